Context: an optimization exercise on an open-source flow, tuned for small area. The choices shown serve that exercise and are no tape-out recipe. At most, simulation tests tie the RTL to the original design; equivalence was not proved. Order is by start time. A run may have started before the one above it ended, and the first run may already hold edits. The series may have gaps, and a smaller design here may also do less where the tests do not look. The RTL of run 1 was laid out without a check of its function. The clock port is modelled as an ideal driver; clocking choices that lean on that would not hold on a real chip. No activity file was given, so power comes from the tool's default toggle rates.

### standard.sh
#!/bin/bash
# synth_recipe.tcl (not shown) runs the flow's synth.tcl, then flattens the netlist and writes it again
# the make line also repeats each setting of config.mk as NAME=value (left out here)
make -C /OpenROAD-flow-scripts/flow DESIGN_CONFIG=/design/flow/config.mk WORK_HOME=/design/flow/orfs CLKGATE_MAP_FILE= SYNTH_SCRIPT=/design/flow/synth_recipe.tcl "${@:-finish}"
### flow/cells.v
module rf_aoi222 (input a1, a2, b1, b2, c1, c2, output y);
    sky130_fd_sc_hd__a222oi_1 u_cell (.A1(a1), .A2(a2), .B1(b1), .B2(b2), .C1(c1), .C2(c2), .Y(y));
endmodule
module rf_aoi22 (input a1, a2, b1, b2, output y);
    sky130_fd_sc_hd__a22oi_1 u_cell (.A1(a1), .A2(a2), .B1(b1), .B2(b2), .Y(y));
endmodule
module rf_nand2 (input a, b, output y);
    sky130_fd_sc_hd__nand2_1 u_cell (.A(a), .B(b), .Y(y));
endmodule
module rf_nand3 (input a, b, c, output y);
    sky130_fd_sc_hd__nand3_1 u_cell (.A(a), .B(b), .C(c), .Y(y));
endmodule
module rf_nand4 (input a, b, c, d, output y);
    sky130_fd_sc_hd__nand4_1 u_cell (.A(a), .B(b), .C(c), .D(d), .Y(y));
endmodule
module rf_or3 (input a, b, c, output y);
    sky130_fd_sc_hd__or3_1 u_cell (.A(a), .B(b), .C(c), .X(y));
endmodule
### flow/prep.py
# strip rf_* module definitions from design.v and append cell wrappers
import re,sys
src,cells,out=sys.argv[1:4]
s=open(src).read()
s=re.sub(r'\nmodule\s+rf_\w+.*?endmodule[^\n]*', '\n', s, flags=re.S)
open(out,'w').write(s+'\n'+open(cells).read())
### config.mk
export PLATFORM = sky130hd
export DESIGN_NAME = wb_regfile
export DESIGN_NICKNAME = wb_regfile
export VERILOG_FILES = /design/flow/design.v
export SDC_FILE = /design/flow/constraint.sdc
export NUM_CORES = 8
export LEC_CHECK = 0
export CAP_MARGIN = 20
export CORE_MARGIN = 2
export CORE_UTILIZATION = 55
export SLEW_MARGIN = 20
### constraint.sdc
create_clock -name core_clock -period 10.0 [get_ports {clk}]
set_input_delay 2.0000 -clock core_clock [delete_from_list [all_inputs] [get_ports {clk}]]
set_output_delay 2.0000 -clock core_clock [all_outputs]
set_load 0.01 [all_outputs]
### flow/run.sh
#!/bin/bash
# Own layout flow: the read-multiplexer gate modules (rf_*) of the RTL are
# bound to the sky130 cells they describe (flow/cells.v) before the standard
# synthesis; everything else is the standard ORFS flow, with smaller port
# buffers and a clock tree without dummy loads.
set -euo pipefail
python3 flow/prep.py design.v flow/cells.v mapped.v > prep.log 2>&1
export BUFFER_PORTS_ARGS="-buffer_cell sky130_fd_sc_hd__buf_1"
export CTS_ARGS="-sink_clustering_enable -repair_clock_nets -dont_use_dummy_load"
bash standard.sh VERILOG_FILES=$PWD/mapped.v > standard.log 2>&1
### design.v
module wb_regfile #(
    parameter int DATA_W = 32,
    parameter int ADDR_W = 5,
    parameter int CNT_W  = 32
) (
    input  logic              clk,
    input  logic              rst,
    input  logic              RegWriteW,
    input  logic              MemtoRegW,
    input  logic [DATA_W-1:0] ReadDataW,
    input  logic [DATA_W-1:0] ALUOutW,
    input  logic [ADDR_W-1:0] WriteRegW,
    input  logic [ADDR_W-1:0] A1,
    input  logic [ADDR_W-1:0] A2,
    output logic [DATA_W-1:0] RD1,
    output logic [DATA_W-1:0] RD2,
    output logic [DATA_W-1:0] ResultW,
    input  logic [ADDR_W-1:0] DbgAddr,
    output logic [DATA_W-1:0] DbgData,
    output logic [CNT_W-1:0]  WbCount
);
    localparam int NREGS = 1 << ADDR_W;
    logic [DATA_W-1:0] regs [1:NREGS-1];
    logic [NREGS-1:1]  valid;
    logic [NREGS-1:1]  wen;
    logic              commit;
    assign ResultW = MemtoRegW ? ReadDataW : ALUOutW;
    assign commit  = rst & RegWriteW & (WriteRegW != '0);
    always_comb begin
        for (int i = 1; i < NREGS; i++)
            wen[i] = commit & (WriteRegW == ADDR_W'(i));
    end
    always_ff @(posedge clk or negedge rst) begin
        if (!rst) begin
            valid   <= '0;
            WbCount <= '0;
        end else begin
            valid   <= valid | wen;
            WbCount <= WbCount + CNT_W'(commit);
        end
    end
    always_ff @(posedge clk) begin
        for (int i = 1; i < NREGS; i++)
            if (wen[i]) regs[i] <= ResultW;
    end
    logic [NREGS-1:0] sel [3];
    logic [NREGS-1:1] vk;
    assign vk = valid & ~wen;
    always_comb begin
        sel[0][0] = commit & (WriteRegW == A1);
        sel[1][0] = commit & (WriteRegW == A2);
        sel[2][0] = 1'b0;
        for (int i = 1; i < NREGS; i++) begin
            sel[0][i] = (A1 == ADDR_W'(i)) & vk[i];
            sel[1][i] = (A2 == ADDR_W'(i)) & vk[i];
            sel[2][i] = (DbgAddr == ADDR_W'(i)) & valid[i];
        end
    end
    logic [DATA_W-1:0] rout [3];
    for (genvar p = 0; p < 3; p++) begin : g_port
        for (genvar b = 0; b < DATA_W; b++) begin : g_bit
            logic [NREGS-1:0] d;
            logic [10:0]      t;
            logic [2:0]       u;
            assign d[0] = (p == 2) ? 1'b0 : ResultW[b];
            for (genvar r = 1; r < NREGS; r++) begin : g_d
                assign d[r] = regs[r][b];
            end
            if (p == 2) begin : g_dbg
                for (genvar g = 0; g < 10; g++) begin : g_grp
                    rf_aoi222 u_aoi (.a1(sel[p][3*g+1]), .a2(d[3*g+1]),
                                     .b1(sel[p][3*g+2]), .b2(d[3*g+2]),
                                     .c1(sel[p][3*g+3]), .c2(d[3*g+3]), .y(t[g]));
                end
                rf_nand2 u_n1 (.a(sel[p][31]), .b(d[31]), .y(t[10]));
            end else begin : g_rd
                for (genvar g = 0; g < 10; g++) begin : g_grp
                    rf_aoi222 u_aoi (.a1(sel[p][3*g]),   .a2(d[3*g]),
                                     .b1(sel[p][3*g+1]), .b2(d[3*g+1]),
                                     .c1(sel[p][3*g+2]), .c2(d[3*g+2]), .y(t[g]));
                end
                rf_aoi22 u_aoi2 (.a1(sel[p][30]), .a2(d[30]),
                                 .b1(sel[p][31]), .b2(d[31]), .y(t[10]));
            end
            rf_nand4 u_r0 (.a(t[0]), .b(t[1]), .c(t[2]),  .d(t[3]), .y(u[0]));
            rf_nand4 u_r1 (.a(t[4]), .b(t[5]), .c(t[6]),  .d(t[7]), .y(u[1]));
            rf_nand3 u_r2 (.a(t[8]), .b(t[9]), .c(t[10]),           .y(u[2]));
            rf_or3   u_o  (.a(u[0]), .b(u[1]), .c(u[2]),            .y(rout[p][b]));
        end
    end
    assign RD1     = rout[0];
    assign RD2     = rout[1];
    assign DbgData = rout[2];
endmodule
module rf_aoi222 (input logic a1, a2, b1, b2, c1, c2, output logic y);
    assign y = ~((a1 & a2) | (b1 & b2) | (c1 & c2));
endmodule
module rf_aoi22 (input logic a1, a2, b1, b2, output logic y);
    assign y = ~((a1 & a2) | (b1 & b2));
endmodule
module rf_nand2 (input logic a, b, output logic y);
    assign y = ~(a & b);
endmodule
module rf_nand3 (input logic a, b, c, output logic y);
    assign y = ~(a & b & c);
endmodule
module rf_nand4 (input logic a, b, c, d, output logic y);
    assign y = ~(a & b & c & d);
endmodule
module rf_or3 (input logic a, b, c, output logic y);
    assign y = a | b | c;
endmodule
==> notes.md, run 1 <==
- The cell repeated most along the worst path is sky130_fd_sc_hd__buf_1.
- Measured along the x axis, the die boundary spans 298 µm.
- Yosys mapped a number of flops with a built-in enable equal to 992.
- The run finished with no timing, DRC or antenna violations.
- The relative slew slack is 7.56%.
- The hold path startpoint is WbCount[31].
- The placeable core region is 85400 µm².
- The clock-pin slew of the registers on the worst-case setup and hold paths is 60 ps.
- Across the run, the number of max-cap violations was 0.
- The number of buffers inserted during clock tree synthesis is 108.
- The congestion estimate from routability-driven global placement came to 1.07.
- The register bit count reported by yosys is 1055.
- The top fanout value on the critical path is 19.
- In the synthesized netlist the dominant register cell turns out to be sky130_fd_sc_hd__edfxtp_1.
- The detailed router finished its first iteration with 15600 violations.
- The worst setup path is of the input pin to output port kind.
- The multiplexer area fraction after synthesis is 0.758%.
- The top cell types in the final layout, fill and taps aside, are sky130_fd_sc_hd__edfxtp_1 (992), sky130_fd_sc_hd__a222oi_1 (960), sky130_fd_sc_hd__buf_1 (245).
- The worst hold path terminates at WbCount[31].
- The worst setup path is launched from an input pin.
- The half-perimeter wire length after detailed placement is 133000 µm.
- The worst-case vdd ir drop is 153 µV.
- Setup slack on the critical path of the routed design comes to 1640 ps.
- In this run the register-to-register setup slack is 7750 ps.
- Sorting the synthesized cells by area gives the leading types as sky130_fd_sc_hd__edfxtp_1 (63%), sky130_fd_sc_hd__a222oi_1 (20%), sky130_fd_sc_hd__dfrtp_1 (3.3%).
- The maximum buffer depth of the clock tree is 3.
- The worst register-to-register path begins at WbCount[0].
- The synthesized netlist devotes 21.5% of its cell area to compound gates.
- The worst hold path belongs to the class flop to flop.
- Entering global routing, the biggest net connects 64 pins.
- Buffers placed on the I/O ports in this run total 247.
- At the placement stage, the worst setup path has a slack of 2070 ps.
- The number of pins with negative max-slew slack in the final report came to 0.
- The reg-to-reg endpoint is WbCount[28].
- The number of buffer and inverter instances along the worst setup path is 3.
- The net count of the finished layout is 3495.
- The synthesized netlist net count is 3139.
- STA puts the critical path data required time at 8000 ps.
- For the final routed database, the setup TNS stands at 0 ps.
- The first TritonRoute pass finished after 23 iterations.
- The power density over cell area is 173 nW/µm².
- The clock arrives with 26.5 ps of skew.
- The adder and majority cell fraction of the synthesized area is 0.0790%.
- The number of cells on the worst reg-to-reg path is 5.
- The die outline height is 298 µm.
- The dominant combinational cell family by area after synthesis is compound AO/OA/AOI/OAI gates.
- After Yosys synthesis, XOR and XNOR cells account for 0.737% of the synthesized area.
- The area of the die is 88800 µm².
- The number of global-route vias before repair is 42300.
- After detailed routing, the number of remaining DRC violations is 0.
- In this run the clock root is driven by a sky130_fd_sc_hd__clkbuf_16.
- For this block, the routed nets add up to 242000 µm of wire.
- The leading cell type in the layout, fill and taps excluded is sky130_fd_sc_hd__edfxtp_1.
- The via total after detailed routing is 44600.
- Setup violations remaining at the end of the flow were counted as 0.
- The clock tree from TritonCTS is built.
- In the synthesized netlist, the number of instances is 3048.
- During synthesis, Yosys emitted a total of 6 warnings.
- The slowest stage cell on the critical path is sky130_fd_sc_hd__o21ai_0.
- The effective utilization at floorplan is 55.6%.
- The cell class contributing the biggest share of worst-path delay is simple AND/OR/NAND/NOR gates.
- The arrival time at the worst endpoint is 6360 ps.
- The combined global-route utilization of all metal layers is 52.9%.
- From synthesis to final layout, the design area changed by 12.3%.
- Synthesis instantiated 41 different standard cells from the library.
- After detailed routing, the number of vias per cell comes to 9.79.
- The leakage power figure is 17.0 nW.
- Summing the areas of all and, or, nand and nor instances in the mapped netlist gives 8.54% of the synthesized area.
- The transition time at the pin with the least slew margin is 1390 ps.
- Once detail routing completed, the nets flagged for antenna violations numbered 0.
- The signal on the critical path passes through buf_1, nor2b_1, nand2_1, o21ai_0, nor2_4, buf_4, a222oi_1, nand4_1, or3_1, buf_1.
- The detail-routed net length per standard cell is 53.2 µm.
- The later-pin clock latency in the skew report is 690 ps.
- The remaining global-route overflow is 0.
- The post-synthesis instance area is 47500 µm².
- The initial antenna violation count is 15.
- After clock tree synthesis, the repair step resized 0 gates.
- The total count of hold-check failures in the final report is 0.
- The first-pass GRT wire length is 329000 µm.
- Setup repair after global routing left no endpoint under its margin.
- Counting I/O delays and the setup requirement, the final critical path takes 8360 ps.
- The post-CTS setup buffer count is 0.
- The share of Yosys cell area claimed by the top area cell type is 62.7%.
- For this run, the register share of the synthesized area comes to 66.0%.
- Summed over all instances, the cell type with the most area after synthesis is sky130_fd_sc_hd__edfxtp_1.
- During I/O placement, the number of pins put on the boundary was 248.
- The worst setup path is captured at an output port.
- The ratio of final minimum period to clock period is 83.6%.
- The number of sinks handled by clock tree synthesis is 1055.
- The post-route netlist has 13.7% of its cells at a drive strength greater than 1.
- The floorplan row count is 107.
- The share of synthesized registers carrying an async set or reset is 5.97%.
- The number of H-tree levels is 3.
- The maximum clock frequency is 0.120 GHz.
- On the worst path, the slowest cell contributes a delay of 820 ps.
- The hold buffer count at CTS is 0.
- The worst hold path cell count is 1.
- The mean instance size in the synthesized netlist is 15.6 µm².
-- area by class of cell --
class,instances,area [µm²]
sequential,1055,31400
clock buffer,108,2700
tap,1144,1430
multi-input combinational,1828,15700
inverter,9,33.8
timing repair buffer,402,2110
antenna,7,17.5
fill,6416,32100
-- how the worst max path moves through the flow --
stage | startpoint | endpoint | slack, ps | depth (start not counted)
floorplan | WriteRegW[4] | RD1[0] | 2280 | 9
global placement | RegWriteW | RD2[26] | 2050 | 10
detailed placement | RegWriteW | RD1[25] | 2070 | 10
CTS | RegWriteW | RD1[25] | 2090 | 10
global route | RegWriteW | RD2[25] | 1830 | 10
finish | RegWriteW | RD2[25] | 1640 | 10
-- through the flow --
stage / util [%] / total power (W) / instance area [µm²] / std cells / hold WS, ps
3_3_place_gp: 59.2 / 0.00576 / 50600 / 4437 / 458
2_1_floorplan: - / 0.00549 / 47500 / 3048 / 447
3_5_place_dp: 59.2 / 0.00578 / 50600 / 4438 / 477
4_1_cts: 62.4 / 0.00914 / 53300 / 4546 / 496
6_report: 62.5 / 0.00924 / 53300 / 4553 / 493
5_1_grt: 62.4 / 0.00937 / 53300 / 4547 / 501
-- synth_stat cells (2+ instances only) --
master	instances
sky130_fd_sc_hd__clkbuf_1	18
sky130_fd_sc_hd__nor4_2	5
sky130_fd_sc_hd__nor4b_1	2
sky130_fd_sc_hd__buf_2	2
sky130_fd_sc_hd__nor3_1	47
sky130_fd_sc_hd__a22oi_1	64
sky130_fd_sc_hd__mux2_2	32
sky130_fd_sc_hd__nand3b_1	4
sky130_fd_sc_hd__and2_1	6
sky130_fd_sc_hd__xor2_1	20
sky130_fd_sc_hd__o21ai_0	28
sky130_fd_sc_hd__nand2_1	56
sky130_fd_sc_hd__buf_1	5
sky130_fd_sc_hd__buf_4	129
sky130_fd_sc_hd__nor4_1	25
sky130_fd_sc_hd__a222oi_1	960
sky130_fd_sc_hd__nand3_1	117
sky130_fd_sc_hd__and4_1	3
sky130_fd_sc_hd__nand4_4	2
sky130_fd_sc_hd__nand2b_1	14
sky130_fd_sc_hd__nor2_1	42
sky130_fd_sc_hd__ha_1	3
sky130_fd_sc_hd__and3_1	34
sky130_fd_sc_hd__and3b_1	2
sky130_fd_sc_hd__nor2b_1	8
sky130_fd_sc_hd__inv_1	9
sky130_fd_sc_hd__edfxtp_1	992
sky130_fd_sc_hd__xnor2_1	20
sky130_fd_sc_hd__dfrtp_1	63
sky130_fd_sc_hd__or3_1	99
sky130_fd_sc_hd__nand4_1	196
sky130_fd_sc_hd__or2_2	32
-- registers in the layout (all words and copies together), names as in the netlist --
| register | flops |
|---|---|
| valid | 31 |
| regs | 992 |
| WbCount | 32 |
-- worst register-to-register path, cell delays in order, from the launching register on --
cell	delay [ps]
sky130_fd_sc_hd__dfrtp_1	390
sky130_fd_sc_hd__ha_1	260
sky130_fd_sc_hd__ha_1	270
sky130_fd_sc_hd__nand4_1	570
sky130_fd_sc_hd__nor4_1	510
sky130_fd_sc_hd__xor2_1	180
-- per-layer routing --
layer / vias to the layer above / global-route usage (%) / part of all wire [%]
li1: 15600 / - / -
met1: 20900 / 64.6 / 31
met2: 6261 / 70.3 / 39
met3: 1743 / 29.0 / 21
met4: 22 / 37.3 / 9.7
met5: - / 5.03 / 0.23
-- kinds of logic (layout without fill, tap and decap cells) --
kind of cell	after synthesis	after routing
DFF	1055	1055
AOI/OAI and AO/OA	1052	1052
and+or+nand+nor	701	701
buffers and inverters	165	519
xor gates and xnor gates	40	40
muxes	32	32
adders and majority gates	3	3
other	0	7
-- where the power goes --
part	internal, W	switching, W
registers	0.00493	0.0000734
logic	0.000190	0.000551
clock network	0.00188	0.00161
==> run 2, diff against run 1 <==
--- a/design.v
+++ b/design.v
@@ -22,29 +22,34 @@
     localparam int NREGS = 1 << ADDR_W;
     logic [DATA_W-1:0] regs [1:NREGS-1];
-    logic [NREGS-1:1]  valid;
+    logic              live;
     logic [NREGS-1:1]  wen;
+    logic [NREGS-1:1]  hold;
     logic              commit;
     assign ResultW = MemtoRegW ? ReadDataW : ALUOutW;
     assign commit  = rst & RegWriteW & (WriteRegW != '0);
     always_comb begin
-        for (int i = 1; i < NREGS; i++)
-            wen[i] = commit & (WriteRegW == ADDR_W'(i));
+        for (int i = 1; i < NREGS; i++) begin
+            wen[i]  = commit & (WriteRegW == ADDR_W'(i));
+            hold[i] = live & ~wen[i];
+        end
     end
     always_ff @(posedge clk or negedge rst) begin
         if (!rst) begin
-            valid   <= '0;
+            live    <= 1'b0;
             WbCount <= '0;
         end else begin
-            valid   <= valid | wen;
+            live    <= 1'b1;
             WbCount <= WbCount + CNT_W'(commit);
         end
     end
-    always_ff @(posedge clk) begin
-        for (int i = 1; i < NREGS; i++)
-            if (wen[i]) regs[i] <= ResultW;
+    logic [DATA_W-1:0] nxt [1:NREGS-1];
+    for (genvar r = 1; r < NREGS; r++) begin : g_reg
+        for (genvar b = 0; b < DATA_W; b++) begin : g_bit
+            rf_ao22 u_nxt (.a1(wen[r]), .a2(ResultW[b]), .b1(hold[r]), .b2(regs[r][b]),
+                           .y(nxt[r][b]));
+        end
+        always_ff @(posedge clk) regs[r] <= nxt[r];
     end
     logic [NREGS-1:0] sel [3];
-    logic [NREGS-1:1] vk;
-    assign vk = valid & ~wen;
     always_comb begin
         sel[0][0] = commit & (WriteRegW == A1);
@@ -52,7 +57,7 @@
         sel[2][0] = 1'b0;
         for (int i = 1; i < NREGS; i++) begin
-            sel[0][i] = (A1 == ADDR_W'(i)) & vk[i];
-            sel[1][i] = (A2 == ADDR_W'(i)) & vk[i];
-            sel[2][i] = (DbgAddr == ADDR_W'(i)) & valid[i];
+            sel[0][i] = (A1 == ADDR_W'(i)) & hold[i];
+            sel[1][i] = (A2 == ADDR_W'(i)) & hold[i];
+            sel[2][i] = (DbgAddr == ADDR_W'(i)) & live;
         end
     end
@@ -96,4 +101,7 @@
     assign y = ~((a1 & a2) | (b1 & b2) | (c1 & c2));
 endmodule
+module rf_ao22 (input logic a1, a2, b1, b2, output logic y);
+    assign y = (a1 & a2) | (b1 & b2);
+endmodule
 module rf_aoi22 (input logic a1, a2, b1, b2, output logic y);
     assign y = ~((a1 & a2) | (b1 & b2));
==> flow/run.sh (replaced) <==
#!/bin/bash
# Own layout flow: the read-multiplexer gate modules (rf_*) of the RTL, the read multiplexers and next-state gates, are
# bound to the sky130 cells they describe (flow/cells.v) before the standard
# synthesis; everything else is the standard ORFS flow, with smaller port
# buffers and a clock tree without dummy loads.
set -euo pipefail
python3 flow/prep.py design.v flow/cells.v mapped.v > prep.log 2>&1
export BUFFER_PORTS_ARGS="-buffer_cell sky130_fd_sc_hd__buf_1"
export CTS_ARGS="-sink_clustering_enable -repair_clock_nets -dont_use_dummy_load -buf_list {sky130_fd_sc_hd__clkbuf_4 sky130_fd_sc_hd__clkbuf_8} -sink_clustering_size 12 -sink_clustering_max_diameter 60"
bash standard.sh VERILOG_FILES=$PWD/mapped.v > standard.log 2>&1
--- a/flow/cells.v
+++ b/flow/cells.v
@@ -17,2 +17,5 @@
     sky130_fd_sc_hd__or3_1 u_cell (.A(a), .B(b), .C(c), .X(y));
 endmodule
+module rf_ao22 (input a1, a2, b1, b2, output y);
+    sky130_fd_sc_hd__a22o_1 u_cell (.A1(a1), .A2(a2), .B1(b1), .B2(b2), .X(y));
+endmodule
--- a/config.mk
+++ b/config.mk
@@ -8,4 +8,4 @@
 export CAP_MARGIN = 20
 export CORE_MARGIN = 2
-export CORE_UTILIZATION = 55
+export CORE_UTILIZATION = 40
 export SLEW_MARGIN = 20
==> notes.md, run 2 <==
- The internal power component is 0.00512 W (was 0.00700 W).
- The register bit count reported by yosys came to 1025 (was 1055).
- The maximum clock frequency is 0.121 GHz (was 0.120 GHz).
- The die outline height is 340 µm (was 298 µm).
- The post-synthesis instance area came to 45200 µm² (was 47500 µm²).
- The worst-case vdd ir drop is 96.6 µV (was 153 µV).
- The max-cap check violation count was 0 (unchanged).
- The fraction of final layout cells with drive strength greater than 1 is 10.2% (was 13.7%).
- The worst setup path category is input pin to output port (unchanged).
- The aggregate negative setup slack was 0 ps (unchanged).
- The clock tree from TritonCTS is built (unchanged).
- The share of the synthesized area in compound gates (AO/OA/AOI/OAI) came to 41.9% (was 21.5%).
- The master cell of the clock root buffer is sky130_fd_sc_hd__clkbuf_8 (was sky130_fd_sc_hd__clkbuf_16).
- The relative slew slack is 13.9% (was 7.56%).
- The number of global-route vias before repair is 46200 (was 42300).
- The reg-to-reg setup timing slack came to 7400 ps (was 7750 ps).
- The worst path required time was 8000 ps (about the same).
- The part of the power in registers is 58.7% (was 54.2%).
- The maximum clock skew at final layout came to 73.2 ps (was 26.5 ps).
- The worst min-delay path category is flop to flop (unchanged).
- The number of flip-flops in the largest register was 992 (unchanged).
- The element type at the critical path start is an input pin (unchanged).
- The net count of the finished layout is 4445 (was 3495).
- The mean instance size in the synthesized netlist came to 11.3 µm² (was 15.6 µm²).
- The floorplan row count was 123 (was 107).
- The floorplan die width is 340 µm (was 298 µm).
- The adder and majority cell fraction of the synthesized area is 0.0553% (was 0.0790%).
- The ratio of final minimum period to clock period is 82.5% (was 83.6%).
- Commonest non-fill, non-tap cells in the layout: sky130_fd_sc_hd__a22o_1 (992), sky130_fd_sc_hd__dfxtp_1 (992), sky130_fd_sc_hd__a222oi_1 (960) (was sky130_fd_sc_hd__edfxtp_1 (992), sky130_fd_sc_hd__a222oi_1 (960), sky130_fd_sc_hd__buf_1 (245)).
- The pin count of the biggest net entering global routing came to 37 (was 64).
- The sequential area share after synthesis is 45.7% (was 66.0%).
- The kind of end point of the critical path is an output port (unchanged).
- The count of unresolved DRC violations after routing was 0 (unchanged).
- The clock-pin slew of the registers on the worst-case setup and hold paths is 80 ps (was 60 ps).
- The via total after detailed routing is 50600 (was 44600).
- The leakage power figure is 17.4 nW (was 17.0 nW).
- The violation count after the first detailed-route iteration was 15400 (was 15600).
- The number of buffers inserted during clock tree synthesis is 101 (was 108).
- The power density over cell area is 140 nW/µm² (was 173 nW/µm²).
- The last weighted congestion value of the routability-driven placer is 1.00 (was 1.07).
- Largest registers: regs (992), WbCount (32), live (1) (was regs (992), WbCount (32), valid (31)).
- The top fanout value on the critical path is 36 (was 19).
- The first-pass GRT wire length is 350000 µm (was 329000 µm).
- The total net switching power is 0.00199 W (was 0.00224 W).
- The detailed-route vias per instance is 8.61 (was 9.79).
- Top cells by instance count after synthesis: sky130_fd_sc_hd__a22o_1 (992), sky130_fd_sc_hd__dfxtp_1 (992), sky130_fd_sc_hd__a222oi_1 (960) (was sky130_fd_sc_hd__edfxtp_1 (992), sky130_fd_sc_hd__a222oi_1 (960), sky130_fd_sc_hd__nand4_1 (196)).
- The switching fraction of total power was 28.0% (was 24.2%).
- The area of the die is 116000 µm² (was 88800 µm²).
- Status: no timing/DRC/antenna violations (unchanged).
- The arrival time at the worst endpoint is 6250 ps (was 6360 ps).
- The share of Yosys cell area claimed by the top area cell type was 43.9% (was 62.7%).
- The count of flip-flops with a built-in enable after synthesis is 0 (was 992).
- The combinational cell fraction of total power was 8.0% (about the same).
- The number of buffers added on ports was 247 (unchanged).
- The combined global-route utilization of all metal layers is 41.1% (was 52.9%).
- Leading post-synthesis cells by cell area: sky130_fd_sc_hd__dfxtp_1 (44%), sky130_fd_sc_hd__a222oi_1 (21%), sky130_fd_sc_hd__a22o_1 (19%) (was sky130_fd_sc_hd__edfxtp_1 (63%), sky130_fd_sc_hd__a222oi_1 (20%), sky130_fd_sc_hd__dfrtp_1 (3.3%)).
- The synthesized netlist net count is 4083 (was 3139).
- The hold buffer count at CTS was 0 (unchanged).
- The post-CTS setup buffer count is 0 (unchanged).
- The prevailing post-synth register cell is sky130_fd_sc_hd__dfxtp_1 (was sky130_fd_sc_hd__edfxtp_1).
- The minimum clock period after layout is 8250 ps (was 8360 ps).
- The first-pass detailed-route iteration total is 33 (was 23).
- The area growth from synthesis to layout is 12.1% (was 12.3%).
- The dominant combinational cell family by area after synthesis is compound AO/OA/AOI/OAI gates (unchanged).
- Setup repair after global routing missed its margin: false (unchanged).
- The number of warnings reported in the yosys synthesis log is 7 (was 6).
- The number of H-tree levels is 3 (unchanged).
- The number of pins with negative max-slew slack in the final report came to 0 (unchanged).
- The maximum buffer depth of the clock tree is 3 (unchanged).
- The effective utilization at floorplan is 40.3% (was 55.6%).
- The detail-routed net length per standard cell came to 42.9 µm (was 53.2 µm).
- The later-pin clock latency in the skew report is 830 ps (was 690 ps).
- The post-CTS resize count is 0 (unchanged).
- The remaining global-route overflow came to 0 (unchanged).
- The cell accounting for the most synthesized area is sky130_fd_sc_hd__dfxtp_1 (was sky130_fd_sc_hd__edfxtp_1).
- The instance count of the mapped netlist is 3993 (was 3048).
- The count of endpoints failing setup in the final report is 0 (unchanged).
- The remaining number of nets flagged by the antenna check after routing came to 0 (unchanged).
- The distinct cell type count of the synthesized netlist was 35 (was 41).
- The multiplexer area fraction after synthesis was 0.797% (was 0.758%).
- The initial antenna violation count was 27 (was 15).
- The fraction of power consumed by the clock network came to 33.3% (was 37.8%).
- The share of synthesized registers carrying an async set or reset is 3.22% (was 5.97%).
- The placeable core region was 112000 µm² (was 85400 µm²).
- The most flop-heavy register was regs (unchanged).
- The number of sinks handled by clock tree synthesis is 1025 (was 1055).
- The transition time at the pin with the least slew margin is 1290 ps (was 1390 ps).
- The simple-gate portion of the synthesized area was 8.14% (was 8.54%).
- The total count of hold-check failures in the final report is 0 (unchanged).
- The final wirelength is 252000 µm (was 242000 µm).
- The tightest hold margin is 499 ps (was 493 ps).
- The count of pins on the block boundary is 248 (unchanged).
- The fraction of synthesized cell area in xor and xnor cells is 0.775% (was 0.737%).
- The half-perimeter wire length after detailed placement is 143000 µm (was 133000 µm).
==> run 2: worst paths after layout <==
path	end	depth (start not counted)	from
max	RD1[26]	10	rst
min in group asynchronous	WbCount[10]	1	rst
max in group asynchronous	WbCount[30]	1	rst
max reg2reg	regs[31][23]	5	live
min	WbCount[31]	1	WbCount[31]
min reg2reg	WbCount[31]	1	WbCount[31]
==> run 2: critical path, stage by stage <==
cell,delay [ps]
sky130_fd_sc_hd__clkbuf_2,650
sky130_fd_sc_hd__and3b_1,350
sky130_fd_sc_hd__nand3b_1,410
sky130_fd_sc_hd__o21ai_0,540
sky130_fd_sc_hd__nor3_2,90
sky130_fd_sc_hd__buf_4,350
sky130_fd_sc_hd__a222oi_1,400
sky130_fd_sc_hd__nand4_1,610
sky130_fd_sc_hd__or3_1,620
sky130_fd_sc_hd__buf_1,160
==> run 2: final cells by class <==
cell class,instances,area (µm²)
Antenna cell,23,57.6
Multi-Input combinational cell,2781,24100
Clock buffer,101,1390
Tap cell,1500,1880
Timing Repair Buffer,414,2410
Fill cell,10600,61700
Inverter,32,120
Sequential cell,1025,20700
==> run 2: power groups by stage <==
stage	clock [W]	combinational, W	sequential [W]
floorplan	0	0.000256	0.00426
CTS	0.00235	0.000527	0.00417
finish	0.00237	0.000567	0.00418
global route	0.00250	0.000563	0.00418
detailed placement	0	0.000526	0.00427
global placement	0	0.000522	0.00427
==> run 2: kinds of logic (layout without fill, tap and decap cells) <==
family | count (synthesis) | in the layout
DFF | 1025 | 1025
AOI/OAI and AO/OA | 2047 | 2047
other | 1 | 24
xor gates and xnor gates | 40 | 40
muxes | 32 | 32
adders and majority gates | 2 | 2
and+or+nand+nor | 659 | 659
buffers and inverters | 187 | 547
==> run 2: per-layer routing <==
metal | share of wire, % | track usage (%) | vias to the layer above
li1 | - | - | 19400
met4 | 8.4 | 27.4 | 24
met1 | 35 | 50.6 | 24000
met5 | 0.25 | 2.90 | -
met2 | 38 | 55.2 | 5653
met3 | 18 | 21.0 | 1521
==> run 2: through the flow <==
stage / instances / total power [W] / utilization, % / setup slack (ps) / instance area [µm²]
6_report: 5876 / 0.00711 / 45.1 / 1750 / 50700
5_1_grt: 5866 / 0.00724 / 45.1 / 1410 / 50700
4_1_cts: 5850 / 0.00705 / 45.0 / 2000 / 50600
3_5_place_dp: 5749 / 0.00479 / 43.8 / 2020 / 49200
3_3_place_gp: 5739 / 0.00479 / 43.5 / 2000 / 48900
2_1_floorplan: 3993 / 0.00452 / - / 2170 / 45200
==> run 3, diff against run 2 <==
--- a/design.v
+++ b/design.v
@@ -26,12 +26,29 @@
     logic [NREGS-1:1]  hold;
     logic              commit;
-    assign ResultW = MemtoRegW ? ReadDataW : ALUOutW;
+    for (genvar b = 0; b < DATA_W; b++) begin : g_res
+        rf_mux2 u_res (.s(MemtoRegW), .a0(ALUOutW[b]), .a1(ReadDataW[b]), .y(ResultW[b]));
+    end
     assign commit  = rst & RegWriteW & (WriteRegW != '0);
-    always_comb begin
-        for (int i = 1; i < NREGS; i++) begin
-            wen[i]  = commit & (WriteRegW == ADDR_W'(i));
-            hold[i] = live & ~wen[i];
-        end
+    logic [3:0] whi, hn;
+    logic [7:0] wlo, ln;
+    for (genvar j = 0; j < 4; j++) begin : g_whi
+        assign whi[j] = commit & (WriteRegW[4:3] == 2'(j));
+        assign hn[j]  = live & ~whi[j];
     end
+    for (genvar k = 0; k < 8; k++) begin : g_wlo
+        assign wlo[k] = (WriteRegW[2:0] == 3'(k));
+        assign ln[k]  = live & ~wlo[k];
+    end
+    for (genvar i = 1; i < NREGS; i++) begin : g_wdec
+        rf_and2 u_wen  (.a(whi[i/8]), .b(wlo[i%8]), .y(wen[i]));
+        rf_or2  u_hold (.a(hn[i/8]),  .b(ln[i%8]),  .y(hold[i]));
+    end
+    logic [CNT_W-1:0] cnt_nxt;
+    logic [CNT_W-1:0] cnt_c;
+    assign cnt_c[0] = commit;
+    for (genvar b = 0; b < CNT_W - 1; b++) begin : g_cnt
+        rf_ha u_ha (.a(WbCount[b]), .b(cnt_c[b]), .s(cnt_nxt[b]), .c(cnt_c[b+1]));
+    end
+    rf_xor2 u_cnt_msb (.a(WbCount[CNT_W-1]), .b(cnt_c[CNT_W-1]), .y(cnt_nxt[CNT_W-1]));
     always_ff @(posedge clk or negedge rst) begin
         if (!rst) begin
@@ -40,5 +57,5 @@
         end else begin
             live    <= 1'b1;
-            WbCount <= WbCount + CNT_W'(commit);
+            WbCount <= cnt_nxt;
         end
     end
@@ -52,12 +69,25 @@
     end
     logic [NREGS-1:0] sel [3];
-    always_comb begin
-        sel[0][0] = commit & (WriteRegW == A1);
-        sel[1][0] = commit & (WriteRegW == A2);
-        sel[2][0] = 1'b0;
-        for (int i = 1; i < NREGS; i++) begin
-            sel[0][i] = (A1 == ADDR_W'(i)) & hold[i];
-            sel[1][i] = (A2 == ADDR_W'(i)) & hold[i];
-            sel[2][i] = (DbgAddr == ADDR_W'(i)) & live;
+    logic [3:0] rhi [3];
+    logic [7:0] rlo [3];
+    logic [1:0] byp;
+    assign byp[0] = commit & (WriteRegW == A1);
+    assign byp[1] = commit & (WriteRegW == A2);
+    for (genvar j = 0; j < 4; j++) begin : g_rhi
+        assign rhi[0][j] = (A1[4:3] == 2'(j)) & live & ~byp[0];
+        assign rhi[1][j] = (A2[4:3] == 2'(j)) & live & ~byp[1];
+        assign rhi[2][j] = (DbgAddr[4:3] == 2'(j)) & live;
+    end
+    for (genvar k = 0; k < 8; k++) begin : g_rlo
+        assign rlo[0][k] = (A1[2:0] == 3'(k));
+        assign rlo[1][k] = (A2[2:0] == 3'(k));
+        assign rlo[2][k] = (DbgAddr[2:0] == 3'(k));
+    end
+    assign sel[0][0] = byp[0];
+    assign sel[1][0] = byp[1];
+    assign sel[2][0] = 1'b0;
+    for (genvar p = 0; p < 3; p++) begin : g_rdec
+        for (genvar i = 1; i < NREGS; i++) begin : g_r
+            rf_and2 u_s (.a(rhi[p][i/8]), .b(rlo[p][i%8]), .y(sel[p][i]));
         end
     end
@@ -90,6 +120,6 @@
             rf_nand4 u_r0 (.a(t[0]), .b(t[1]), .c(t[2]),  .d(t[3]), .y(u[0]));
             rf_nand4 u_r1 (.a(t[4]), .b(t[5]), .c(t[6]),  .d(t[7]), .y(u[1]));
-            rf_nand3 u_r2 (.a(t[8]), .b(t[9]), .c(t[10]),           .y(u[2]));
-            rf_or3   u_o  (.a(u[0]), .b(u[1]), .c(u[2]),            .y(rout[p][b]));
+            rf_nor2  u_r2 (.a(u[0]), .b(u[1]),                      .y(u[2]));
+            rf_nand4 u_o  (.a(u[2]), .b(t[8]), .c(t[9]),  .d(t[10]), .y(rout[p][b]));
         end
     end
@@ -107,14 +137,27 @@
     assign y = ~((a1 & a2) | (b1 & b2));
 endmodule
+module rf_and2 (input logic a, b, output logic y);
+    assign y = a & b;
+endmodule
+module rf_or2 (input logic a, b, output logic y);
+    assign y = a | b;
+endmodule
+module rf_mux2 (input logic s, a0, a1, output logic y);
+    assign y = s ? a1 : a0;
+endmodule
 module rf_nand2 (input logic a, b, output logic y);
     assign y = ~(a & b);
 endmodule
-module rf_nand3 (input logic a, b, c, output logic y);
-    assign y = ~(a & b & c);
+module rf_nor2 (input logic a, b, output logic y);
+    assign y = ~(a | b);
 endmodule
 module rf_nand4 (input logic a, b, c, d, output logic y);
     assign y = ~(a & b & c & d);
 endmodule
-module rf_or3 (input logic a, b, c, output logic y);
-    assign y = a | b | c;
+module rf_xor2 (input logic a, b, output logic y);
+    assign y = a ^ b;
 endmodule
+module rf_ha (input logic a, b, output logic s, c);
+    assign s = a ^ b;
+    assign c = a & b;
+endmodule
==> flow/run.sh (replaced) <==
#!/bin/bash
# Own layout flow. The RTL describes its read multiplexers, next-state gates,
# decoders and write-back select with small gate modules (rf_*). This flow binds
# each of those modules to the sky130 cell it describes (flow/cells.v) before
# running the standard ORFS flow, which then synthesizes everything else
# exactly as usual. Port buffers use the smallest buffer, and the clock tree
# is built from clkbuf_8 clusters without dummy loads.
set -euo pipefail
python3 flow/prep.py design.v flow/cells.v mapped.v > prep.log 2>&1
export BUFFER_PORTS_ARGS="-buffer_cell sky130_fd_sc_hd__buf_1"
export CTS_ARGS="-sink_clustering_enable -repair_clock_nets -dont_use_dummy_load -buf_list sky130_fd_sc_hd__clkbuf_8 -sink_clustering_size 14 -sink_clustering_max_diameter 60"
bash standard.sh VERILOG_FILES=$PWD/mapped.v > standard.log 2>&1
--- a/flow/cells.v
+++ b/flow/cells.v
@@ -8,14 +8,26 @@
     sky130_fd_sc_hd__nand2_1 u_cell (.A(a), .B(b), .Y(y));
 endmodule
-module rf_nand3 (input a, b, c, output y);
-    sky130_fd_sc_hd__nand3_1 u_cell (.A(a), .B(b), .C(c), .Y(y));
-endmodule
 module rf_nand4 (input a, b, c, d, output y);
     sky130_fd_sc_hd__nand4_1 u_cell (.A(a), .B(b), .C(c), .D(d), .Y(y));
-endmodule
-module rf_or3 (input a, b, c, output y);
-    sky130_fd_sc_hd__or3_1 u_cell (.A(a), .B(b), .C(c), .X(y));
 endmodule
 module rf_ao22 (input a1, a2, b1, b2, output y);
     sky130_fd_sc_hd__a22o_1 u_cell (.A1(a1), .A2(a2), .B1(b1), .B2(b2), .X(y));
 endmodule
+module rf_and2 (input a, b, output y);
+    sky130_fd_sc_hd__and2_4 u_cell (.A(a), .B(b), .X(y));
+endmodule
+module rf_or2 (input a, b, output y);
+    sky130_fd_sc_hd__or2_4 u_cell (.A(a), .B(b), .X(y));
+endmodule
+module rf_mux2 (input s, a0, a1, output y);
+    sky130_fd_sc_hd__mux2_4 u_cell (.S(s), .A0(a0), .A1(a1), .X(y));
+endmodule
+module rf_nor2 (input a, b, output y);
+    sky130_fd_sc_hd__nor2_1 u_cell (.A(a), .B(b), .Y(y));
+endmodule
+module rf_ha (input a, b, output s, c);
+    sky130_fd_sc_hd__ha_1 u_cell (.A(a), .B(b), .SUM(s), .COUT(c));
+endmodule
+module rf_xor2 (input a, b, output y);
+    sky130_fd_sc_hd__xor2_1 u_cell (.A(a), .B(b), .X(y));
+endmodule
==> notes.md, run 3 <==
- The sequential area share after synthesis is 45.0% (was 45.7%).
- The distinct cell type count of the synthesized netlist is 35 (unchanged).
- The number of cells on the worst reg-to-reg path was 32 (was 5).
- The remaining global-route overflow is 0 (unchanged).
- The last weighted congestion value of the routability-driven placer is 1.01 (was 1.00).
- The peak per-stage delay on the critical path is 430 ps (was 650 ps).
- The first-pass detailed-route iteration total is 23 (was 33).
- The reg-to-reg endpoint is WbCount[31] (was regs[31][23]).
- The final core utilization is 42.9% (was 45.1%).
- The hold buffer count at CTS is 0 (unchanged).
- The ratio of final minimum period to clock period is 78.7% (was 82.5%).
- The mean instance size in the synthesized netlist was 11.7 µm² (was 11.3 µm²).
- The later-pin clock latency in the skew report is 830 ps (about the same).
- The area of the die was 118000 µm² (was 116000 µm²).
- The cell class contributing the biggest share of worst-path delay is adder cells (was simple AND/OR/NAND/NOR gates).
- The combined global-route utilization of all metal layers is 40.5% (was 41.1%).
- The count of flip-flops with a built-in enable after synthesis is 0 (unchanged).
- The violation count after the first detailed-route iteration is 16100 (was 15400).
- The initial antenna violation count is 18 (was 27).
- The leakage power figure is 16.6 nW (was 17.4 nW).
- The top fanout value on the critical path is 10 (was 36).
- The total count of hold-check failures in the final report came to 0 (unchanged).
- Top cells by instance count after synthesis: sky130_fd_sc_hd__a22o_1 (992), sky130_fd_sc_hd__dfxtp_1 (992), sky130_fd_sc_hd__a222oi_1 (960) (unchanged).
- The effective utilization at floorplan is 40.2% (was 40.3%).
- The post-CTS setup buffer count came to 0 (unchanged).
- The register bit count reported by yosys is 1025 (unchanged).
- The number of buffers inserted during clock tree synthesis came to 94 (was 101).
- The most flop-heavy register is regs (unchanged).
- The post-synthesis instance area is 46000 µm² (was 45200 µm²).
- The aggregate negative setup slack was 0 ps (unchanged).
- The endpoint of the worst setup timing path is WbCount[31] (was RD1[26]).
- Leading post-synthesis cells by cell area: sky130_fd_sc_hd__dfxtp_1 (43%), sky130_fd_sc_hd__a222oi_1 (21%), sky130_fd_sc_hd__a22o_1 (19%) (was sky130_fd_sc_hd__dfxtp_1 (44%), sky130_fd_sc_hd__a222oi_1 (21%), sky130_fd_sc_hd__a22o_1 (19%)).
- The minimum clock period after layout came to 7870 ps (was 8250 ps).
- The synthesized netlist net count is 4063 (was 4083).
- The number of global-route vias before repair is 45600 (was 46200).
- Setup repair after global routing missed its margin: false (unchanged).
- The number of sinks handled by clock tree synthesis came to 1025 (unchanged).
- The slowest stage cell on the critical path is sky130_fd_sc_hd__nor3_4 (was sky130_fd_sc_hd__clkbuf_2).
- The via total after detailed routing was 50300 (was 50600).
- The share of synthesized registers carrying an async set or reset is 3.22% (unchanged).
- Largest registers: regs (992), WbCount (32), live (1) (unchanged).
- The detailed-route vias per instance is 8.89 (was 8.61).
- The worst min-delay path category is flop to flop (unchanged).
- The worst setup path startpoint is WriteRegW[0] (was rst).
- The area growth from synthesis to layout is 6.53% (was 12.1%).
- The cell accounting for the most synthesized area is sky130_fd_sc_hd__dfxtp_1 (unchanged).
- The count of pins on the block boundary is 248 (unchanged).
- The transition time at the pin with the least slew margin came to 1070 ps (was 1290 ps).
- The maximum buffer depth of the clock tree was 3 (unchanged).
- The net count of the finished layout is 4253 (was 4445).
- The floorplan die width was 343 µm (was 340 µm).
- The arrival time at the worst endpoint is 8520 ps (was 6250 ps).
- The fraction of final layout cells with drive strength greater than 1 is 7.67% (was 10.2%).
- The count of endpoints failing setup in the final report is 0 (unchanged).
- The prevailing post-synth register cell was sky130_fd_sc_hd__dfxtp_1 (unchanged).
- Commonest non-fill, non-tap cells in the layout: sky130_fd_sc_hd__a22o_1 (992), sky130_fd_sc_hd__dfxtp_1 (992), sky130_fd_sc_hd__a222oi_1 (960) (unchanged).
- The detail-routed net length per standard cell was 44.9 µm (was 42.9 µm).
- The instance count of the mapped netlist is 3944 (was 3993).
- The relative slew slack is 28.2% (was 13.9%).
- The critical register-to-register path startpoint is WbCount[0] (was live).
- The first-pass GRT wire length is 346000 µm (was 350000 µm).
- The remaining number of nets flagged by the antenna check after routing is 0 (unchanged).
- The cell repeated most along the worst path is sky130_fd_sc_hd__ha_1.
- Status: no timing/DRC/antenna violations (unchanged).
- The max-cap check violation count is 0 (unchanged).
- The number of warnings reported in the yosys synthesis log is 11 (was 7).
- The number of buffer and inverter instances along the worst setup path is 1 (was 3).
- The clock-pin slew of the registers on the worst-case setup and hold paths came to 90 ps (was 80 ps).
- The worst path required time is 10660 ps (was 8000 ps).
- The placeable core region came to 114000 µm² (was 112000 µm²).
- The post-CTS resize count came to 0 (unchanged).
- The floorplan row count is 124 (was 123).
- The clock tree from TritonCTS is built (unchanged).
- The worst-case vdd ir drop is 92.2 µV (was 96.6 µV).
- The count of filler cells inserted in the layout is 10900 (was 10600).
- The element type at the critical path start is an input pin (unchanged).
- The pin count of the biggest net entering global routing is 36 (was 37).
- The final wirelength is 254000 µm (was 252000 µm).
- The die outline height was 343 µm (was 340 µm).
- The maximum clock frequency is 0.127 GHz (was 0.121 GHz).
- The number of flip-flops in the largest register is 992 (unchanged).
- The master cell of the clock root buffer is sky130_fd_sc_hd__clkbuf_8 (unchanged).
- The worst setup path category is input pin to flop (was input pin to output port).
- The power density over cell area is 146 nW/µm² (was 140 nW/µm²).
- The maximum clock skew at final layout is 72.4 ps (was 73.2 ps).
- The share of Yosys cell area claimed by the top area cell type is 43.2% (was 43.9%).
- The number of gates on the worst path with buffers counted is 35 (was 10).
- The half-perimeter wire length after detailed placement was 132000 µm (was 143000 µm).
- The number of H-tree levels is 3 (unchanged).
- The reg-to-reg setup timing slack is 3800 ps (was 7400 ps).
- The number of buffers added on ports was 247 (unchanged).
- The kind of end point of the critical path is a flop (was output port).
- The count of unresolved DRC violations after routing is 0 (unchanged).
- The number of pins with negative max-slew slack in the final report was 0 (unchanged).
[run 3: cell types whose count changed after synthesis, moves of 33 or more]
cell                      before  now
sky130_fd_sc_hd__and2_4        0  124
sky130_fd_sc_hd__nor3_1       57    3
sky130_fd_sc_hd__or3_1        98    0
sky130_fd_sc_hd__nand3_1     115    2
sky130_fd_sc_hd__buf_4       128  161
sky130_fd_sc_hd__nand4_1     207  288
[run 3: area by class of cell]
cell class,instances,area [µm²],share of cell area (%)
antenna,9,22.5,0.0460
clock buffer,94,1290,2.64
multi-input combinational,2746,24000,49.0
sequential,1025,20700,42.3
tap,1512,1890,3.86
timing repair buffer,267,1080,2.21
[run 3: cell families after synthesis]
| logic type | share of synthesized area (%) |
|---|---|
| AND/OR/NAND/NOR | 9.02 |
| buffers and inverters | 2.80 |
| flip-flops | 45.0 |
| AO/OA/AOI/OAI | 41.0 |
| other | 0.00816 |
| adder cells (fa/ha/maj) | 0.844 |
| XOR/XNOR | 0.210 |
| multiplexers | 1.05 |
[run 3: routing by layer]
layer  part of all wire, %  global-route usage [%]
met5                  0.32                    4.57
met1                    34                    49.0
met2                    38                    54.9
met4                   7.7                    23.6
met3                    19                    23.4
[run 3: how the worst min path moves through the flow]
stage / to / cells past startpoint / slack, ps / from
4_1_cts: WbCount[31] / 1 / 480 / WbCount[31]
3_3_place_gp: WbCount[31] / 1 / 460 / WbCount[31]
6_report: WbCount[31] / 1 / 470 / WbCount[31]
3_5_place_dp: WbCount[31] / 1 / 460 / WbCount[31]
5_1_grt: WbCount[31] / 1 / 500 / WbCount[31]
2_1_floorplan: WbCount[31] / 1 / 440 / WbCount[31]
[run 3: worst register-to-register path, delay by kind of cell (launching register included)]
family / cells / cell delay (ps)
xor gates and xnor gates: 1 / 140
adders and majority gates: 31 / 5600
DFF: 1 / 390
[run 3: report_power, final]
part / leakage, nW / switching [W] / internal (W)
Clock: 0.676 / 0.00147 / 0.000835
Sequential: 8.45 / 0.0000737 / 0.00415
Combinational: 7.44 / 0.000519 / 0.000124
[run 3: through the flow]
stage / std cells / hold slack [ps] / worst slack, ps / power, W / cell area (µm²)
after floorplan: 3944 / 443 / 1860 / 0.00462 / 46000
after global placement: 5550 / 460 / 1440 / 0.00489 / 47600
after detailed placement: 5550 / 463 / 1360 / 0.00490 / 47600
after CTS: 5644 / 480 / 2130 / 0.00708 / 48900
after global routing: 5646 / 504 / 1770 / 0.00727 / 48900
final: 5653 / 468 / 2130 / 0.00717 / 49000
==> run 4, diff against run 3 <==
--- a/design.v
+++ b/design.v
@@ -21,26 +21,31 @@
 );
     localparam int NREGS = 1 << ADDR_W;
-    logic [DATA_W-1:0] regs [1:NREGS-1];
+    logic [DATA_W-1:0] regs [1:NREGS-1];    
     logic              live;
-    logic [NREGS-1:1]  wen;
-    logic [NREGS-1:1]  hold;
+    logic              phase;
+    logic [NREGS-1:1]  ld;      
+    logic [NREGS-1:1]  nwen;    
+    logic [DATA_W-1:0] resx;    
     logic              commit;
     for (genvar b = 0; b < DATA_W; b++) begin : g_res
         rf_mux2 u_res (.s(MemtoRegW), .a0(ALUOutW[b]), .a1(ReadDataW[b]), .y(ResultW[b]));
+        rf_xorb u_resx (.a(ResultW[b]), .b(phase), .y(resx[b]));
     end
     assign commit  = rst & RegWriteW & (WriteRegW != '0);
-    logic [3:0] whi, hn;
-    logic [7:0] wlo, ln;
+    logic [3:0] whi, whd, whn;
+    logic [7:0] wlo, wld, wln;
     for (genvar j = 0; j < 4; j++) begin : g_whi
         assign whi[j] = commit & (WriteRegW[4:3] == 2'(j));
-        assign hn[j]  = live & ~whi[j];
+        assign whd[j] = whi[j] | ~live;
+        assign whn[j] = ~whi[j];
     end
     for (genvar k = 0; k < 8; k++) begin : g_wlo
         assign wlo[k] = (WriteRegW[2:0] == 3'(k));
-        assign ln[k]  = live & ~wlo[k];
+        assign wld[k] = wlo[k] | ~live;
+        assign wln[k] = ~wlo[k];
     end
     for (genvar i = 1; i < NREGS; i++) begin : g_wdec
-        rf_and2 u_wen  (.a(whi[i/8]), .b(wlo[i%8]), .y(wen[i]));
-        rf_or2  u_hold (.a(hn[i/8]),  .b(ln[i%8]),  .y(hold[i]));
+        rf_and2 u_ld   (.a(whd[i/8]), .b(wld[i%8]), .y(ld[i]));
+        rf_or2  u_nwen (.a(whn[i/8]), .b(wln[i%8]), .y(nwen[i]));
     end
     logic [CNT_W-1:0] cnt_nxt;
@@ -60,9 +65,13 @@
         end
     end
+    always_ff @(posedge clk or negedge rst) begin
+        if (!rst) phase <= 1'b1;
+        else      phase <= ~phase;
+    end
     logic [DATA_W-1:0] nxt [1:NREGS-1];
     for (genvar r = 1; r < NREGS; r++) begin : g_reg
         for (genvar b = 0; b < DATA_W; b++) begin : g_bit
-            rf_ao22 u_nxt (.a1(wen[r]), .a2(ResultW[b]), .b1(hold[r]), .b2(regs[r][b]),
-                           .y(nxt[r][b]));
+            rf_oai22 u_nxt (.a1(regs[r][b]), .a2(ld[r]), .b1(nwen[r]), .b2(resx[b]),
+                            .y(nxt[r][b]));
         end
         always_ff @(posedge clk) regs[r] <= nxt[r];
@@ -87,4 +96,8 @@
     assign sel[1][0] = byp[1];
     assign sel[2][0] = 1'b0;
+    logic [2:0] pc;
+    assign pc[0] = phase & ((live & (A1 != '0)) | byp[0]);
+    assign pc[1] = phase & ((live & (A2 != '0)) | byp[1]);
+    assign pc[2] = phase & live & (DbgAddr != '0);
     for (genvar p = 0; p < 3; p++) begin : g_rdec
         for (genvar i = 1; i < NREGS; i++) begin : g_r
@@ -97,6 +110,6 @@
             logic [NREGS-1:0] d;
             logic [10:0]      t;
-            logic [2:0]       u;
-            assign d[0] = (p == 2) ? 1'b0 : ResultW[b];
+            logic [3:0]       u;
+            assign d[0] = (p == 2) ? 1'b0 : resx[b];
             for (genvar r = 1; r < NREGS; r++) begin : g_d
                 assign d[r] = regs[r][b];
@@ -121,5 +134,6 @@
             rf_nand4 u_r1 (.a(t[4]), .b(t[5]), .c(t[6]),  .d(t[7]), .y(u[1]));
             rf_nor2  u_r2 (.a(u[0]), .b(u[1]),                      .y(u[2]));
-            rf_nand4 u_o  (.a(u[2]), .b(t[8]), .c(t[9]),  .d(t[10]), .y(rout[p][b]));
+            rf_nand4 u_r3 (.a(u[2]), .b(t[8]), .c(t[9]),  .d(t[10]), .y(u[3]));
+            rf_xor2  u_o  (.a(u[3]), .b(pc[p]),                     .y(rout[p][b]));
         end
     end
@@ -131,6 +145,6 @@
     assign y = ~((a1 & a2) | (b1 & b2) | (c1 & c2));
 endmodule
-module rf_ao22 (input logic a1, a2, b1, b2, output logic y);
-    assign y = (a1 & a2) | (b1 & b2);
+module rf_oai22 (input logic a1, a2, b1, b2, output logic y);
+    assign y = ~((a1 | a2) & (b1 | b2));
 endmodule
 module rf_aoi22 (input logic a1, a2, b1, b2, output logic y);
@@ -158,4 +172,7 @@
     assign y = a ^ b;
 endmodule
+module rf_xorb (input logic a, b, output logic y);
+    assign y = a ^ b;
+endmodule
 module rf_ha (input logic a, b, output logic s, c);
     assign s = a ^ b;
==> flow/run.sh (replaced) <==
#!/bin/bash
# Own layout flow. The RTL describes its read multiplexers, next-state gates,
# decoders, counter and write-back select with small gate modules (rf_*).
# This flow binds each of those modules to the sky130 cell it describes
# (flow/cells.v) before running the standard ORFS flow, which synthesizes
# everything else exactly as usual. The drive buffers that flow/cells.v puts
# behind the ResultW^phase gates are kept through global placement
# (flow/keepbuf.tcl). Port buffers use the smallest buffer, and the clock
# tree is built from clkbuf_8 clusters without dummy loads.
set -euo pipefail
python3 flow/prep.py design.v flow/cells.v mapped.v > prep.log 2>&1
export BUFFER_PORTS_ARGS="-buffer_cell sky130_fd_sc_hd__buf_1"
export CTS_ARGS="-sink_clustering_enable -repair_clock_nets -dont_use_dummy_load -buf_list sky130_fd_sc_hd__clkbuf_8 -sink_clustering_size 14 -sink_clustering_max_diameter 60"
export PRE_GLOBAL_PLACE_TCL=$PWD/flow/keepbuf.tcl
bash standard.sh VERILOG_FILES=$PWD/mapped.v > standard.log 2>&1
--- a/flow/cells.v
+++ b/flow/cells.v
@@ -21,5 +21,5 @@
 endmodule
 module rf_mux2 (input s, a0, a1, output y);
-    sky130_fd_sc_hd__mux2_4 u_cell (.S(s), .A0(a0), .A1(a1), .X(y));
+    sky130_fd_sc_hd__mux2_1 u_cell (.S(s), .A0(a0), .A1(a1), .X(y));
 endmodule
 module rf_nor2 (input a, b, output y);
@@ -32,2 +32,10 @@
     sky130_fd_sc_hd__xor2_1 u_cell (.A(a), .B(b), .X(y));
 endmodule
+module rf_oai22 (input a1, a2, b1, b2, output y);
+    sky130_fd_sc_hd__o22ai_1 u_cell (.A1(a1), .A2(a2), .B1(b1), .B2(b2), .Y(y));
+endmodule
+module rf_xorb (input a, b, output y);
+    wire x;
+    sky130_fd_sc_hd__xor2_1 u_cell (.A(a), .B(b), .X(x));
+    sky130_fd_sc_hd__buf_4 u_buf (.A(x), .X(y));
+endmodule
==> flow/keepbuf.tcl (new file) <==
# keep the explicit drive buffers of the flow's cell bindings (u_buf)
set kb [get_cells -hierarchical *u_buf]
puts "keepbuf: [llength $kb] buffers kept"
set_dont_touch $kb
==> notes.md, run 4 <==
- The element type at the critical path start is an input pin (unchanged).
- The number of sinks handled by clock tree synthesis was 1026 (was 1025).
- The worst setup margin is 1520 ps (was 2130 ps).
- The count of unresolved DRC violations after routing came to 0 (unchanged).
- The maximum clock frequency is 0.118 GHz (was 0.127 GHz).
- The number of flip-flops in the largest register came to 992 (unchanged).
- The count of pins on the block boundary is 248 (unchanged).
- The total met2 wirelength after detailed routing is 98000 µm (was 96700 µm).
- The detail-routed net length per standard cell is 44.2 µm (was 44.9 µm).
- The worst path required time is 8000 ps (was 10660 ps).
- The leakage power figure is 16.4 nW (was 16.6 nW).
- The aggregate negative setup slack is 0 ps (unchanged).
- The clock-pin slew of the registers on the worst-case setup and hold paths is 80 ps (was 90 ps).
- The worst min-delay path category is flop to flop (unchanged).
- The floorplan die width is 338 µm (was 343 µm).
- The highest signal layer in the routed design is met5 (unchanged).
- Leading post-synthesis cells by cell area: sky130_fd_sc_hd__dfxtp_1 (44%), sky130_fd_sc_hd__a222oi_1 (22%), sky130_fd_sc_hd__o22ai_1 (14%) (was sky130_fd_sc_hd__dfxtp_1 (43%), sky130_fd_sc_hd__a222oi_1 (21%), sky130_fd_sc_hd__a22o_1 (19%)).
- The most flop-heavy register is regs (unchanged).
- The max-cap check violation count is 0 (unchanged).
- The number of buffers added on ports was 247 (unchanged).
- The instance count of the mapped netlist is 4108 (was 3944).
- The maximum clock skew at final layout is 111 ps (was 72.4 ps).
- Largest registers: regs (992), WbCount (32) (was regs (992), WbCount (32), live (1)).
- The post-synthesis instance area is 44700 µm² (was 46000 µm²).
- The hold buffer count at CTS is 0 (unchanged).
- The maximum buffer depth of the clock tree was 3 (unchanged).
- The transition time at the pin with the least slew margin is 909 ps (was 1070 ps).
- The fraction of final layout cells with drive strength greater than 1 is 7.32% (was 7.67%).
- The floorplan row count is 122 (was 124).
- The detailed-route vias per instance is 8.83 (was 8.89).
- The prevailing post-synth register cell is sky130_fd_sc_hd__dfxtp_1 (unchanged).
- The minimum clock period after layout was 8480 ps (was 7870 ps).
- The count of filler cells inserted in the layout came to 10800 (was 10900).
- The area of the die is 114000 µm² (was 118000 µm²).
- The area occupied by multi-input gates is 22500 µm² (was 24000 µm²).
- The pin count of the biggest net entering global routing is 38 (was 36).
- The met1 layer wirelength in the final routing was 84900 µm (was 87600 µm).
- The worst setup path category is input pin to output port (was input pin to flop).
- The via total after detailed routing is 51100 (was 50300).
- The kind of end point of the critical path is an output port (was flop).
- The synthesized netlist net count is 4227 (was 4063).
- The mean instance size in the synthesized netlist is 10.9 µm² (was 11.7 µm²).
- The remaining number of nets flagged by the antenna check after routing is 0 (unchanged).
- The amount of wire on met3 after detailed routing is 45800 µm (was 49500 µm).
- The distinct cell type count of the synthesized netlist is 37 (was 35).
- The first-pass GRT wire length is 351000 µm (was 346000 µm).
- The number of warnings reported in the yosys synthesis log is 11 (unchanged).
- The relative slew slack is 39.4% (was 28.2%).
- Top cells by instance count after synthesis: sky130_fd_sc_hd__dfxtp_1 (992), sky130_fd_sc_hd__o22ai_1 (992), sky130_fd_sc_hd__a222oi_1 (960) (was sky130_fd_sc_hd__a22o_1 (992), sky130_fd_sc_hd__dfxtp_1 (992), sky130_fd_sc_hd__a222oi_1 (960)).
- The power density over cell area came to 191 nW/µm² (was 146 nW/µm²).
- The ratio of final minimum period to clock period came to 84.8% (was 78.7%).
- The number of buffers inserted during clock tree synthesis was 95 (was 94).
- The share of Yosys cell area claimed by the top area cell type is 44.5% (was 43.2%).
- The count of flip-flops with a built-in enable after synthesis is 0 (unchanged).
- The final wirelength came to 256000 µm (was 254000 µm).
- The later-pin clock latency in the skew report is 780 ps (was 830 ps).
- The remaining global-route overflow is 0 (unchanged).
- The last weighted congestion value of the routability-driven placer is 1.02 (was 1.01).
- The number of H-tree levels is 3 (unchanged).
- The total count of hold-check failures in the final report is 0 (unchanged).
- The combined global-route utilization of all metal layers is 41.8% (was 40.5%).
- The register bit count reported by yosys came to 1026 (was 1025).
- Commonest non-fill, non-tap cells in the layout: sky130_fd_sc_hd__o22ai_1 (992), sky130_fd_sc_hd__dfxtp_1 (992), sky130_fd_sc_hd__a222oi_1 (960) (was sky130_fd_sc_hd__a22o_1 (992), sky130_fd_sc_hd__dfxtp_1 (992), sky130_fd_sc_hd__a222oi_1 (960)).
- The cell accounting for the most synthesized area is sky130_fd_sc_hd__dfxtp_1 (unchanged).
- The violation count after the first detailed-route iteration is 16100 (about the same).
- The clock tree from TritonCTS is built (unchanged).
- The placeable core region was 111000 µm² (was 114000 µm²).
- The arrival time at the worst endpoint was 6480 ps (was 8520 ps).
- The worst-case vdd ir drop came to 101 µV (was 92.2 µV).
- The share of synthesized registers carrying an async set or reset came to 3.31% (was 3.22%).
- The top fanout value on the critical path is 32 (was 10).
- The area growth from synthesis to layout is 6.70% (was 6.53%).
- The count of endpoints failing setup in the final report is 0 (unchanged).
- The register area is 20700 µm² (about the same).
- The half-perimeter wire length after detailed placement is 136000 µm (was 132000 µm).
- Status: no timing/DRC/antenna violations (unchanged).
- The die outline height is 338 µm (was 343 µm).
- The effective utilization at floorplan came to 40.4% (was 40.2%).
- The worst setup slack before clock tree synthesis is 958 ps (was 1360 ps).
- The initial antenna violation count is 9 (was 18).
- Setup repair after global routing missed its margin: false (unchanged).
- The number of global-route vias before repair came to 47000 (was 45600).
- The master cell of the clock root buffer is sky130_fd_sc_hd__clkbuf_8 (unchanged).
- The first-pass detailed-route iteration total came to 22 (was 23).
- The sequential area share after synthesis is 46.4% (was 45.0%).
- The post-CTS resize count is 0 (unchanged).
- The net count of the finished layout came to 4412 (was 4253).
- The post-CTS setup buffer count was 0 (unchanged).
- The number of pins with negative max-slew slack in the final report is 0 (unchanged).
-- run 4: cell count changes after synthesis, sizes merged, moves of 3 or more --
cell and delta:
nand2 +12, clkbuf +6, xor2 +118, nor2b -12, buf +26, nor4 -3, a22o -992, xnor2 +10
nor3 +3, a21oi -6, a211oi -4, o22ai +992
-- run 4: per-layer routing --
metal / global-route usage (%) / vias to the layer above
met5: 1.04 / -
met4: 34.7 / 11
met3: 17.7 / 1652
met2: 55.9 / 5893
met1: 51.5 / 24200
li1: - / 19300
-- run 4: worst paths after layout --
path	start	end	slack, ps	cells after the start
worst min-delay path	WbCount[31]	WbCount[31]	480	1
worst min register to register	WbCount[31]	WbCount[31]	480	1
min in group asynchronous	rst	live	1490	2
max in group asynchronous	rst	WbCount[23]	8040	2
worst max register to register	WbCount[0]	WbCount[31]	3700	32
worst max-delay path	WriteRegW[2]	RD2[21]	1520	13
-- run 4: critical path, cell delays in order --
cell                       delay [ps]
sky130_fd_sc_hd__buf_1             90
sky130_fd_sc_hd__or3_4            440
sky130_fd_sc_hd__o311ai_4         480
sky130_fd_sc_hd__buf_4            260
sky130_fd_sc_hd__o31ai_2          130
sky130_fd_sc_hd__nor3_1           560
sky130_fd_sc_hd__and2_4           740
sky130_fd_sc_hd__a222oi_1         230
sky130_fd_sc_hd__nand4_1          560
sky130_fd_sc_hd__nor2_1           240
sky130_fd_sc_hd__nand4_1          180
sky130_fd_sc_hd__xor2_1           320
sky130_fd_sc_hd__buf_1            190
-- run 4: kinds of logic (layout without fill, tap and decap cells) --
logic type | after synthesis | count (layout) | share of synthesized area (%)
AOI/OAI and AO/OA | 2024 | 2024 | 36.7
DFF | 1026 | 1026 | 46.4
and+or+nand+nor | 648 | 648 | 9.19
buffers and inverters | 207 | 390 | 3.36
xor gates and xnor gates | 139 | 139 | 2.73
muxes | 32 | 32 | 0.807
adders and majority gates | 31 | 31 | 0.868
other | 1 | 8 | 0.00840
-- run 4: power breakdown --
part           switching, W  internal, W  leakage (nW)
Clock               0.00145     0.000843         0.683
Combinational      0.000957     0.000506          6.92
Sequential         0.000654      0.00469          8.82
-- run 4: final cells by class --
cell class / instances / share of cell area [%]
multi-input cells: 2875 / 47.2
repair buffers: 261 / 2.17
clock buffers: 95 / 2.74
plain buffers: 32 / 0.504
flip-flops and latches: 1026 / 43.5
inverters: 2 / 0.0158
diodes: 7 / 0.0368
well taps: 1488 / 3.91
-- run 4: per-stage QoR --
stage | instances | util (%) | hold WS [ps] | cell area (µm²) | total power (W)
3_5_place_dp | 5684 | 41.9 | 469 | 46300 | 0.00675
3_3_place_gp | 5684 | 41.9 | 472 | 46300 | 0.00671
2_1_floorplan | 4108 | - | 443 | 44700 | 0.00620
5_1_grt | 5784 | 43.1 | 491 | 47700 | 0.00932
6_report | 5786 | 43.1 | 477 | 47700 | 0.00910
4_1_cts | 5779 | 43.0 | 483 | 47600 | 0.00893
==> run 5, diff against run 4 <==
--- a/flow/cells.v
+++ b/flow/cells.v
@@ -38,4 +38,4 @@
     wire x;
     sky130_fd_sc_hd__xor2_1 u_cell (.A(a), .B(b), .X(x));
-    sky130_fd_sc_hd__buf_4 u_buf (.A(x), .X(y));
+    sky130_fd_sc_hd__buf_2 u_buf (.A(x), .X(y));
 endmodule
==> notes.md, run 5 <==
- The cell accounting for the most synthesized area is sky130_fd_sc_hd__dfxtp_1 (unchanged).
- The worst min-delay path category is flop to flop (unchanged).
- The share of synthesized registers carrying an async set or reset is 3.31% (unchanged).
- The maximum buffer depth of the clock tree came to 3 (unchanged).
- The top fanout value on the critical path is 32 (unchanged).
- The number of pins with negative max-slew slack in the final report is 0 (unchanged).
- The maximum clock skew at final layout is 85.6 ps (was 111 ps).
- The prevailing post-synth register cell is sky130_fd_sc_hd__dfxtp_1 (unchanged).
- The aggregate negative setup slack was 0 ps (unchanged).
- The effective utilization at floorplan was 40.3% (was 40.4%).
- Cells traversed along the worst timing path: buf_1, or3_4, o311ai_4, buf_4, o31ai_2, nor3_1, and2_4, a222oi_1, nand4_1, nor2_1, nand4_1, xor2_1, buf_1 (unchanged).
- The worst setup path category was input pin to output port (unchanged).
- The via total after detailed routing is 50600 (was 51100).
- The sequential area share after synthesis is 46.5% (was 46.4%).
- The detailed-route vias per instance was 8.72 (was 8.83).
- The reg-to-reg setup timing slack came to 3690 ps (was 3700 ps).
- The master cell of the clock root buffer is sky130_fd_sc_hd__clkbuf_8 (unchanged).
- Top cells by instance count after synthesis: sky130_fd_sc_hd__dfxtp_1 (992), sky130_fd_sc_hd__o22ai_1 (992), sky130_fd_sc_hd__a222oi_1 (960) (unchanged).
- The post-synthesis instance area was 44600 µm² (was 44700 µm²).
- The worst-case vdd ir drop is 101 µV (about the same).
- The sum of internal, switching and leakage power is 0.00912 W (was 0.00910 W).
- The area occupied by multi-input gates is 22500 µm² (about the same).
- The number of buffers inserted during clock tree synthesis came to 97 (was 95).
- The count of filler cells inserted in the layout is 10800 (about the same).
- The endpoint of the worst setup timing path is RD1[11] (was RD2[21]).
- The count of unresolved DRC violations after routing is 0 (unchanged).
- The clock-pin slew of the registers on the worst-case setup and hold paths is 80 ps (about the same).
- The kind of end point of the critical path is an output port (unchanged).
- The violation count after the first detailed-route iteration was 15100 (was 16100).
- The number of sinks handled by clock tree synthesis is 1026 (unchanged).
- The reg-to-reg endpoint is WbCount[31] (unchanged).
- The hold buffer count at CTS was 0 (unchanged).
- The register bit count reported by yosys is 1026 (unchanged).
- The combined global-route utilization of all metal layers is 41.9% (was 41.8%).
- The area of the die is 114000 µm² (about the same).
- The first-pass GRT wire length was 346000 µm (was 351000 µm).
- The clock tree from TritonCTS is built (unchanged).
- The remaining number of nets flagged by the antenna check after routing was 0 (unchanged).
- The most flop-heavy register is regs (unchanged).
- The later-pin clock latency in the skew report is 820 ps (was 780 ps).
- The number of flip-flops in the largest register is 992 (unchanged).
- The element type at the critical path start is an input pin (unchanged).
- The number of cells on the worst reg-to-reg path is 32 (unchanged).
- The last weighted congestion value of the routability-driven placer is 1.01 (was 1.02).
- The minimum clock period after layout is 8420 ps (was 8480 ps).
- The max-cap check violation count came to 0 (unchanged).
- The synthesized netlist net count is 4227 (unchanged).
- The worst setup margin is 1580 ps (was 1520 ps).
- The count of flip-flops with a built-in enable after synthesis is 0 (unchanged).
- The final wirelength was 252000 µm (was 256000 µm).
- The number of buffer and inverter instances along the worst setup path is 3 (unchanged).
- The floorplan row count came to 122 (unchanged).
- The total count of hold-check failures in the final report is 0 (unchanged).
- The peak per-stage delay on the critical path came to 720 ps (was 740 ps).
- The transition time at the pin with the least slew margin is 1100 ps (was 909 ps).
- The detail-routed net length per standard cell was 43.5 µm (was 44.2 µm).
- The number of warnings reported in the yosys synthesis log is 11 (unchanged).
- The slowest stage cell on the critical path is sky130_fd_sc_hd__and2_4 (unchanged).
- The tightest hold margin is 470 ps (was 477 ps).
- The post-CTS setup buffer count is 0 (unchanged).
- The number of buffers added on ports was 247 (unchanged).
- The half-perimeter wire length after detailed placement is 139000 µm (was 136000 µm).
- The number of global-route vias before repair is 45400 (was 47000).
- The die outline height came to 338 µm (about the same).
- The remaining global-route overflow is 0 (unchanged).
- The worst setup path startpoint is WriteRegW[2] (unchanged).
- The arrival time at the worst endpoint came to 6420 ps (was 6480 ps).
- The cell class contributing the biggest share of worst-path delay is simple AND/OR/NAND/NOR gates (unchanged).
- The share of Yosys cell area claimed by the top area cell type was 44.5% (about the same).
- Status: no timing/DRC/antenna violations (unchanged).
- The net count of the finished layout is 4419 (was 4412).
- The final core utilization is 43.1% (unchanged).
- The number of gates on the worst path with buffers counted is 13 (unchanged).
- Commonest non-fill, non-tap cells in the layout: sky130_fd_sc_hd__o22ai_1 (992), sky130_fd_sc_hd__dfxtp_1 (992), sky130_fd_sc_hd__a222oi_1 (960) (unchanged).
- The worst setup slack before clock tree synthesis came to 937 ps (was 958 ps).
- The count of pins on the block boundary is 248 (unchanged).
- The instance count of the mapped netlist is 4108 (unchanged).
- The post-CTS resize count is 0 (unchanged).
- The worst path required time is 8000 ps (about the same).
- The register area came to 20700 µm² (unchanged).
- Leading post-synthesis cells by cell area: sky130_fd_sc_hd__dfxtp_1 (45%), sky130_fd_sc_hd__a222oi_1 (22%), sky130_fd_sc_hd__o22ai_1 (14%) (was sky130_fd_sc_hd__dfxtp_1 (44%), sky130_fd_sc_hd__a222oi_1 (22%), sky130_fd_sc_hd__o22ai_1 (14%)).
- The pin count of the biggest net entering global routing is 38 (unchanged).
- Setup repair after global routing missed its margin: false (unchanged).
- The relative slew slack is 27.0% (was 39.4%).
- The placeable core region is 111000 µm² (unchanged).
- The floorplan die width came to 338 µm (about the same).
- The power density over cell area is 191 nW/µm² (about the same).
- The initial antenna violation count is 14 (was 9).
- The first-pass detailed-route iteration total was 23 (was 22).
- The maximum clock frequency is 0.119 GHz (was 0.118 GHz).
- The fraction of final layout cells with drive strength greater than 1 was 7.52% (was 7.32%).
- The count of endpoints failing setup in the final report was 0 (unchanged).
- The distinct cell type count of the synthesized netlist is 37 (unchanged).
- The number of H-tree levels is 3 (unchanged).
- Largest registers: regs (992), WbCount (32) (unchanged).
- The ratio of final minimum period to clock period is 84.2% (was 84.8%).
- The critical register-to-register path startpoint is WbCount[0] (unchanged).
- The mean instance size in the synthesized netlist is 10.9 µm² (about the same).
- The leakage power figure is 16.4 nW (about the same).
- The area growth from synthesis to layout is 6.89% (was 6.70%).
[run 5: changes by cell type after synthesis]
cell,before,now
sky130_fd_sc_hd__buf_2,2,34
sky130_fd_sc_hd__buf_4,192,160
[run 5: worst register-to-register path: cells and delay by family (launching register included)]
kind	cells	cell delay (ps)
flip-flops	1	380
adder cells (fa/ha/maj)	31	5660
XOR/XNOR	1	130
[run 5: layer usage]
layer,track usage (%),routed length (µm),up-vias
met4,33.6,26300,14
met2,57.1,97900,5691
met1,52.1,85400,24000
met5,1.79,129,-
li1,-,-,19300
met3,16.2,42400,1508
[run 5: kinds of logic after synthesis]
group,after synthesis,share of synthesized area (%)
buffers and inverters,207,3.19
and+or+nand+nor,648,9.20
xor gates and xnor gates,139,2.73
other,1,0.00841
adders and majority gates,31,0.870
AOI/OAI and AO/OA,2024,36.7
DFF,1026,46.5
muxes,32,0.808
[run 5: layout make-up]
cell class / count / area share (%)
plain buffers: 32 / 0.336
diodes: 9 / 0.0473
inverters: 2 / 0.0158
well taps: 1488 / 3.91
multi-input cells: 2875 / 47.2
clock buffers: 97 / 2.80
repair buffers: 266 / 2.25
flip-flops and latches: 1026 / 43.5
[run 5: metrics by stage]
stage	cell area [µm²]	instances
2_1_floorplan	44600	4108
3_3_place_gp	46300	5689
3_5_place_dp	46300	5689
4_1_cts	47600	5786
5_1_grt	47600	5791
6_report	47700	5795
[run 5: report_power, final]
part / total, W / switching [W] / internal (W)
clock: 0.00231 / 0.00145 / 0.000860
sequential: 0.00534 / 0.000655 / 0.00469
combinational: 0.00147 / 0.000966 / 0.000502
total: 0.00912 / 0.00307 / 0.00605
[run 5: how the worst min path moves through the flow]
stage | start | to | slack (ps) | cells after the start
floorplan | WbCount[31] | WbCount[31] | 440 | 1
global placement | WbCount[31] | WbCount[31] | 470 | 1
detailed placement | WbCount[31] | WbCount[31] | 460 | 1
CTS | WbCount[31] | WbCount[31] | 480 | 1
global route | WbCount[31] | WbCount[31] | 510 | 1
finish | WbCount[31] | WbCount[31] | 470 | 1
==> run 6, diff against run 5 <==
==> flow/run.sh (replaced) <==
#!/bin/bash
# Own layout flow. The RTL describes its read multiplexers, next-state gates,
# decoders, counter and write-back select with small gate modules (rf_*).
# This flow binds each of those modules to the sky130 cell it describes
# (flow/cells.v) before running the standard ORFS flow, which synthesizes
# everything else exactly as usual. The drive buffers that flow/cells.v puts
# behind the ResultW^phase gates are kept through global placement
# (flow/keepbuf.tcl). Port buffers use the smallest buffer. The clock tree is
# built from clkbuf_8 clusters without dummy loads, then each leaf clock
# buffer is resized to the smallest clock buffer that keeps the slew at its
# flip-flop clock pins under 105 ps (flow/clksize.tcl).
set -euo pipefail
python3 flow/prep.py design.v flow/cells.v mapped.v > prep.log 2>&1
export BUFFER_PORTS_ARGS="-buffer_cell sky130_fd_sc_hd__buf_1"
export CTS_ARGS="-sink_clustering_enable -repair_clock_nets -dont_use_dummy_load -buf_list sky130_fd_sc_hd__clkbuf_8 -sink_clustering_size 16 -sink_clustering_max_diameter 60"
export PRE_GLOBAL_PLACE_TCL=$PWD/flow/keepbuf.tcl
export POST_CTS_TCL=$PWD/flow/clksize.tcl
export CLKSIZE_LIMIT=0.105
bash standard.sh VERILOG_FILES=$PWD/mapped.v > standard.log 2>&1
==> flow/clksize.tcl (new file) <==
# Size each leaf clock buffer (one that drives only flip-flop clock pins) to
# the smallest clock buffer that keeps the slew at its flip-flop clock pins at
# or under CLKSIZE_LIMIT (ns).
set lim 0.095
if {[info exists ::env(CLKSIZE_LIMIT)]} { set lim $::env(CLKSIZE_LIMIT) }
estimate_parasitics -placement
proc worst_load_slew {inst} {
  set w 0.0
  foreach opin [get_pins -of_objects $inst -filter "direction==output"] {
    set net [get_nets -of_objects $opin]
    foreach p [get_pins -of_objects $net -filter "direction==input"] {
      set s [get_property $p slew_max]
      if {$s > $w} { set w $s }
    }
  }
  return $w
}
set sizes {sky130_fd_sc_hd__clkbuf_2 sky130_fd_sc_hd__clkbuf_4 sky130_fd_sc_hd__clkbuf_8 sky130_fd_sc_hd__clkbuf_16}
set leaves {}
foreach inst [get_cells *] {
  if {[lsearch -exact $sizes [get_property $inst ref_name]] < 0} continue
  set opin [get_pins -of_objects $inst -filter "direction==output"]
  set net [get_nets -of_objects $opin]
  set leaf 1
  foreach p [get_pins -of_objects $net -filter "direction==input"] {
    if {[get_property $p name] ne "CLK"} { set leaf 0 }
  }
  if {$leaf} { lappend leaves $inst }
}
foreach inst $leaves {
  set orig [get_property $inst ref_name]
  set done 0
  foreach c $sizes {
    replace_cell $inst $c
    if {[worst_load_slew $inst] <= $lim} { set done 1; break }
  }
  if {!$done} { replace_cell $inst $orig }
}
# second pass: upstream slews changed with the new input loads
foreach inst $leaves {
  set i [lsearch -exact $sizes [get_property $inst ref_name]]
  while {[worst_load_slew $inst] > $lim && $i < 3} {
    incr i
    replace_cell $inst [lindex $sizes $i]
  }
}
set h {}
foreach inst $leaves { lappend h [get_property $inst ref_name] }
foreach c $sizes { puts "clksize: [llength [lsearch -all -exact $h $c]] x $c" }
detailed_placement
check_placement -verbose
==> notes.md, run 6 <==
- The share of synthesized registers carrying an async set or reset is 3.31% (unchanged).
- The first-pass detailed-route iteration total came to 17 (was 23).
- The floorplan row count is 122 (unchanged).
- The leakage power figure came to 16.4 nW (about the same).
- The sequential area share after synthesis is 46.5% (unchanged).
- The first-pass GRT wire length is 346000 µm (about the same).
- The worst-case vdd ir drop is 103 µV (was 101 µV).
- Setup repair after global routing missed its margin: false (unchanged).
- The most flop-heavy register is regs (unchanged).
- The max-cap check violation count is 0 (unchanged).
- The relative slew slack is 7.92% (was 27.0%).
- The worst path required time was 8000 ps (about the same).
- The number of warnings reported in the yosys synthesis log is 11 (unchanged).
- The worst setup path category is input pin to output port (unchanged).
- The prevailing post-synth register cell is sky130_fd_sc_hd__dfxtp_1 (unchanged).
- The transition time at the pin with the least slew margin is 1380 ps (was 1100 ps).
- The cell count after placement came to 5689 (unchanged).
- The worst setup slack before clock tree synthesis was 937 ps (unchanged).
- The maximum clock skew at final layout is 112 ps (was 85.6 ps).
- The combined global-route utilization of all metal layers was 41.9% (about the same).
- The count of endpoints failing setup in the final report was 0 (unchanged).
- The remaining number of nets flagged by the antenna check after routing is 0 (unchanged).
- The aggregate negative setup slack is 0 ps (unchanged).
- The internal power component is 0.00596 W (was 0.00605 W).
- The post-synthesis instance area is 44600 µm² (unchanged).
- The worst min-delay path category is flop to flop (unchanged).
- Leading post-synthesis cells by cell area: sky130_fd_sc_hd__dfxtp_1 (45%), sky130_fd_sc_hd__a222oi_1 (22%), sky130_fd_sc_hd__o22ai_1 (14%) (unchanged).
- The die outline height is 338 µm (unchanged).
- The top fanout value on the critical path is 32 (unchanged).
- The effective utilization at floorplan was 40.3% (unchanged).
- The via total after detailed routing was 50600 (about the same).
- The number of sinks handled by clock tree synthesis came to 1026 (unchanged).
- The distinct cell type count of the synthesized netlist was 37 (unchanged).
- The pin count of the biggest net entering global routing is 38 (unchanged).
- The register bit count reported by yosys is 1026 (unchanged).
- The synthesized netlist net count came to 4227 (unchanged).
- The fraction of power consumed by the clock network is 24.4% (was 25.3%).
- The worst setup margin is 1690 ps (was 1580 ps).
- The final wirelength is 252000 µm (about the same).
- Commonest non-fill, non-tap cells in the layout: sky130_fd_sc_hd__o22ai_1 (992), sky130_fd_sc_hd__dfxtp_1 (992), sky130_fd_sc_hd__a222oi_1 (960) (unchanged).
- The kind of end point of the critical path is an output port (unchanged).
- The last weighted congestion value of the routability-driven placer came to 1.01 (unchanged).
- The cell accounting for the most synthesized area was sky130_fd_sc_hd__dfxtp_1 (unchanged).
- The element type at the critical path start is an input pin (unchanged).
- The number of pins with negative max-slew slack in the final report was 0 (unchanged).
- Top cells by instance count after synthesis: sky130_fd_sc_hd__dfxtp_1 (992), sky130_fd_sc_hd__o22ai_1 (992), sky130_fd_sc_hd__a222oi_1 (960) (unchanged).
- The number of flip-flops in the largest register is 992 (unchanged).
- The share of Yosys cell area claimed by the top area cell type was 44.5% (unchanged).
- The count of flip-flops with a built-in enable after synthesis is 0 (unchanged).
- The switching fraction of total power is 33.9% (was 33.7%).
- The combinational cell fraction of total power is 16.3% (was 16.1%).
- The arrival time at the worst endpoint is 6310 ps (was 6420 ps).
- The clock-pin slew of the registers on the worst-case setup and hold paths is 90 ps (was 80 ps).
- The mean instance size in the synthesized netlist is 10.9 µm² (unchanged).
- The area growth from synthesis to layout was 6.54% (was 6.89%).
- The instance count of the mapped netlist came to 4108 (unchanged).
- The initial antenna violation count came to 14 (unchanged).
- The power density over cell area is 190 nW/µm² (was 191 nW/µm²).
- The remaining global-route overflow is 0 (unchanged).
- The tightest hold margin came to 473 ps (was 470 ps).
- The final core utilization is 42.9% (was 43.1%).
- The count of pins on the block boundary came to 248 (unchanged).
- The area of the die came to 114000 µm² (unchanged).
- The number of buffers added on ports is 247 (unchanged).
- The total net switching power came to 0.00306 W (was 0.00307 W).
- Status: no timing/DRC/antenna violations (unchanged).
- The detail-routed net length per standard cell is 43.5 µm (about the same).
- The ratio of final minimum period to clock period is 83.1% (was 84.2%).
- The fraction of final layout cells with drive strength greater than 1 is 7.43% (was 7.52%).
- The detailed-route vias per instance was 8.73 (was 8.72).
- The clock tree from TritonCTS is built (unchanged).
- The part of the power in registers came to 59.3% (was 58.6%).
- Largest registers: regs (992), WbCount (32) (unchanged).
- The number of global-route vias before repair was 45400 (about the same).
- The minimum clock period after layout is 8310 ps (was 8420 ps).
- The net count of the finished layout came to 4416 (was 4419).
- The later-pin clock latency in the skew report came to 830 ps (was 820 ps).
- The half-perimeter wire length after detailed placement is 139000 µm (unchanged).
- The violation count after the first detailed-route iteration was 15000 (was 15100).
- The floorplan die width is 338 µm (unchanged).
- The total count of hold-check failures in the final report is 0 (unchanged).
- The maximum clock frequency is 0.120 GHz (was 0.119 GHz).
- The count of non-filler cells in the finished layout was 5789 (was 5795).
- The count of unresolved DRC violations after routing is 0 (unchanged).
- The placeable core region is 111000 µm² (unchanged).
[run 6: cell families after synthesis]
family,count (synthesis),synth area share [%]
AOI/OAI and AO/OA,2024,36.7
DFF,1026,46.5
and+or+nand+nor,648,9.20
buffers and inverters,207,3.19
xor gates and xnor gates,139,2.73
muxes,32,0.808
adders and majority gates,31,0.870
other,1,0.00841
[run 6: path summary, 6_finish.rpt]
| kind | start | end | slack [ps] | depth (start not counted) |
|---|---|---|---|---|
| worst max register to register | WbCount[0] | WbCount[31] | 3690 | 32 |
| worst min-delay path | WbCount[31] | WbCount[31] | 470 | 1 |
| worst min register to register | WbCount[31] | WbCount[31] | 470 | 1 |
| worst max-delay path | WriteRegW[2] | RD1[11] | 1690 | 13 |
| max in group asynchronous | rst | phase | 8130 | 2 |
| min in group asynchronous | rst | live | 1480 | 2 |
[run 6: area by class of cell]
cell class              count  area (µm²)
fillers                 10900       63200
plain buffers              32         160
flip-flops and latches   1026       20700
multi-input cells        2875       22500
clock buffers              94        1190
inverters                   2        7.51
repair buffers            266        1070
diodes                      6        15.0
well taps                1488        1860
[run 6: power groups by stage]
stage | sequential, W | combinational [W] | clock (W)
global placement | 0.00538 | 0.00135 | 0
global route | 0.00541 | 0.00150 | 0.00233
detailed placement | 0.00539 | 0.00137 | 0
finish | 0.00534 | 0.00147 | 0.00220
floorplan | 0.00521 | 0.000982 | 0
[run 6: metal layers]
layer	share of wire, %	vias up	global-route usage, %	wire length, µm
met1	34	24100	52.4	85100
met3	17	1464	15.5	42500
li1	-	19300	-	-
met5	0.026	-	0.681	65
met2	39	5677	57.4	97900
met4	10	10	33.7	26400
[run 6: per-stage QoR]
| step | total power [W] | area (µm²) |
|---|---|---|
| floorplan | 0.00620 | 44600 |
| global placement | 0.00673 | 46300 |
| detailed placement | 0.00676 | 46300 |
| global route | 0.00924 | 47500 |
| finish | 0.00901 | 47500 |
[run 6: critical path, cell delays in order]
cell                       delay, ps
sky130_fd_sc_hd__buf_1            90
sky130_fd_sc_hd__or3_4           440
sky130_fd_sc_hd__o311ai_4        440
sky130_fd_sc_hd__buf_4           250
sky130_fd_sc_hd__o31ai_2         130
sky130_fd_sc_hd__nor3_1          630
sky130_fd_sc_hd__and2_4          730
sky130_fd_sc_hd__a222oi_1        250
sky130_fd_sc_hd__nand4_1         380
sky130_fd_sc_hd__nor2_1          240
sky130_fd_sc_hd__nand4_1         170
sky130_fd_sc_hd__xor2_1          300
sky130_fd_sc_hd__buf_1           220

-- separate check: timing with driven ports --
The flow's constraints put no driver on any port. The routed layouts listed below were extracted and timed again, unchanged, in two steps.
Step 1 sets driving cells, clkbuf_16 on the clock port and buf_2 on the other inputs (assumed; they add their load-dependent delay and slew).
Step 2 also shifts input and output timing later by t, the mid clock arrival at the registers, as if the neighbouring blocks saw the same clock.
a / b / c = ideal ports / drivers / drivers and shift; a / b = the first two.
| run | t (ns) | setup WS [ns] | worst register clock-pin slew, ns |
|---|---|---|---|
| run 1 | 0.760 | 1.640 / 1.618 / 1.618 | 0.07 / 0.07 |
| run 2 | 0.851 | 1.750 / 1.725 / 1.725 | 0.10 / 0.10 |
| run 3 | 0.847 | 2.132 / 2.185 / 1.338 | 0.11 / 0.11 |
| run 4 | 0.819 | 1.521 / 1.487 / 0.910 | 0.10 / 0.10 |
| run 5 | 0.844 | 1.584 / 1.562 / 0.960 | 0.10 / 0.10 |
| run 6 | 0.853 | 1.686 / 1.664 / 0.932 | 0.11 / 0.11 |
After both steps every run listed still meets setup and hold. For run 3, which loses most, drivers alone change the setup slack by +0.053 ns; drivers and shift together by -0.794 ns.
